What follows belongs to an exercise in optimizing a design on an open flow for small area; a production flow would make more cautious choices.
Where RTL was checked, it was by simulation tests only, not by an equivalence proof against the original.
The runs stand in the order in which they began. Some may have run side by side, so a run need not build on the results above it, and the first need not be the original design.
Some runs may be left out. An edit can pass the tests and still lose a function that they never use.
The RTL of runs 5 to 7 was laid out without a check of its function.
Power figures rest on the tool's default switching activity, not on a simulated workload.

==> design/flow/design.v <==
package gpio_pkg;
   localparam int gpio_max = 32;
   typedef logic [gpio_max-1:0] pin_vec_t;
   typedef logic [31:0]         apb_data_t;
   typedef logic [7:0]          apb_addr_t;
   typedef logic [2:0] int_type_t;
   localparam int_type_t int_level_high = 3'd0;
   localparam int_type_t int_level_low  = 3'd1;
   localparam int_type_t int_edge_pos   = 3'd2;
   localparam int_type_t int_edge_neg   = 3'd3;
   localparam int_type_t int_edge_both  = 3'd4;
   typedef struct packed {
      int_type_t int_type;
      logic      rsvd;
      logic      int_en;
      logic      oe_en;
      logic      in_en;
      logic      out_en;
   } pin_cfg_t;
   typedef logic [8*gpio_max-1:0] cfg_array_t;
   typedef struct packed {
      pin_vec_t cur;
      pin_vec_t prev;
   } pin_sample_t;
   localparam apb_addr_t addr_cfg_limit = 8'h80;
   localparam apb_addr_t addr_intr      = 8'h80;
   localparam apb_addr_t addr_gpin      = 8'h90;
   localparam apb_addr_t addr_gpout     = 8'hA0;
   function automatic pin_vec_t pin_mask(input int n);
      pin_mask = '0;
      for (int i = 0; i < gpio_max; i++)
      begin
         if (i < n)
            pin_mask[i] = 1'b1;
      end
   endfunction
endpackage
`timescale 1ns/1ps
module gpio_input_sync #(
   parameter int io_num = 32
) (
   input  logic                  PCLK,
   input  logic                  aresetn,
   input  gpio_pkg::pin_vec_t    gpio_in_i,
   output gpio_pkg::pin_sample_t sample_o
);
   localparam gpio_pkg::pin_vec_t io_mask = gpio_pkg::pin_mask(io_num);
   gpio_pkg::pin_vec_t gpin1;
   gpio_pkg::pin_vec_t gpin2;
   gpio_pkg::pin_vec_t gpin3;
   always_ff @(posedge PCLK or negedge aresetn)
   begin
      if (!aresetn)
      begin
         gpin1 <= '0;
         gpin2 <= '0;
         gpin3 <= '0;
      end
      else
      begin
         gpin1 <= gpio_in_i & io_mask;
         gpin2 <= gpin1;
         gpin3 <= gpin2;
      end
   end
   assign sample_o.cur  = gpin2;
   assign sample_o.prev = gpin3;
endmodule
`timescale 1ns/1ps
module gpio_irq_detect #(
   parameter int io_num = 32
) (
   input  logic                  PCLK,
   input  logic                  aresetn,
   input  gpio_pkg::pin_sample_t sample_i,
   input  gpio_pkg::cfg_array_t  cfg_i,
   input  gpio_pkg::pin_vec_t    clear_i,
   output gpio_pkg::pin_vec_t    intr_reg_o,
   output gpio_pkg::pin_vec_t    int_o,
   output logic                  int_or_o
);
   localparam gpio_pkg::pin_vec_t io_mask = gpio_pkg::pin_mask(io_num);
   gpio_pkg::pin_vec_t int_en;
   gpio_pkg::pin_vec_t rise;
   gpio_pkg::pin_vec_t fall;
   gpio_pkg::pin_vec_t toggle;
   gpio_pkg::pin_vec_t edge_pos_q;
   gpio_pkg::pin_vec_t edge_neg_q;
   gpio_pkg::pin_vec_t edge_both_q;
   gpio_pkg::pin_vec_t int_sel;
   gpio_pkg::pin_vec_t intr_q;
   logic               clear_cycle;
   logic [8*gpio_pkg::gpio_max-1:0] cfg_flat;
   assign cfg_flat = cfg_i;
   for (genvar i = 0; i < gpio_pkg::gpio_max; i++)
   begin : g_en
      assign int_en[i] = cfg_flat[8*i+3] & io_mask[i];
   end
   assign rise   = sample_i.cur & ~sample_i.prev;
   assign fall   = ~sample_i.cur & sample_i.prev;
   assign toggle = sample_i.cur ^ sample_i.prev;
   always_ff @(posedge PCLK or negedge aresetn)
   begin
      if (!aresetn)
      begin
         edge_pos_q  <= '0;
         edge_neg_q  <= '0;
         edge_both_q <= '0;
      end
      else
      begin
         edge_pos_q  <= int_en & (rise | (edge_pos_q & ~clear_i));
         edge_neg_q  <= int_en & (fall | (edge_neg_q & ~clear_i));
         edge_both_q <= int_en & (toggle | (edge_both_q & ~clear_i));
      end
   end
   for (genvar i = 0; i < gpio_pkg::gpio_max; i++)
   begin : g_sel
      gpio_pkg::int_type_t int_type;
      assign int_type = cfg_flat[8*i+5 +: 3];
      always_comb
      begin
         case (int_type)
            gpio_pkg::int_level_high: int_sel[i] = sample_i.prev[i];
            gpio_pkg::int_level_low:  int_sel[i] = ~sample_i.prev[i];
            gpio_pkg::int_edge_pos:   int_sel[i] = edge_pos_q[i];
            gpio_pkg::int_edge_neg:   int_sel[i] = edge_neg_q[i];
            gpio_pkg::int_edge_both:  int_sel[i] = edge_both_q[i];
            default:                  int_sel[i] = 1'b0;
         endcase
      end
   end
   assign int_o    = int_sel & int_en;
   assign int_or_o = |int_o;
   assign clear_cycle = |clear_i;
   always_ff @(posedge PCLK or negedge aresetn)
   begin
      if (!aresetn)
         intr_q <= '0;
      else if (clear_cycle)
         intr_q <= intr_q & ~clear_i;
      else
         intr_q <= int_o;
   end
   assign intr_reg_o = intr_q;
endmodule
`timescale 1ns/1ps
module gpio_apb_regs #(
   parameter int                 io_num      = 32,
   parameter gpio_pkg::pin_vec_t gpout_reset = '0
) (
   input  logic                  PCLK,
   input  logic                  aresetn,
   input  logic                  psel_i,
   input  logic                  penable_i,
   input  logic                  pwrite_i,
   input  gpio_pkg::apb_addr_t   paddr_i,
   input  gpio_pkg::apb_data_t   pwdata_i,
   input  gpio_pkg::pin_sample_t sample_i,
   input  gpio_pkg::pin_vec_t    intr_reg_i,
   output gpio_pkg::apb_data_t   prdata_o,
   output gpio_pkg::cfg_array_t  cfg_o,
   output gpio_pkg::pin_vec_t    clear_o,
   output gpio_pkg::pin_vec_t    gpio_out_o,
   output gpio_pkg::pin_vec_t    gpio_oe_o
);
   localparam gpio_pkg::pin_vec_t io_mask = gpio_pkg::pin_mask(io_num);
   gpio_pkg::cfg_array_t cfg_q;
   gpio_pkg::pin_vec_t   gpout_q;
   gpio_pkg::pin_vec_t   out_en;
   gpio_pkg::pin_vec_t   oe_en;
   gpio_pkg::pin_vec_t   in_en;
   gpio_pkg::pin_vec_t   gpin;
   logic [5:0]           cfg_idx;
   logic                 wr_en;
   logic                 cfg_hit;
   logic [8*gpio_pkg::gpio_max-1:0] cfg_flat;
   assign wr_en = psel_i & penable_i & pwrite_i;
   assign cfg_idx = paddr_i[7:2];
   assign cfg_hit = (paddr_i < gpio_pkg::addr_cfg_limit) && (int'(cfg_idx) < io_num);
   for (genvar i = 0; i < gpio_pkg::gpio_max; i++)
   begin : g_cfg
      always_ff @(posedge PCLK or negedge aresetn)
      begin
         if (!aresetn)
            cfg_q[8*i +: 8] <= '0;
         else if (wr_en && cfg_hit && (cfg_idx[4:0] == 5'(i)))
            cfg_q[8*i +: 8] <= pwdata_i[7:0];
      end
   end
   always_ff @(posedge PCLK or negedge aresetn)
   begin
      if (!aresetn)
         gpout_q <= gpout_reset & io_mask;
      else if (wr_en && (paddr_i == gpio_pkg::addr_gpout))
         gpout_q <= pwdata_i & io_mask;
   end
   assign clear_o = (wr_en && (paddr_i == gpio_pkg::addr_intr)) ? pwdata_i : '0;
   assign cfg_o = cfg_q;
   assign cfg_flat = cfg_q;
   for (genvar i = 0; i < gpio_pkg::gpio_max; i++)
   begin : g_split
      assign out_en[i] = cfg_flat[8*i+0];
      assign in_en[i]  = cfg_flat[8*i+1];
      assign oe_en[i]  = cfg_flat[8*i+2];
   end
   assign gpin = sample_i.prev & in_en;
   always_comb
   begin
      prdata_o = '0;
      if (paddr_i < gpio_pkg::addr_cfg_limit)
      begin
         if (cfg_hit)
            prdata_o = {24'h0, cfg_flat[8*cfg_idx[4:0] +: 8]};
      end
      else
      begin
         case (paddr_i)
            gpio_pkg::addr_intr:  prdata_o = intr_reg_i;
            gpio_pkg::addr_gpin:  prdata_o = gpin;
            gpio_pkg::addr_gpout: prdata_o = gpout_q;
            default:              prdata_o = '0;
         endcase
      end
   end
   assign gpio_out_o = gpout_q & out_en;
   assign gpio_oe_o  = oe_en & out_en;
endmodule
`timescale 1ns/1ps
module gpio_top #(
   parameter int                 io_num      = 32,
   parameter gpio_pkg::pin_vec_t gpout_reset = '0
) (
   input  logic                PCLK,
   input  logic                aresetn,
   input  logic                psel_i,
   input  logic                penable_i,
   input  logic                pwrite_i,
   input  gpio_pkg::apb_addr_t paddr_i,
   input  gpio_pkg::apb_data_t pwdata_i,
   output gpio_pkg::apb_data_t prdata_o,
   output logic                pready_o,
   output logic                pslverr_o,
   input  gpio_pkg::pin_vec_t  gpio_in_i,
   output gpio_pkg::pin_vec_t  gpio_out_o,
   output gpio_pkg::pin_vec_t  gpio_oe_o,
   output gpio_pkg::pin_vec_t  int_o,
   output logic                int_or_o
);
   gpio_pkg::pin_sample_t sample;
   gpio_pkg::cfg_array_t  cfg;
   gpio_pkg::pin_vec_t    clear_mask;
   gpio_pkg::pin_vec_t    intr_reg;
   assign pready_o  = 1'b1;
   assign pslverr_o = 1'b0;
   gpio_input_sync #(
      .io_num (io_num)
   ) sync_inst (
      .PCLK      (PCLK),
      .aresetn   (aresetn),
      .gpio_in_i (gpio_in_i),
      .sample_o  (sample)
   );
   gpio_irq_detect #(
      .io_num (io_num)
   ) detect_inst (
      .PCLK       (PCLK),
      .aresetn    (aresetn),
      .sample_i   (sample),
      .cfg_i      (cfg),
      .clear_i    (clear_mask),
      .intr_reg_o (intr_reg),
      .int_o      (int_o),
      .int_or_o   (int_or_o)
   );
   gpio_apb_regs #(
      .io_num      (io_num),
      .gpout_reset (gpout_reset)
   ) regs_inst (
      .PCLK       (PCLK),
      .aresetn    (aresetn),
      .psel_i     (psel_i),
      .penable_i  (penable_i),
      .pwrite_i   (pwrite_i),
      .paddr_i    (paddr_i),
      .pwdata_i   (pwdata_i),
      .sample_i   (sample),
      .intr_reg_i (intr_reg),
      .prdata_o   (prdata_o),
      .cfg_o      (cfg),
      .clear_o    (clear_mask),
      .gpio_out_o (gpio_out_o),
      .gpio_oe_o  (gpio_oe_o)
   );
endmodule
==> design/flow/run.sh <==
#!/bin/bash
# synth_recipe.tcl (not shown) runs the flow's synth.tcl, then flattens the netlist and writes it again
# the make line also repeats each setting of config.mk as NAME=value (left out here)
make -C /OpenROAD-flow-scripts/flow DESIGN_CONFIG=/design/flow/config.mk WORK_HOME=/design/flow/orfs CLKGATE_MAP_FILE= SYNTH_SCRIPT=/design/flow/synth_recipe.tcl finish
==> design/flow/config.mk <==
export PLATFORM = sky130hd
export DESIGN_NAME = gpio_top
export DESIGN_NICKNAME = gpio_top
export VERILOG_FILES = /design/flow/design.v
export SDC_FILE = /design/flow/constraint.sdc
export NUM_CORES = 4
export LEC_CHECK = 0
export CAP_MARGIN = 20
export CORE_MARGIN = 2
export CORE_UTILIZATION = 40
export SLEW_MARGIN = 20
==> design/flow/constraint.sdc <==
create_clock -name core_clock -period 5.0 [get_ports {PCLK}]
set_input_delay 1.0000 -clock core_clock [delete_from_list [all_inputs] [get_ports {PCLK}]]
set_output_delay 1.0000 -clock core_clock [all_outputs]
set_load 0.01 [all_outputs]
==> results of run 1 <==
==> metal layers <==
layer	up-vias	wire length (um)	track usage [%]
met5	-	13	0
met4	2	3215	10.76
met3	149	5574	5.476
met2	598	34600	38.48
met1	8603	32390	33.03
li1	7375	-	-
==> registers in the layout (all words and copies together), names as in the netlist <==
signal,flops
sync_inst.gpin2,32
detect_inst.edge_neg_q,32
detect_inst.intr_q,32
detect_inst.edge_pos_q,32
regs_inst.cfg_q,256
detect_inst.edge_both_q,32
sync_inst.gpin1,32
sync_inst.gpin3,32
regs_inst.gpout_q,32
==> cells in the final DEF, fill, tap and decap left out, drive strengths merged, types with 20 or more instances in the layout <==
cell,instances
dfrtp,512
mux2,286
clkdlybuf4s50,201
nand2,126
inv,108
clkbuf,90
a21oi,69
and2,68
nor2b,67
nand3,67
o21ai,65
ha,64
mux2i,63
buf,59
mux4,58
a21boi,32
xnor2,31
nor2,28
a22oi,24
nand3b,21
nor3,20
==> per-stage QoR <==
stage	utilization (%)	total power, mW	hold WS, ns	instance area, sq um	instances
2_1_floorplan	-	4.876	0.3312	24090	1931
3_3_place_gp	45.94	5.287	0.3319	27210	2879
3_5_place_dp	45.94	5.307	0.3347	27210	2879
4_1_cts	49.44	9.879	0.3475	29290	2986
5_1_grt	49.45	10.15	0.3508	29300	2986
6_report	49.45	9.803	0.3427	29300	2986
==> worst paths after layout <==
check                                                    to  depth (start not counted)
setup / recovery                                prdata_o[4]                          8
hold / removal                sync_inst.gpin2[18]$_DFF_PN0_                          0
setup reg to reg           detect_inst.intr_q[16]$_DFF_PN0_                          4
hold reg to reg               sync_inst.gpin2[18]$_DFF_PN0_                          0
max in group asynchronous  regs_inst.cfg_q[216]$_DFFE_PN0P_                          2
min in group asynchronous     sync_inst.gpin1[13]$_DFF_PN0_                          1
==> worst reg2reg max path, cell delays in order, from the launching register on <==
cell     delay (ns)
dfrtp_1        0.49
mux2i_1        0.23
nor4b_1        0.07
a31oi_1        0.64
o21ai_0        0.20
==> area by class of cell <==
cell class	count	area share, %
sequential	512	43.73
multi-input combinational	1226	35.75
timing repair buffer	261	8.764
clock buffer	89	6.142
tap	773	3.301
inverter	107	1.371
clock inverter	18	0.9353
==> power by group <==
| part | total, mW | switching, mW | internal, mW |
|---|---|---|---|
| clock network | 4.57 | 1.75 | 2.82 |
| logic | 0.725 | 0.383 | 0.343 |
| registers | 4.51 | 0.200 | 4.31 |
| total | 9.80 | 2.33 | 7.47 |
==> cell families after synthesis <==
logic type / count (synthesis) / share of synthesized area, %
buffers and inverters: 193 / 3.417
muxes: 407 / 21.41
AOI/OAI and AO/OA: 252 / 6.492
adders and majority gates: 64 / 3.324
DFF: 512 / 53.18
and+or+nand+nor: 469 / 10.98
other: 2 / 0.03117
xor gates and xnor gates: 32 / 1.163
==> cell usage after synthesis, drive strengths merged (12+ instances only) <==
cell	instances	area (sq um)
clkbuf	52	195.2
xnor2	31	271.5
mux2	286	3221
nor3b	12	90.09
a31oi	12	75.07
nor4bb	13	130.1
nand3b	21	170.2
o21ai	65	325.3
ha	64	800.8
nand3	67	340.3
nand2	126	473.0
o31ai	14	105.1
inv	107	401.6
and2	68	425.4
nor4b	12	105.1
buf	34	226.5
nor3	20	131.4
a21oi	69	345.3
nor2b	67	419.2
dfrtp	512	12810
nor2	28	130.1
mux4	58	1306
a22oi	24	180.2
a21boi	32	240.2
mux2i	63	630.6
==> out/metrics.csv, run 1 <==
metric;value;unit
fin_skew;0.01247;ns
regArea;12810;sq um
synth_edf_count;0;
max-cap-violations;0;
ctsHoldBuffers;0;
syn_area_per_cell;12.48;sq um
drt_wl_total;75.79;mm
postCtsSetupBuffers;0;
io_buffers;205;
core_area;59240;sq um
overflow;0;
antenna_found_initial;2;
timing.final.crit_share;97.75;%
ys_seq_area_share;53.18;%
ios;208;
clk_latency;0.63;ns
critPathKind;in2out;
holdCritStartpoint;sync_inst.gpin1[18]$_DFF_PN0_;
via_per_inst;5.602;
dieWidth;249.4;um
slowest_stage;a2111oi_0;
finalHoldViolCount;0;
critPathArrivalTime;3.89;ns
h-tree-depth;2;
synth_ff_type;dfrtp_1;
row_count;89;
rsz0062_at_grt;false;
multi_input_area;10470;sq um
crit_fanout;24;
antenna_cells;0;
drive_above_1_share;23.41;%
cpLargestDelayFamily;buffers and inverters;
hold_class;reg2reg;
finalCriticalPeriod;4.887;ns
critPathLaunch;paddr_i[2];
wl_per_cell;25.38;um
setup_viol;0;
fin_ws;0.1127;ns
pre_cts_ws;0.1512;ns
cp.buffers_inverters;4;
max_clock_freq;204.6;MHz
grt_pass1_wl;114.2;mm
cpPeakStageDelay;0.59;ns
grt_pass1_vias;17510;
reg2reg_from;regs_inst.cfg_q[133]$_DFFE_PN0P_;
cts-root-buf;clkbuf_16;
fillers;5197;
post-dp-hpwl;53.97;mm
drt_pass1_iterations;5;
die_area;62210;sq um
ys_ff_latch;512;
clock-sinks;512;
num_vias;16730;
worstSetupEndpointType;output port;
cts_tree;done;
nNetsFinal;2306;
start_util;40.66;%
ant_nets;0;
worst_slew_pin_slew;1.055;ns
cp_data_required_time;4.00;ns
cp_common_cell;buf_4;
numCtsBuffers;57;
ys.warnings.count;3;
drt-initial-drc-count;1227;
groute.usage.overall;24.63;%
path_cells;buf_4 -> buf_4 -> mux4_2 -> a2111oi_0 -> buf_4 -> or3_1 -> nand3_1 -> clkdlybuf4s50_1;
maxSlewHeadroom;29.51;%
finalMaxSlewViolations;0;
cts_resized;0;
max-vdd-ir-drop;0.2819;mV
place.gp.congestion;0.8905;
grt_max_degree;121;
syn_area;24090;sq um
clockBufferDepth;3;
area.growth.synth_to_final;21.61;%
ys_types;55;
clk_pin_slew;0.06;ns
reg2reg_slack;3.22;ns
tns;0;ns
async_flop_share;100.0;%
die_h;249.4;um
worst_setup_path_start_kind;input port;
synth_cells;1931;
power.leakage;13.54;nW
drc;0;
status;timing/DRC/antenna clean;
powerDensity;334.6;nW/um^2
==> inputs of run 2 (changes only) <==
==> design/flow/design.v (replaced) <==
package gpio_pkg;
   localparam int gpio_max = 32;
   localparam logic [7:0] addr_intr  = 8'h80;
   localparam logic [7:0] addr_gpin  = 8'h90;
   localparam logic [7:0] addr_gpout = 8'hA0;
   localparam logic [2:0] int_level_high = 3'd0;
   localparam logic [2:0] int_level_low  = 3'd1;
   localparam logic [2:0] int_edge_pos   = 3'd2;
   localparam logic [2:0] int_edge_neg   = 3'd3;
   localparam logic [2:0] int_edge_both  = 3'd4;
endpackage
`timescale 1ns/1ps
module gpio_top (
   input  logic        PCLK,
   input  logic        aresetn,
   input  logic        psel_i,
   input  logic        penable_i,
   input  logic        pwrite_i,
   input  logic [7:0]  paddr_i,
   input  logic [31:0] pwdata_i,
   output logic [31:0] prdata_o,
   output logic        pready_o,
   output logic        pslverr_o,
   input  logic [31:0] gpio_in_i,
   output logic [31:0] gpio_out_o,
   output logic [31:0] gpio_oe_o,
   output logic [31:0] int_o,
   output logic        int_or_o
);
   localparam int n = gpio_pkg::gpio_max;
   assign pready_o  = 1'b1;
   assign pslverr_o = 1'b0;
   logic          wr_en;
   logic          hit_intr;
   logic          hit_gpin;
   logic          hit_gpout;
   logic [n-1:0]  cfg_sel;
   assign wr_en     = psel_i & penable_i & pwrite_i;
   assign hit_intr  = (paddr_i == gpio_pkg::addr_intr);
   assign hit_gpin  = (paddr_i == gpio_pkg::addr_gpin);
   assign hit_gpout = (paddr_i == gpio_pkg::addr_gpout);
   for (genvar i = 0; i < n; i++)
   begin : g_dec
      assign cfg_sel[i] = ~paddr_i[7] & (paddr_i[6:2] == 5'(i));
   end
   logic [n-1:0] gpin1;
   logic [n-1:0] cur;
   logic [n-1:0] prev;
   always_ff @(posedge PCLK or negedge aresetn)
   begin
      if (!aresetn)
      begin
         gpin1 <= '0;
         cur   <= '0;
      end
      else
      begin
         gpin1 <= gpio_in_i;
         cur   <= gpin1;
      end
   end
   always_ff @(posedge PCLK)
      prev <= cur;
   logic [7:0]   cfg_q [n];
   logic [n-1:0] cfg_ok;
   logic [n-1:0] out_en;
   logic [n-1:0] in_en;
   logic [n-1:0] oe_en;
   logic [n-1:0] int_en;
   for (genvar i = 0; i < n; i++)
   begin : g_cfg
      always_ff @(posedge PCLK)
      begin
         if (wr_en && cfg_sel[i])
            cfg_q[i] <= pwdata_i[7:0];
      end
      always_ff @(posedge PCLK or negedge aresetn)
      begin
         if (!aresetn)
            cfg_ok[i] <= 1'b0;
         else
            cfg_ok[i] <= cfg_ok[i] | (wr_en & cfg_sel[i]);
      end
      assign out_en[i] = cfg_q[i][0] & cfg_ok[i];
      assign in_en[i]  = cfg_q[i][1] & cfg_ok[i];
      assign oe_en[i]  = cfg_q[i][2] & cfg_ok[i];
      assign int_en[i] = cfg_q[i][3] & cfg_ok[i];
   end
   logic [n-1:0] gpout_q;
   logic         gpout_ok;
   always_ff @(posedge PCLK)
   begin
      if (wr_en && hit_gpout)
         gpout_q <= pwdata_i;
   end
   always_ff @(posedge PCLK or negedge aresetn)
   begin
      if (!aresetn)
         gpout_ok <= 1'b0;
      else
         gpout_ok <= gpout_ok | (wr_en & hit_gpout);
   end
   assign gpio_out_o = gpout_q & out_en & {n{gpout_ok}};
   assign gpio_oe_o  = oe_en & out_en;
   logic [n-1:0] clear;
   logic [n-1:0] pos_q;
   logic [n-1:0] neg_q;
   assign clear = {n{wr_en & hit_intr}} & pwdata_i;
   always_ff @(posedge PCLK)
   begin
      pos_q <= int_en & ((cur & ~prev) | (pos_q & ~clear));
      neg_q <= int_en & ((~cur & prev) | (neg_q & ~clear));
   end
   for (genvar i = 0; i < n; i++)
   begin : g_sel
      logic [2:0] int_type;
      logic       sel;
      assign int_type = cfg_q[i][7:5];
      always_comb
      begin
         case (int_type)
            gpio_pkg::int_level_high: sel = prev[i];
            gpio_pkg::int_level_low:  sel = ~prev[i];
            gpio_pkg::int_edge_pos:   sel = pos_q[i];
            gpio_pkg::int_edge_neg:   sel = neg_q[i];
            gpio_pkg::int_edge_both:  sel = pos_q[i] | neg_q[i];
            default:                  sel = 1'b0;
         endcase
      end
      assign int_o[i] = sel & int_en[i];
   end
   assign int_or_o = |int_o;
   logic [n-1:0] intr_q;
   logic         intr_ok;
   logic [n-1:0] intr;
   logic         clear_cycle;
   always_ff @(posedge PCLK or negedge aresetn)
   begin
      if (!aresetn)
         intr_ok <= 1'b0;
      else
         intr_ok <= 1'b1;
   end
   assign intr        = intr_q & {n{intr_ok}};
   assign clear_cycle = |clear;
   always_ff @(posedge PCLK)
   begin
      if (clear_cycle)
         intr_q <= intr & ~clear;
      else
         intr_q <= int_o;
   end
   logic [7:0] cfg_rd;
   always_comb
   begin
      cfg_rd = '0;
      for (int i = 0; i < n; i++)
         cfg_rd = cfg_rd | (cfg_q[i] & {8{cfg_sel[i] & cfg_ok[i]}});
   end
   assign prdata_o = {24'h0, cfg_rd}
                   | (intr & {n{hit_intr}})
                   | (prev & in_en & {n{hit_gpin}})
                   | (gpout_q & {n{hit_gpout & gpout_ok}});
endmodule
==> run 2 against run 1 <==
Compared with the run above: worst setup slack lost 0.048 ns; largest cell class unchanged; synthesized area is 12% lower; sequential cell count rose by 2; largest power group is now registers.
==> out/metrics.csv, run 2 <==
metric;value;unit
worstSetupEndpointType;output port;
finalMaxSlewViolations;0;
final_cell_mix;288 x edfxtp_1, 223 x nand2_1, 200 x clkdlybuf4s50_1, 153 x buf_4, 151 x nor2_1;
core_area;52660;sq um
mostFrequentLayoutCell;edfxtp_1;
ys.warnings.count;2;
worst_setup_path_start_kind;input port;
async_flop_share;19.07;%
drt_pass1_iterations;5;
power.leakage;9.691;nW
grt_pass1_wl;128.3;mm
rsz0062_at_grt;false;
place.gp.congestion;1.027;
ios;208;
clk_latency;0.62;ns
finalCriticalPeriod;4.935;ns
overflow;0;
syn_area_per_cell;11.59;sq um
maxSlewHeadroom;28.94;%
final_util;51.52;%
drt_wl_total;92.24;mm
setup_viol;0;
finalPower;9.292;mW
holdWs;0.3039;ns
worst_slew_pin_slew;1.061;ns
max-cap-violations;0;
drive_above_1_share;14.09;%
synth.area.top_cells;edfxtp_1 41%, dfxtp_1 12%, dfrtp_1 12%;
die_area;55160;sq um
regMostFlops;cfg_q;
row_count;84;
numCtsBuffers;55;
via_per_inst;5.964;
finalHoldViolCount;0;
clockBufferDepth;3;
post-synth-top-count-cell;edfxtp_1;
power_frac_seq;49.9;%
grt_max_degree;39;
clockPowerShare;45.1;%
netSwitchingFraction;22.84;%
status;timing/DRC/antenna clean;
reg2reg_depth;5;
max_clock_freq;202.6;MHz
syn_area;21320;sq um
post-dp-hpwl;70.75;mm
regArea;13660;sq um
comb_power_share;5.0;%
ant_nets;0;
fin_skew;0.02248;ns
synth_edf_count;288;
start_util;40.49;%
postCtsSetupBuffers;0;
critPathArrivalTime;3.93;ns
p_switching;2.123;mW
drt-initial-drc-count;1842;
layoutNonFillerInstCount;2916;
cp_data_required_time;4.00;ns
antenna_cells;0;
synth_top_area_share;40.57;%
ys_ff_latch;514;
dp.cells;2814;
die_h;234.9;um
timing.final.crit_share;98.70;%
clk_pin_slew;0.06;ns
postPlaceCellArea;25200;sq um
hold_class;in2async;
antenna_found_initial;4;
ys_seq_area_share;64.09;%
critPathKind;in2out;
h-tree-depth;2;
multi_input_area;7395;sq um
synth_cells;1839;
grt_pass1_vias;16790;
nNetsFinal;2260;
ctsHoldBuffers;0;
clock-sinks;514;
cts_tree;done;
internal-power;7.169;mW
area.growth.synth_to_final;27.26;%
largest_reg_flops;256;
ys_types;66;
wl_per_cell;31.63;um
cts-root-buf;clkbuf_16;
groute.usage.overall;32.75;%
io_buffers;205;
max-vdd-ir-drop;0.2628;mV
finalInstanceArea;27130;sq um
drc;0;
synth_ff_type;edfxtp_1;
num_vias;17390;
dieWidth;234.9;um
crit_fanout;8;
powerDensity;342.5;nW/um^2
synth_largest_area_cell;edfxtp_1;
synth_common_cells;288 x edfxtp_1, 224 x nand2_1, 152 x nor2_1;
fillers;4679;
==> run 2: cell count changes in the layout (fill, tap and decap cells not counted), sizes merged, moves of 101 or more <==
cell,before,now
dfrtp,512,98
edfxtp,0,288
mux2,286,0
dfxtp,0,128
nor2,28,153
buf,59,162
inv,108,7
==> run 2: cell families (layout without fill, tap and decap cells) <==
family,after synthesis,after routing,synth area share (%)
compound gates,320,320,9.584
xor+xnor,32,32,1.315
buf+inv,83,471,1.790
flops,514,514,64.09
mux,39,39,1.831
other cells,2,3,0.03523
simple gates,849,849,21.35
==> run 2: cell type report <==
class / count / share of cell area [%]
well taps: 688 / 3.173
clock inverters: 31 / 1.204
multi-input cells: 1243 / 27.26
inverters: 3 / 0.04151
clock buffers: 71 / 5.553
flip-flops and latches: 514 / 50.37
repair buffers: 366 / 12.40
==> run 2: per-layer routing <==
metal	share of wire (%)	vias to the layer above	global-route usage [%]	routed length, um
met5	0.040	-	0	37
met4	3.3	6	9.916	3039
met3	6.9	143	4.852	6345
met2	47	829	53.16	43280
met1	43	8862	45.51	39530
li1	-	7550	-	-
==> run 2: timing repair <==
| action | in CTS | in global routing |
|---|---|---|
| setup endpoints to repair | 5 | 7 |
| pin swaps | 1 | 5 |
| gates resized for setup | 13 | 12 |
==> run 2: through the flow <==
stage          setup slack (ns)  setup TNS [ns]
2_1_floorplan             1.518               0
3_3_place_gp            -0.6846          -1.483
3_5_place_dp            -0.6125          -1.281
4_1_cts                -0.04638        -0.04638
5_1_grt                 0.01418               0
6_report                0.06524               0
==> run 2: critical path: stages <==
cell and delay, ns:
clkdlybuf4s50_1 0.41, buf_4 0.18, buf_4 0.15, or4b_2 0.70
buf_4 0.22, a21oi_1 0.27, a21oi_1 0.08, and4_1 0.18
nand3_1 0.16, clkdlybuf4s50_1 0.58
==> run 2: power by group through the flow <==
stage	logic (mW)	registers (mW)	clock network, mW
2_1_floorplan	0.167	4.68	0
3_3_place_gp	0.450	4.72	0
3_5_place_dp	0.454	4.73	0
4_1_cts	0.456	4.64	4.23
5_1_grt	0.484	4.65	4.40
6_report	0.462	4.64	4.19
==> run 2: final timing paths <==
| path | to | slack, ns | start |
|---|---|---|---|
| max reg2reg | intr_q[14]$_DFF_P_ | 2.86 | cfg_q[14][7]$_DFFE_PP_ |
| min in group core_clock | cur[16]$_DFF_PN0_ | 0.35 | gpin1[16]$_DFF_PN0_ |
| max | prdata_o[4] | 0.07 | paddr_i[6] |
| max in group asynchronous | cfg_ok[10]$_DFF_PN0_ | 3.72 | aresetn |
| min | cfg_ok[6]$_DFF_PN0_ | 0.30 | aresetn |
| min reg2reg | cur[16]$_DFF_PN0_ | 0.35 | gpin1[16]$_DFF_PN0_ |
==> inputs of run 3 (changes only) <==
--- a/design/flow/config.mk
+++ b/design/flow/config.mk
@@ -8,4 +8,6 @@
 export CAP_MARGIN = 20
 export CORE_MARGIN = 2
 export CORE_UTILIZATION = 40
+export CTS_BUF_LIST = sky130_fd_sc_hd__clkbuf_2 sky130_fd_sc_hd__clkbuf_4 sky130_fd_sc_hd__clkbuf_8
+export GPL_TIMING_DRIVEN = 0
 export SLEW_MARGIN = 20
==> run 3 against run 2 <==
Compared with the run above: now fails the layout checks on setup timing; global-route usage increased by 1.8 points; count of clock-buffer cells in the layout increased by 79; cell count decreased by 0.31%.
==> out/metrics.csv, run 3 <==
metric;value;unit
status;failed layout checks;
violations;setup timing;
overflow;0;
cpLargestDelayFamily;simple AND/OR/NAND/NOR gates;
ys_types;66;
post-synth-top-count-cell;edfxtp_1;
synth_edf_count;288;
die_area;55160;sq um
drc;0;
worstSetupEndpointType;output port;
synth.area.top_cells;edfxtp_1 41%, dfxtp_1 12%, dfrtp_1 12%;
synth_compound_area_share;9.584;%
reg2reg_slack;2.29;ns
finalPower;9.214;mW
nNetsFinal;2218;
syn_area;21320;sq um
regMostFlops;cfg_q;
setup_viol;2;
groute.usage.overall;34.57;%
slowest_stage;or4_4;
fillers;4705;
critPathKind;reg2out;
wl_met3;9.636;mm
synthMuxAreaShare;1.831;%
synth_common_cells;288 x edfxtp_1, 224 x nand2_1, 152 x nor2_1;
synth_xor_xnor_area_share;1.315;%
finalMaxSlewViolations;0;
hold_class;in2async;
rsz0062_at_grt;false;
num_vias;17870;
wl_met2;43.23;mm
synth_cells;1839;
drive_above_1_share;14.71;%
worst_slew_pin_slew;1.141;ns
ys.warnings.count;2;
io_buffers;205;
cts-root-buf;clkbuf_8;
mostFrequentLayoutCell;edfxtp_1;
holdWs;0.2109;ns
start_util;40.49;%
cp_data_required_time;4.00;ns
numCtsBuffers;89;
reg2reg_depth;5;
area.growth.synth_to_final;25.37;%
grt_pass1_vias;17060;
drt_pass1_iterations;7;
grt_max_degree;52;
ios;208;
clk_pin_slew;0.06;ns
grt_pass1_wl;133.1;mm
power.leakage;9.485;nW
row_count;84;
fin_skew;0.02713;ns
clock-sinks;514;
powerDensity;344.7;nW/um^2
synth_fa_ha_area_share;0;%
fin_ws;-0.03140;ns
regArea;13660;sq um
clockBufferDepth;3;
final_util;50.76;%
synth_top_area_share;40.57;%
maxSlewHeadroom;23.92;%
ant_nets;0;
ys_ff_latch;514;
h-tree-depth;3;
drt-initial-drc-count;2193;
max_clock_freq;198.8;MHz
cpPeakStageDelay;0.67;ns
cp.buffers_inverters;1;
synth_comb_area_leader;simple AND/OR/NAND/NOR gates;
synth-simple-area-share;21.35;%
path_cells;and2_1 -> o21ai_1 -> a31oi_4 -> nor4_4 -> nand4_1 -> or4_4 -> clkdlybuf4s50_1;
async_flop_share;19.07;%
drt_wl_total;97.22;mm
ctsHoldBuffers;0;
ys_seq_area_share;64.09;%
finalHoldViolCount;0;
wl_per_cell;33.44;um
synth_largest_area_cell;edfxtp_1;
rr_endpoint;intr_q[10]$_DFF_P_;
via_per_inst;6.146;
die_h;234.9;um
place.gp.congestion;1.007;
antenna_found_initial;6;
worst_setup_path_start_kind;flip-flop;
max-vdd-ir-drop;0.2867;mV
finalCriticalPeriod;5.031;ns
clk_latency;0.71;ns
dieWidth;234.9;um
largest_reg_flops;256;
final_cell_mix;288 x edfxtp_1, 220 x nand2_1, 185 x clkdlybuf4s50_1, 149 x nor2_1, 128 x dfxtp_1;
multi_input_area;7553;sq um
post-dp-hpwl;72.86;mm
crit_fanout;5;
critPathArrivalTime;4.03;ns
cts_tree;done;
max-cap-violations;0;
core_area;52660;sq um
synth_ff_type;edfxtp_1;
reg2reg_from;intr_ok$_DFF_PN0_;
wl_met1;39.31;mm
timing.final.crit_share;100.6;%
syn_area_per_cell;11.59;sq um
top_layer;met5;
==> run 3: cell counts after synthesis <==
No cell type changed its count.
==> run 3: how the worst max path moves through the flow <==
| stage | start | endpoint | slack, ns | cells after the start |
|---|---|---|---|---|
| 3_5_place_dp | paddr_i[3] | prdata_o[18] | -1.22 | 9 |
| 3_3_place_gp | aresetn | cur[11]$_DFF_PN0_ | -2.06 | 1 |
| 5_1_grt | paddr_i[1] | prdata_o[18] | 0.009 | 8 |
| 6_report | cfg_q[14][6]$_DFFE_PP_ | int_or_o | -0.03 | 7 |
| 2_1_floorplan | paddr_i[5] | prdata_o[3] | 1.52 | 8 |
| 4_1_cts | paddr_i[6] | prdata_o[5] | -0.0009 | 10 |
==> run 3: cells by family after synthesis <==
kind of cell | after synthesis
AO/OA/AOI/OAI | 320
XOR/XNOR | 32
buffers and inverters | 83
flip-flops | 514
multiplexers | 39
other | 2
AND/OR/NAND/NOR | 849
==> run 3: worst register-to-register path: stages (launching register included) <==
cell and delay (ns):
dfrtp_1 0.32, clkbuf_1 0.39, clkbuf_1 0.64, clkbuf_1 0.91, nand3_1 0.18, o21ai_1 0.18
==> run 3: area by class of cell <==
class / count / area share, %
antenna: 3 / 0.02809
buffer: 62 / 1.372
clock buffer: 150 / 6.835
clock inverter: 16 / 0.3137
inverter: 3 / 0.04213
multi-input combinational: 1243 / 28.26
sequential: 514 / 51.12
tap: 688 / 3.221
timing repair buffer: 228 / 8.806
==> run 3: report_power, final <==
part           internal [mW]  switching, mW  total, mW  leakage, nW
clock                   2.30           1.79       4.09         1.03
sequential              4.54         0.0850       4.63         4.83
combinational          0.185          0.309      0.494         3.62
total                   7.03           2.19       9.21         9.49
==> run 3: metrics by stage <==
step	cells	instance area, sq um	setup WS [ns]	TNS, ns
2_1_floorplan	1840	21320	1.518	0
3_3_place_gp	2733	24230	-2.064	-300.12
3_5_place_dp	2744	24470	-1.218	-23.70
4_1_cts	2904	26640	-0.0008678	-0.0008678
5_1_grt	2906	26720	0.008932	0
6_report	2907	26730	-0.03140	-0.06199
==> run 3: timing repair <==
| item | in CTS | in global routing |
|---|---|---|
| cloned | 0 | 0 |
| endpoints found under the hold margin | 0 | 0 |
| resized for setup | 76 | 23 |
| pin swaps | 18 | 12 |
| setup endpoints to repair | 32 | 23 |
| setup buffers | 7 | 5 |
==> run 3: layer usage <==
metal	global-route usage, %	vias to the layer above
li1	-	7486
met1	46.46	8988
met2	52.47	1133
met3	9.023	250
met4	15.80	10
met5	0	-
==> inputs of run 4 (changes only) <==
==> design/flow/flow/run.sh (new file) <==
#!/bin/bash
# Standard layout, with the port buffers made from the smallest buffer.
set -euo pipefail
export BUFFER_PORTS_ARGS="-buffer_cell sky130_fd_sc_hd__buf_1"
bash standard.sh > standard_flow.log 2>&1
==> design/flow/standard.sh (new file) <==
#!/bin/bash
# synth_recipe.tcl (not shown) runs the flow's synth.tcl, then flattens the netlist and writes it again
# the make line also repeats each setting of config.mk as NAME=value (left out here)
make -C /OpenROAD-flow-scripts/flow DESIGN_CONFIG=/design/flow/config.mk WORK_HOME=/design/flow/orfs CLKGATE_MAP_FILE= SYNTH_SCRIPT=/design/flow/synth_recipe.tcl "${@:-finish}"
removed: design/flow/run.sh
==> run 4 against run 3 <==
Compared with the run above: largest power group unchanged; the layout still fails its checks (setup timing); hold slack got worse by 0.0087 ns; utilization fell by 2.8 points; sequential share of layout area grew 3.0 points; clock skew down 0.0073 ns; combinational power shrank 13%; power down 1.3%; die area is the same; clock power decreased by 1%; global-route usage down 0.42 points; critical path depth increased by 4.
==> out/metrics.csv, run 4 <==
metric;value;unit
critPathKind;in2out;
synth_largest_area_cell;edfxtp_1;
worstSetupEndpointType;output port;
grt_max_degree;30;
multi_input_area;7346;sq um
tns;-0.2639;ns
ys_seq_area_share;64.09;%
mostFrequentLayoutCell;edfxtp_1;
finalMaxSlewViolations;0;
start_util;40.49;%
finalPower;9.090;mW
status;failed layout checks;
powerDensity;360.2;nW/um^2
fin_ws;-0.1442;ns
finalHoldViolCount;0;
numCtsBuffers;88;
fin_skew;0.01986;ns
die_h;234.9;um
ys.warnings.count;2;
syn_area_per_cell;11.59;sq um
dp.cells;2748;
final_cell_mix;288 x edfxtp_1, 224 x nand2_1, 199 x buf_1, 150 x nor2_1, 128 x dfxtp_1;
via_per_inst;6.162;
grt_pass1_vias;17270;
maxSlewHeadroom;26.91;%
critPathArrivalTime;4.14;ns
largest_reg_flops;256;
hold_class;in2async;
clk_pin_slew;0.06;ns
setup_viol;2;
drt-initial-drc-count;2512;
wl_met2;43.61;mm
drc;0;
overflow;0;
area.growth.synth_to_final;18.39;%
synth_edf_count;288;
timing.final.crit_share;102.9;%
fillers;4841;
synth_ff_type;edfxtp_1;
reg2reg_slack;2.49;ns
h-tree-depth;3;
max-vdd-ir-drop;0.2852;mV
syn_area;21320;sq um
finalCriticalPeriod;5.144;ns
core_area;52660;sq um
cts_tree;done;
nNetsFinal;2225;
regMostFlops;cfg_q;
async_flop_share;19.07;%
post-synth-top-count-cell;edfxtp_1;
wl_met3;8.845;mm
synth_common_cells;288 x edfxtp_1, 224 x nand2_1, 152 x nor2_1;
wl_per_cell;33.02;um
top_layer;met5;
place.gp.congestion;1.025;
postCtsSetupBuffers;0;
drt_wl_total;96.31;mm
num_vias;17980;
wl_met1;39.30;mm
ant_nets;0;
post-dp-hpwl;73.31;mm
clk_latency;0.71;ns
grt_pass1_wl;131.6;mm
io_buffers;205;
drt_pass1_iterations;6;
clock-sinks;514;
rsz0062_at_grt;false;
crit_fanout;10;
violations;setup timing;
pre_cts_ws;-0.3790;ns
synth.area.top_cells;edfxtp_1 41%, dfxtp_1 12%, dfrtp_1 12%;
max_clock_freq;194.4;MHz
die_area;55160;sq um
ys_ff_latch;514;
synth_top_area_share;40.57;%
groute.usage.overall;34.15;%
ios;208;
antenna_found_initial;3;
regArea;13660;sq um
clockBufferDepth;3;
synth_cells;1839;
ys_types;66;
worst_setup_path_start_kind;input port;
worst_slew_pin_slew;1.096;ns
max-cap-violations;0;
cp_data_required_time;4.00;ns
drive_above_1_share;11.83;%
cts-root-buf;clkbuf_8;
row_count;84;
layoutNonFillerInstCount;2917;
power.leakage;8.798;nW
dieWidth;234.9;um
==> run 4: final timing paths <==
check / endpoint / startpoint / cells after the start
max in group asynchronous: gpin1[21]$_DFF_PN0_ / aresetn / 3
min in group core_clock: cur[21]$_DFF_PN0_ / gpin1[21]$_DFF_PN0_ / 0
worst min-delay path: cur[0]$_DFF_PN0_ / aresetn / 1
worst max-delay path: prdata_o[7] / paddr_i[2] / 11
worst max register to register: intr_q[22]$_DFF_P_ / intr_ok$_DFF_PN0_ / 5
worst min register to register: cur[21]$_DFF_PN0_ / gpin1[21]$_DFF_PN0_ / 0
==> run 4: worst max-delay path: stages <==
cell and delay, ns:
buf_1 0.16, buf_2 0.26, and2_1 0.21, buf_2 0.24, and3_1 0.21, clkbuf_1 0.21, a22oi_1 0.51, o21ai_0 0.29
a211oi_2 0.45, nand4_1 0.34, buf_1 0.25
==> run 4: through the flow <==
step | utilization, % | hold WS, ns | instance area [sq um]
after floorplan | - | 0.3312 | 21320
after global placement | 43.59 | 0.3313 | 22950
after detailed placement | 44.29 | 0.3347 | 23320
after CTS | 47.87 | 0.1813 | 25210
after global routing | 47.91 | 0.1861 | 25230
final | 47.93 | 0.2021 | 25240
==> run 4: kinds of logic (layout without fill, tap and decap cells) <==
family	Yosys count	after routing	share of synthesized area, %
flip-flops	514	514	64.09
AND/OR/NAND/NOR	849	849	21.35
AO/OA/AOI/OAI	320	320	9.584
multiplexers	39	39	1.831
XOR/XNOR	32	32	1.315
other	2	9	0.03523
buffers and inverters	83	466	1.790
==> run 4: metal layers <==
layer / up-vias / GRT usage (%)
li1: 7494 / -
met1: 9156 / 45.77
met2: 1096 / 52.59
met3: 227 / 8.306
met4: 2 / 15.29
met5: - / 0
==> run 4: what timing repair did <==
item                                    in CTS  in global routing
hold endpoints to repair                     0                  0
gates resized for setup                      8                  4
endpoints found under the setup margin      15                  3
hold buffers                                 0                  0
==> run 4: power by group <==
group | leakage, nW | total (mW) | internal [mW] | switching (mW)
Combinational | 2.99 | 0.429 | 0.127 | 0.302
Sequential | 4.83 | 4.63 | 4.54 | 0.0853
Clock | 0.977 | 4.03 | 2.24 | 1.79
==> run 4: cell type report <==
cell class / instances / share of cell area (%)
buffer: 78 / 1.472
tap: 688 / 3.411
antenna: 6 / 0.05949
timing repair buffer: 220 / 4.412
sequential: 514 / 54.14
multi-input combinational: 1243 / 29.11
clock buffer: 133 / 6.460
inverter: 3 / 0.04462
clock inverter: 32 / 0.8973
==> inputs of run 5 (changes only) <==
--- a/design/flow/design.v
+++ b/design/flow/design.v
@@ -61,26 +61,43 @@
    end
    always_ff @(posedge PCLK)
       prev <= cur;
-   logic [7:0]   cfg_q [n];
-   logic [n-1:0] cfg_ok;
-   logic [n-1:0] out_en;
-   logic [n-1:0] in_en;
-   logic [n-1:0] oe_en;
-   logic [n-1:0] int_en;
+   localparam int gs    = 4;
+   localparam int gb    = $clog2(gs);
+   localparam int n_grp = n / gs;
+   logic [7:0]       cfg_q [n];
+   logic [n_grp-1:0] grp_hit;
+   logic [n_grp-1:0] grp_ok;
+   logic [gs-1:0]    pos_hit;
+   logic [7:0]       cfg_d [gs];
+   logic [n-1:0]     cfg_ok;
+   logic [n-1:0]     out_en;
+   logic [n-1:0]     in_en;
+   logic [n-1:0]     oe_en;
+   logic [n-1:0]     int_en;
+   for (genvar p = 0; p < gs; p++)
+   begin : g_pos
+      assign pos_hit[p] = (paddr_i[2 +: gb] == gb'(p));
+      assign cfg_d[p]   = pwdata_i[7:0] & {8{pos_hit[p]}};
+   end
+   for (genvar g = 0; g < n_grp; g++)
+   begin : g_grp
+      assign grp_hit[g] = wr_en & ~paddr_i[7] & (paddr_i[6:2+gb] == (5-gb)'(g));
+      always_ff @(posedge PCLK or negedge aresetn)
+      begin
+         if (!aresetn)
+            grp_ok[g] <= 1'b0;
+         else
+            grp_ok[g] <= grp_ok[g] | grp_hit[g];
+      end
+   end
    for (genvar i = 0; i < n; i++)
    begin : g_cfg
       always_ff @(posedge PCLK)
       begin
-         if (wr_en && cfg_sel[i])
-            cfg_q[i] <= pwdata_i[7:0];
+         if (grp_hit[i/gs] && (pos_hit[i%gs] || !grp_ok[i/gs]))
+            cfg_q[i] <= cfg_d[i%gs];
       end
-      always_ff @(posedge PCLK or negedge aresetn)
-      begin
-         if (!aresetn)
-            cfg_ok[i] <= 1'b0;
-         else
-            cfg_ok[i] <= cfg_ok[i] | (wr_en & cfg_sel[i]);
-      end
+      assign cfg_ok[i] = grp_ok[i/gs];
       assign out_en[i] = cfg_q[i][0] & cfg_ok[i];
       assign in_en[i]  = cfg_q[i][1] & cfg_ok[i];
       assign oe_en[i]  = cfg_q[i][2] & cfg_ok[i];
==> design/flow/flow/run.sh (replaced) <==
#!/bin/bash
# Standard layout, with the port buffers made from the smallest buffer and a
# clock tree of larger sink clusters without dummy loads.
set -euo pipefail
export BUFFER_PORTS_ARGS="-buffer_cell sky130_fd_sc_hd__buf_1"
export CTS_ARGS="-sink_clustering_enable -repair_clock_nets -dont_use_dummy_load -sink_clustering_size 14 -sink_clustering_max_diameter 50 -buf_list {sky130_fd_sc_hd__clkbuf_4 sky130_fd_sc_hd__clkbuf_8}"
export RECOVER_POWER=100
bash standard.sh > standard_flow.log 2>&1
--- a/design/flow/config.mk
+++ b/design/flow/config.mk
@@ -8,6 +8,5 @@
 export CAP_MARGIN = 20
 export CORE_MARGIN = 2
 export CORE_UTILIZATION = 40
-export CTS_BUF_LIST = sky130_fd_sc_hd__clkbuf_2 sky130_fd_sc_hd__clkbuf_4 sky130_fd_sc_hd__clkbuf_8
-export GPL_TIMING_DRIVEN = 0
+export SETUP_SLACK_MARGIN = 0.2
 export SLEW_MARGIN = 20
==> run 5 against run 4 <==
Compared with the run above: the layout fails its checks (capacitance limit, slew limit, setup timing); synthesized cell count grew 2.3%; wire length grew 9.9%; clock power shrank 43%; maximum frequency grew 1.7%.
==> out/metrics.csv, run 5 <==
metric;value;unit
status;failed layout checks;
violations;capacitance limit, slew limit, setup timing;
synth_common_cells;288 x edfxtp_1, 222 x nand2_1, 128 x dfxtp_1;
cp_data_required_time;4.00;ns
mostFrequentLayoutCell;edfxtp_1;
worst_setup_path_start_kind;flip-flop;
nNetsFinal;2245;
cts-root-buf;clkbuf_8;
drt_pass1_iterations;5;
wl_per_cell;37.04;um
clock-sinks;490;
netSwitchingFraction;27.74;%
crit_fanout;13;
largest_reg_flops;256;
grt_pass1_wl;140.7;mm
synth_cells;1881;
post-synth-top-count-cell;edfxtp_1;
worst_slew_pin_slew;3.691;ns
row_count;84;
maxSlewHeadroom;-146.1;%
clockPowerShare;29.8;%
core_area;52340;sq um
p_switching;2.134;mW
clk_latency;0.68;ns
drt-initial-drc-count;2615;
max-vdd-ir-drop;0.2376;mV
grt_most_used_layer;met2;
num_vias;18220;
max_clock_freq;197.7;MHz
ys_types;72;
dieWidth;233.5;um
timing.final.crit_share;101.2;%
cts_tree;done;
async_flop_share;15.10;%
die_area;54520;sq um
synth_compound_area_share;12.03;%
synth_ff_type;edfxtp_1;
synth_largest_area_cell;edfxtp_1;
fin_ws;-0.05928;ns
internal-power;5.558;mW
ys_seq_area_share;62.01;%
final_cell_mix;288 x edfxtp_1, 222 x nand2_1, 189 x buf_1, 128 x dfxtp_1, 123 x a21oi_1;
final_util;45.50;%
finalHoldViolCount;0;
io_buffers;205;
max-cap-violations;2;
critPathArrivalTime;4.06;ns
critPathKind;reg2out;
place.gp.congestion;1.049;
synth_edf_count;288;
ys_ff_latch;490;
comb_power_share;11.1;%
drc;0;
synth.area.top_cells;edfxtp_1 41%, dfxtp_1 12%, dfrtp_1 8.8%;
antenna_found_initial;16;
drive_above_1_share;6.510;%
numCtsBuffers;53;
start_util;40.25;%
clk_pin_slew;0.08;ns
finalPower;7.692;mW
clockBufferDepth;3;
h-tree-depth;2;
rsz0062_at_grt;true;
syn_area;21070;sq um
ant_nets;0;
synth_fa_ha_area_share;0;%
synth-simple-area-share;20.43;%
postCtsSetupBuffers;0;
ios;208;
via_per_inst;6.378;
groute.usage.overall;38.39;%
power.leakage;7.889;nW
regMostFlops;cfg_q;
finalCriticalPeriod;5.059;ns
synth_top_area_share;41.05;%
powerDensity;323.0;nW/um^2
power_frac_seq;59.0;%
grt_max_degree;64;
die_h;233.5;um
synth_comb_area_leader;simple AND/OR/NAND/NOR gates;
synth_xor_xnor_area_share;1.330;%
worstSetupEndpointType;output port;
use_met1;55.17;%
area.growth.synth_to_final;13.06;%
met3_usage;8.276;%
drt_wl_total;105.8;mm
gr-usage-met2;56.17;%
grt_pass1_vias;16730;
post-dp-hpwl;82.22;mm
hold_class;reg2reg;
fin_skew;0.06658;ns
setup_viol;2;
ys.warnings.count;3;
syn_area_per_cell;11.20;sq um
finalMaxSlewViolations;71;
overflow;0;
synthMuxAreaShare;2.079;%
fillers;4959;
==> run 5: cell count changes after synthesis, moves of 21 or more <==
cell,previous run,this run
a21oi_1,71,123
a22oi_1,66,38
and2_1,27,60
and3_1,61,87
and4_1,38,3
dfrtp_1,98,74
nand3_1,43,77
nand4_1,64,21
nor2_1,152,105
o21ai_0,36,79
o21ai_1,29,1
o221ai_1,1,25
o22ai_1,28,7
or2_2,32,6
==> run 5: repair_timing <==
action,CTS,global route
pin swaps,0,1
resized for setup,2,3
hold buffers,0,0
endpoints found under the setup margin,2,4
==> run 5: metal layers <==
metal	wire length, um	up-vias
li1	-	7539
met1	44760	9126
met2	44300	1302
met3	11420	249
met4	5318	6
met5	34	-
==> run 5: logic make-up after synthesis <==
| group | count (synthesis) |
|---|---|
| DFF | 490 |
| muxes | 43 |
| other | 2 |
| buffers and inverters | 105 |
| and+or+nand+nor | 814 |
| xor gates and xnor gates | 32 |
| AOI/OAI and AO/OA | 395 |
==> run 5: path summary, 6_finish.rpt <==
check / startpoint / endpoint / slack (ns) / cells past startpoint
setup / recovery: grp_ok[4]$_DFF_PN0_ / int_o[17] / -0.06 / 5
min in group asynchronous: aresetn / cur[13]$_DFF_PN0_ / 1.60 / 1
setup reg to reg: grp_ok[4]$_DFF_PN0_ / intr_q[17]$_DFF_P_ / 1.52 / 6
max in group asynchronous: aresetn / intr_ok$_DFF_PN0_ / 1.01 / 1
hold reg to reg: gpin1[2]$_DFF_PN0_ / cur[2]$_DFF_PN0_ / 0.34 / 0
hold / removal: gpin1[2]$_DFF_PN0_ / cur[2]$_DFF_PN0_ / 0.34 / 0
==> run 5: power by group through the flow <==
stage | Combinational, mW | Sequential, mW | Clock, mW
finish | 0.858 | 4.54 | 2.30
global route | 0.885 | 4.54 | 2.45
CTS | 0.841 | 4.53 | 2.33
detailed placement | 0.837 | 4.62 | 0
global placement | 0.834 | 4.62 | 0
floorplan | 0.429 | 4.52 | 0
==> run 5: metrics by stage <==
stage / hold slack, ns / setup WS [ns] / instances / area [sq um] / TNS (ns)
final: 0.3427 / -0.05928 / 2857 / 23820 / -0.09567
after global placement: 0.3320 / 0.08682 / 2800 / 23290 / 0
after detailed placement: 0.3347 / 0.1148 / 2800 / 23300 / 0
after CTS: 0.3440 / 0.2394 / 2853 / 24040 / 0
after floorplan: 0.3312 / 0.3086 / 1882 / 21070 / 0
after global routing: 0.3430 / 0.1128 / 2854 / 23810 / 0
==> run 5: final cells by class <==
| type | count | area [sq um] | area share, % |
|---|---|---|---|
| sequential | 490 | 13060 | 54.85 |
| multi-input combinational | 1287 | 7589 | 31.86 |
| timing repair buffer | 324 | 1520 | 6.383 |
| tap | 688 | 860.8 | 3.615 |
| clock buffer | 53 | 729.5 | 3.063 |
| inverter | 12 | 45.04 | 0.1891 |
| antenna | 3 | 7.507 | 0.03152 |
==> run 5: critical path: stages, from the launching register on <==
cell	delay, ns
dfrtp_1	0.81
clkbuf_1	0.86
nand2_1	0.27
a31oi_2	0.66
clkbuf_1	0.58
buf_1	0.22
==> inputs of run 6 (changes only) <==
--- a/design/flow/flow/run.sh
+++ b/design/flow/flow/run.sh
@@ -4,5 +4,4 @@
 set -euo pipefail
 export BUFFER_PORTS_ARGS="-buffer_cell sky130_fd_sc_hd__buf_1"
 export CTS_ARGS="-sink_clustering_enable -repair_clock_nets -dont_use_dummy_load -sink_clustering_size 14 -sink_clustering_max_diameter 50 -buf_list {sky130_fd_sc_hd__clkbuf_4 sky130_fd_sc_hd__clkbuf_8}"
-export RECOVER_POWER=100
 bash standard.sh > standard_flow.log 2>&1
--- a/design/flow/config.mk
+++ b/design/flow/config.mk
@@ -7,6 +7,6 @@
 export LEC_CHECK = 0
 export CAP_MARGIN = 20
 export CORE_MARGIN = 2
-export CORE_UTILIZATION = 40
-export SETUP_SLACK_MARGIN = 0.2
+export CORE_UTILIZATION = 65
+export SETUP_SLACK_MARGIN = 0.1
 export SLEW_MARGIN = 20
==> run 6 against run 5 <==
Compared with the run above: the run now finishes clean; hold slack worse by 0.012 ns; clock skew down 0.017 ns; sequential share of layout area up 1.6 points; clock power down 8%; power down 3.3%; combinational power down 5.9%; largest cell class unchanged; largest power group unchanged.
==> out/metrics.csv, run 6 <==
metric;value;unit
critPathLaunch;paddr_i[3];
grt_max_degree;49;
worst_slew_pin_slew;1.127;ns
antenna_found_initial;5;
cp.buffers_inverters;3;
synth.area.top_cells;edfxtp_1 41%, dfxtp_1 12%, dfrtp_1 8.8%;
max-vdd-ir-drop;0.3165;mV
max_clock_freq;208.1;MHz
via_per_inst;7.546;
async_flop_share;15.10;%
cp_data_required_time;4.00;ns
ys_types;72;
groute.usage.overall;52.37;%
worst_setup_path_start_kind;input port;
reg2reg_from;grp_ok[6]$_DFF_PN0_;
ctsHoldBuffers;0;
grt_pass1_wl;123.8;mm
critPathArrivalTime;3.81;ns
postCtsSetupBuffers;0;
drc;0;
drive_above_1_share;6.885;%
post-synth-top-count-cell;edfxtp_1;
ys_seq_area_share;62.01;%
cts-root-buf;clkbuf_8;
finalPower;7.438;mW
die_area;33860;sq um
synth_largest_area_cell;edfxtp_1;
clk_latency;0.63;ns
clockBufferDepth;3;
fin_ws;0.1941;ns
final_util;72.90;%
final_cell_mix;288 x edfxtp_1, 222 x nand2_1, 201 x buf_1, 128 x dfxtp_1, 123 x a21oi_1;
clk_pin_slew;0.08;ns
cpPeakStageDelay;0.79;ns
timing.final.crit_share;96.12;%
synth_ff_type;edfxtp_1;
post-dp-hpwl;66.11;mm
status;timing/DRC/antenna clean;
ios;208;
h-tree-depth;2;
nNetsFinal;2185;
critPathKind;in2out;
rsz0062_at_grt;false;
area.growth.synth_to_final;9.759;%
crit_fanout;21;
die_h;184.0;um
drt_pass1_iterations;8;
pre_cts_ws;0.4814;ns
ant_nets;0;
place.gp.congestion;1.147;
syn_area;21070;sq um
regMostFlops;cfg_q;
hold_class;reg2reg;
largest_reg_flops;256;
tns;0;ns
slowest_stage;nor2_1;
path_cells;clkbuf_2 -> buf_4 -> or2_2 -> nor2_1 -> nand4_1 -> a21oi_1 -> nor4_1 -> nand3_1 -> buf_1;
postPlaceCellArea;22490;sq um
mostFrequentLayoutCell;edfxtp_1;
cts_tree;done;
row_count;65;
clock-sinks;490;
ys_ff_latch;490;
finalCriticalPeriod;4.806;ns
synth_top_area_share;41.05;%
grt_pass1_vias;17840;
multi_input_area;7592;sq um
regArea;13060;sq um
num_vias;18940;
cts_resized;0;
core_area;31720;sq um
synth_cells;1881;
overflow;0;
syn_area_per_cell;11.20;sq um
start_util;66.41;%
worstSetupEndpointType;output port;
ys.warnings.count;3;
finalHoldViolCount;0;
setup_viol;0;
wl_per_cell;35.35;um
powerDensity;321.7;nW/um^2
synth_common_cells;288 x edfxtp_1, 222 x nand2_1, 128 x dfxtp_1;
numCtsBuffers;45;
fin_skew;0.04988;ns
maxSlewHeadroom;24.54;%
finalInstanceArea;23120;sq um
power.leakage;7.812;nW
holdCritStartpoint;gpin1[8]$_DFF_PN0_;
io_buffers;205;
cpLargestDelayFamily;simple AND/OR/NAND/NOR gates;
synth_edf_count;288;
dieWidth;184.0;um
drt_wl_total;88.72;mm
finalMaxSlewViolations;0;
drt-initial-drc-count;3601;
max-cap-violations;0;
fillers;2096;
run 6: cell count changes in the layout (fill, tap and decap cells not counted), sizes merged:
cell	delta
clkbuf	-82
buf	+22
diode	-1
run 6: final cells by class:
class                      count  share of cell area (%)
sequential                   490                   56.50
multi-input combinational   1287                   32.84
timing repair buffer         272                   5.590
clock buffer                  45                   2.679
tap                          402                   2.175
inverter                      12                  0.1948
antenna                        2                 0.02165
run 6: final timing paths:
kind	depth (start not counted)	end	slack, ns
max in group asynchronous	2	cur[1]$_DFF_PN0_	3.43
min	0	cur[8]$_DFF_PN0_	0.33
min in group asynchronous	1	cur[17]$_DFF_PN0_	0.41
min reg2reg	0	cur[8]$_DFF_PN0_	0.33
max reg2reg	5	intr_q[24]$_DFF_P_	2.70
max	9	prdata_o[3]	0.19
run 6: per-stage QoR:
| step | std cells | hold slack, ns |
|---|---|---|
| 2_1_floorplan | 1882 | 0.3312 |
| 3_3_place_gp | 2463 | 0.3316 |
| 3_5_place_dp | 2463 | 0.3347 |
| 4_1_cts | 2508 | 0.3406 |
| 5_1_grt | 2508 | 0.3436 |
| 6_report | 2510 | 0.3311 |
run 6: worst register-to-register path: stages, from the launching register on:
cell,delay [ns]
dfrtp_1,0.63
buf_4,0.36
nand2_1,0.33
a31oi_1,0.71
nand2_1,0.11
o21ai_0,0.09
run 6: kinds of logic (layout without fill, tap and decap cells):
group	after synthesis	count (layout)	share of synthesized area (%)
compound gates	395	395	12.03
xor+xnor	32	32	1.330
buf+inv	105	329	2.079
flops	490	490	62.01
mux	43	43	2.079
other cells	2	5	0.03565
simple gates	814	814	20.43
run 6: power breakdown:
group	leakage, nW	switching, mW	internal [mW]
registers	4.10	0.149	4.38
logic	3.39	0.566	0.242
clock network	0.324	1.30	0.804
run 6: per-layer routing:
layer / up-vias / global-route usage [%] / part of all wire (%)
li1: 7429 / - / -
met4: 6 / 32.67 / 8.0
met2: 2092 / 74.96 / 41
met1: 8937 / 66.21 / 33
met5: - / 0 / 0.052
met3: 476 / 21.65 / 18
==> inputs of run 7 (changes only) <==
==> design/flow/flow/run.sh (replaced) <==
#!/bin/bash
# Standard layout with three changes:
# * the combinational logic of the standard synthesis is mapped again with
#   an area-oriented ABC script (flip-flops keep their cells and names);
# * the port buffers are the smallest buffer;
# * the clock tree uses larger sink clusters and no dummy loads.
set -euo pipefail
here=$(pwd)
res=$here/orfs/results/${FLOW_PLATFORM}/gpio_top/base
lib=$FLOW_HOME/platforms/${FLOW_PLATFORM}/lib/sky130_fd_sc_hd__tt_025C_1v80.lib
yosys_bin=$FLOW_HOME/../tools/install/yosys/bin/yosys
[[ -x $yosys_bin ]] || yosys_bin=yosys

export BUFFER_PORTS_ARGS="-buffer_cell sky130_fd_sc_hd__buf_1"
export CTS_ARGS="-sink_clustering_enable -repair_clock_nets -dont_use_dummy_load -sink_clustering_size 14 -sink_clustering_max_diameter 50 -buf_list {sky130_fd_sc_hd__clkbuf_4 sky130_fd_sc_hd__clkbuf_8}"

# standard synthesis netlist
bash standard.sh synth > synth_flow.log 2>&1
cp "$res/1_2_yosys.v" "$here/standard_synth.v"

# area re-mapping of the combinational logic
RS_LIB=$lib RS_IN=$here/standard_synth.v RS_OUT=$here/resynth.v \
RS_ABC=$here/flow/area.abc RS_CONSTR=$here/flow/abc.constr RS_STAT=$here/resynth_stat.txt \
  "$yosys_bin" -c "$here/flow/resynth.tcl" > resynth.log 2>&1
cp "$here/resynth.v" "$res/1_2_yosys.v"
touch "$res/1_2_yosys.v"

# rest of the layout
bash standard.sh > standard_flow.log 2>&1
==> design/flow/flow/abc.constr (new file) <==
set_driving_cell sky130_fd_sc_hd__buf_1
set_load 5
==> design/flow/flow/area.abc (new file) <==
&get -n
&st
&synch2
&nf -R 1000 -p
&st
&syn2
&synch2
&nf -R 1000 -p
&st
&dch -f
&nf -R 1000 -p -F 8 -A 4
&put
==> design/flow/flow/resynth.tcl (new file) <==
# Re-map the combinational logic of the standard synthesis netlist with an
# area-oriented ABC script. Flip-flops keep their cells and instance names.
yosys -import
set lib $::env(RS_LIB)
set in  $::env(RS_IN)
set out $::env(RS_OUT)
set abcs $::env(RS_ABC)
read_liberty -overwrite -setattr liberty_cell -ignore_miss_func $lib
# flip-flops stay as cells
foreach c [split [string trim [tee -q -s result.string select -list-mod {A:liberty_cell}]] "\n"] {
  if {[regexp {__(df|edf|sdf|dl|conb|tap|fill|decap|diode)} $c]} {
    setattr -mod -set blackbox 1 $c
  }
}
read_verilog -defer $in
hierarchy -top gpio_top
flatten
opt_clean -purge
setattr -mod -unset blackbox
stat
opt -fast
abc -script $abcs -liberty $lib -dont_use *probe* -dont_use *lpflow* -constr $::env(RS_CONSTR) -D 5000
opt_clean -purge
hilomap -singleton -hicell sky130_fd_sc_hd__conb_1 HI -locell sky130_fd_sc_hd__conb_1 LO
insbuf -buf sky130_fd_sc_hd__buf_4 A X
opt_clean -purge
tee -o $::env(RS_STAT) stat -liberty $lib
write_verilog -noattr -nohex -nodec $out
==> run 7 against run 6 <==
Compared with the run above: non-clock buffer count up 5; first-iteration DRC count up 2.7%; critical path depth up 4; critical endpoint is now prdata_o[7]; design area down 3.0%; still clean; die area down 5.4%; critical path type unchanged.
==> out/metrics.csv, run 7 <==
metric;value;unit
drc;0;
syn_area;19900;sq um
regArea;13060;sq um
grt_pass1_wl;118.3;mm
finalCriticalPeriod;4.634;ns
drive_above_1_share;6.429;%
core_area;30350;sq um
regMostFlops;cfg_q;
finalMaxSlewViolations;0;
largest_reg_flops;256;
num_vias;18520;
critPathArrivalTime;3.63;ns
drt_wl_total;85.57;mm
ios;208;
maxSlewHeadroom;21.68;%
powerDensity;331.3;nW/um^2
holdWs;0.3524;ns
tns;0;ns
reg2reg_from;grp_ok[6]$_DFF_PN0_;
multi_input_area;6795;sq um
crit_fanout;14;
synth_cells;1698;
drt-initial-drc-count;3697;
grt_pass1_vias;17140;
worstSetupEndpointType;output port;
start_util;65.58;%
area.growth.synth_to_final;12.70;%
nNetsFinal;2101;
finalPower;7.433;mW
numCtsBuffers;46;
mostFrequentLayoutCell;edfxtp_1;
finalInstanceArea;22430;sq um
max_clock_freq;215.8;MHz
worstHoldEndpoint;cur[14]$_DFF_PN0_;
overflow;0;
reg2reg_slack;2.86;ns
reg2reg_depth;2;
max-vdd-ir-drop;0.2712;mV
h-tree-depth;2;
die_h;179.0;um
drt_pass1_iterations;9;
hold_depth;0;
final_util;73.92;%
clockBufferDepth;3;
postPlaceCellArea;21780;sq um
critPathKind;in2out;
finalHoldViolCount;0;
wl_per_cell;35.33;um
fillers;1998;
place.gp.congestion;1.131;
max-cap-violations;0;
fin_skew;0.05589;ns
worst_setup_path_start_kind;input port;
final_cell_mix;288 x edfxtp_1, 203 x buf_1, 182 x a21oi_1, 151 x nor2_1, 147 x nand2_1;
clock-sinks;490;
row_count;64;
ctsHoldBuffers;0;
holdCritStartpoint;gpin1[14]$_DFF_PN0_;
post-dp-hpwl;61.62;mm
ys.warnings.count;3;
power.leakage;7.435;nW
timing.final.crit_share;92.68;%
clk_pin_slew;0.08;ns
die_area;32040;sq um
grt_max_degree;57;
postCtsSetupBuffers;0;
syn_area_per_cell;11.72;sq um
dieWidth;179.0;um
clk_latency;0.61;ns
cts_tree;done;
rsz0062_at_grt;false;
pre_cts_ws;0.4799;ns
layoutNonFillerInstCount;2422;
rr_endpoint;cfg_q[26][4]$_DFFE_PP_;
io_buffers;205;
via_per_inst;7.648;
cts-root-buf;clkbuf_8;
hold_class;reg2reg;
groute.usage.overall;53.14;%
cp_data_required_time;4.00;ns
ant_nets;0;
dp.cells;2372;
status;timing/DRC/antenna clean;
setup_viol;0;
fin_ws;0.3659;ns
worst_slew_pin_slew;1.175;ns
antenna_found_initial;9;
run 7: metal layers:
metal	up-vias	global-route usage [%]	part of all wire [%]
li1	7161	-	-
met1	8746	65.91	32
met2	2045	75.71	41
met3	557	21.73	17
met4	14	36.69	9.3
met5	-	2.404	0.25
run 7: final cells by class:
cell class,instances,share of cell area [%]
antenna,4,0.04462
clock buffer,46,2.822
inverter,22,0.3681
multi-input combinational,1187,30.29
sequential,490,58.24
tap,396,2.209
timing repair buffer,277,6.029
run 7: worst max path at each step:
| stage | start | to | slack [ns] | cells past startpoint |
|---|---|---|---|---|
| 2_1_floorplan | paddr_i[3] | intr_q[14]$_DFF_P_ | 0.12 | 6 |
| 3_3_place_gp | paddr_i[5] | prdata_o[7] | 0.51 | 13 |
| 3_5_place_dp | paddr_i[5] | prdata_o[7] | 0.48 | 13 |
| 4_1_cts | paddr_i[5] | prdata_o[7] | 0.48 | 13 |
| 5_1_grt | paddr_i[5] | prdata_o[7] | 0.32 | 13 |
| 6_report | paddr_i[5] | prdata_o[7] | 0.37 | 13 |
run 7: critical path: stages:
cell	delay, ns
buf_1	0.26
buf_4	0.24
nor2b_1	0.08
nor2b_1	0.15
and2_0	0.13
buf_4	0.22
a22o_1	0.22
a221oi_1	0.32
nand3_1	0.33
a22o_1	0.29
a21oi_1	0.14
nand2_1	0.10
buf_1	0.14
run 7: power breakdown:
group / internal (mW) / switching [mW]
sequential: 4.38 / 0.135
clock: 0.819 / 1.28
combinational: 0.239 / 0.587
run 7: repair_timing:
action	4_1_cts	5_1_grt
setup endpoints to repair	0	1
resized for setup	0	1
endpoints found under the hold margin	0	0
==> inputs of run 8 (changes only) <==
--- a/design/flow/design.v
+++ b/design/flow/design.v
@@ -61,8 +61,8 @@
    end
    always_ff @(posedge PCLK)
       prev <= cur;
-   localparam int gs    = 4;
-   localparam int gb    = $clog2(gs);
+   localparam int gs    = 4;    
+   localparam int gb    = 2;    
    localparam int n_grp = n / gs;
    logic [7:0]       cfg_q [n];
    logic [n_grp-1:0] grp_hit;
==> design/flow/flow/run.sh (replaced) <==
#!/bin/bash
# Standard layout, with the port buffers made from the smallest buffer and a
# clock tree of larger sink clusters without dummy loads.
set -euo pipefail
export BUFFER_PORTS_ARGS="-buffer_cell sky130_fd_sc_hd__buf_1"
export CTS_ARGS="-sink_clustering_enable -repair_clock_nets -dont_use_dummy_load -sink_clustering_size 14 -sink_clustering_max_diameter 50 -buf_list {sky130_fd_sc_hd__clkbuf_4 sky130_fd_sc_hd__clkbuf_8}"
bash standard.sh > standard_flow.log 2>&1
removed: design/flow/flow/abc.constr
removed: design/flow/flow/area.abc
removed: design/flow/flow/resynth.tcl
==> run 8 against run 7 <==
Compared with the run above: wire length grew 3.7%; synthesized cell count grew 11%; clock power is essentially flat; power is essentially flat; maximum frequency shrank 3.6%; hold slack lost 0.021 ns; count of clock-buffer cells in the layout shrank 1; largest cell class unchanged.
==> out/metrics.csv, run 8 <==
metric;value;unit
status;timing/DRC/antenna clean;
ys_types;72;
dieWidth;184.0;um
synth.area.top_cells;edfxtp_1 41%, dfxtp_1 12%, dfrtp_1 8.8%;
drt_wl_total;88.72;mm
num_vias;18940;
post-dp-hpwl;66.11;mm
fin_skew;0.04988;ns
pre_cts_ws;0.4814;ns
grt_pass1_vias;17840;
ios;208;
synth_largest_area_cell;edfxtp_1;
max-vdd-ir-drop;0.3165;mV
final_cell_mix;288 x edfxtp_1, 222 x nand2_1, 201 x buf_1, 128 x dfxtp_1, 123 x a21oi_1;
finalCriticalPeriod;4.806;ns
timing.final.crit_share;96.12;%
fillers;2096;
cp_data_required_time;4.00;ns
max_clock_freq;208.1;MHz
holdWs;0.3311;ns
worst_slew_pin_slew;1.127;ns
core_area;31720;sq um
synth_cells;1881;
synth_top_area_share;41.05;%
worstHoldEndpoint;cur[8]$_DFF_PN0_;
largest_reg_flops;256;
fin_ws;0.1941;ns
reg2reg_slack;2.70;ns
numCtsBuffers;45;
reg2reg_from;grp_ok[6]$_DFF_PN0_;
clk_latency;0.63;ns
place.gp.congestion;1.147;
finalPower;7.438;mW
antenna_found_initial;5;
die_h;184.0;um
postPlaceCellArea;22490;sq um
finalMaxSlewViolations;0;
regArea;13060;sq um
start_util;66.41;%
dp.cells;2463;
clock-sinks;490;
syn_area;21070;sq um
postCtsSetupBuffers;0;
nNetsFinal;2185;
critPathArrivalTime;3.81;ns
grt_max_degree;49;
crit_fanout;21;
wl_per_cell;35.35;um
synth_edf_count;288;
h-tree-depth;2;
area.growth.synth_to_final;9.759;%
worstSetupEndpointType;output port;
async_flop_share;15.10;%
rsz0062_at_grt;false;
finalHoldViolCount;0;
holdCritStartpoint;gpin1[8]$_DFF_PN0_;
ys_seq_area_share;62.01;%
cts_resized;0;
cts-root-buf;clkbuf_8;
grt_pass1_wl;123.8;mm
maxSlewHeadroom;24.54;%
tns;0;ns
finalInstanceArea;23120;sq um
worst_setup_path_start_kind;input port;
overflow;0;
drt_pass1_iterations;8;
clk_pin_slew;0.08;ns
ant_nets;0;
drt-initial-drc-count;3601;
drc;0;
ys.warnings.count;3;
rr_endpoint;intr_q[24]$_DFF_P_;
setup_viol;0;
io_buffers;205;
mostFrequentLayoutCell;edfxtp_1;
drive_above_1_share;6.885;%
ctsHoldBuffers;0;
critPathKind;in2out;
groute.usage.overall;52.37;%
path_cells;clkbuf_2 -> buf_4 -> or2_2 -> nor2_1 -> nand4_1 -> a21oi_1 -> nor4_1 -> nand3_1 -> buf_1;
hold_depth;0;
cpPeakStageDelay;0.79;ns
power.leakage;7.812;nW
synth_ff_type;edfxtp_1;
die_area;33860;sq um
clockBufferDepth;3;
row_count;65;
syn_area_per_cell;11.20;sq um
powerDensity;321.7;nW/um^2
multi_input_area;7592;sq um
cts_tree;done;
reg2reg_depth;5;
slowest_stage;nor2_1;
final_util;72.90;%
ys_ff_latch;490;
max-cap-violations;0;
post-synth-top-count-cell;edfxtp_1;
regMostFlops;cfg_q;
via_per_inst;7.546;
hold_class;reg2reg;
layoutNonFillerInstCount;2510;
synth_common_cells;288 x edfxtp_1, 222 x nand2_1, 128 x dfxtp_1;
[run 8: power by group]
part / leakage [nW] / switching, mW / internal, mW
logic: 3.39 / 0.566 / 0.242
registers: 4.10 / 0.149 / 4.38
clock network: 0.324 / 1.30 / 0.804
total: 7.81 / 2.02 / 5.42
[run 8: cells by family after synthesis]
kind of cell | synth area share, %
compound gates | 12.03
xor+xnor | 1.330
buf+inv | 2.079
flops | 62.01
mux | 2.079
other cells | 0.03565
simple gates | 20.43
[run 8: how the worst max path moves through the flow]
stage                              from  depth (start not counted)                    to
global placement             paddr_i[3]                          9           prdata_o[3]
floorplan                    paddr_i[2]                          4  gpout_q[0]$_DFFE_PP_
finish                       paddr_i[3]                          9           prdata_o[3]
CTS                          paddr_i[3]                          9           prdata_o[3]
detailed placement           paddr_i[3]                          9           prdata_o[3]
global route        grp_ok[2]$_DFF_PN0_                          7              int_or_o
[run 8: worst max-delay path, delay by kind of cell]
family / cells / cell delay (ns)
compound gates: 1 / 0.34
buf+inv: 3 / 0.71
simple gates: 5 / 1.74
[run 8: final cells by class]
class / instances / share of cell area, %
clock buffers: 45 / 2.679
multi-input cells: 1287 / 32.84
diodes: 2 / 0.02165
repair buffers: 272 / 5.590
well taps: 402 / 2.175
flip-flops and latches: 490 / 56.50
inverters: 12 / 0.1948
[run 8: layer usage]
metal	track usage (%)	wire length (um)	up-vias
li1	-	-	7429
met1	66.21	29520	8937
met2	74.96	36140	2092
met3	21.65	15950	476
met4	32.67	7070	6
met5	0	46	-
==> inputs of run 9 (changes only) <==
==> design/flow/flow/run.sh (replaced) <==
#!/bin/bash
# Standard layout with three changes:
# * the combinational logic of the standard synthesis is mapped again with
#   an area-oriented ABC script (flip-flops keep their cells and names);
# * the port buffers are the smallest buffer;
# * the clock tree uses larger sink clusters and no dummy loads.
set -euo pipefail
here=$(pwd)
res=$here/orfs/results/${FLOW_PLATFORM}/gpio_top/base
lib=$FLOW_HOME/platforms/${FLOW_PLATFORM}/lib/sky130_fd_sc_hd__tt_025C_1v80.lib
yosys_bin=$FLOW_HOME/../tools/install/yosys/bin/yosys
[[ -x $yosys_bin ]] || yosys_bin=yosys

export BUFFER_PORTS_ARGS="-buffer_cell sky130_fd_sc_hd__buf_1"
export CTS_ARGS="-sink_clustering_enable -repair_clock_nets -dont_use_dummy_load -sink_clustering_size 14 -sink_clustering_max_diameter 50 -buf_list {sky130_fd_sc_hd__clkbuf_4 sky130_fd_sc_hd__clkbuf_8}"

# standard synthesis netlist
bash standard.sh synth > synth_flow.log 2>&1
cp "$res/1_2_yosys.v" "$here/standard_synth.v"

# area re-mapping of the combinational logic
RS_LIB=$lib RS_IN=$here/standard_synth.v RS_OUT=$here/resynth.v \
RS_ABC=$here/flow/area.abc RS_CONSTR=$here/flow/abc.constr RS_STAT=$here/resynth_stat.txt \
  "$yosys_bin" -c "$here/flow/resynth.tcl" > resynth.log 2>&1
cp "$here/resynth.v" "$res/1_2_yosys.v"
touch "$res/1_2_yosys.v"

# rest of the layout
bash standard.sh > standard_flow.log 2>&1
==> design/flow/flow/abc.constr (new file) <==
set_driving_cell sky130_fd_sc_hd__buf_1
set_load 5
==> design/flow/flow/area.abc (new file) <==
&get -n
&st
&synch2
&nf -R 1000 -p
&st
&syn2
&synch2
&nf -R 1000 -p
&st
&dch -f
&nf -R 1000 -p -F 8 -A 4
&put
==> design/flow/flow/resynth.tcl (new file) <==
# Re-map the combinational logic of the standard synthesis netlist with an
# area-oriented ABC script. Flip-flops keep their cells and instance names.
yosys -import
set lib $::env(RS_LIB)
set in  $::env(RS_IN)
set out $::env(RS_OUT)
set abcs $::env(RS_ABC)
read_liberty -overwrite -setattr liberty_cell -ignore_miss_func $lib
# flip-flops stay as cells
foreach c [split [string trim [tee -q -s result.string select -list-mod {A:liberty_cell}]] "\n"] {
  if {[regexp {__(df|edf|sdf|dl|conb|tap|fill|decap|diode)} $c]} {
    setattr -mod -set blackbox 1 $c
  }
}
read_verilog -defer $in
hierarchy -top gpio_top
flatten
opt_clean -purge
setattr -mod -unset blackbox
stat
opt -fast
abc -script $abcs -liberty $lib -dont_use *probe* -dont_use *lpflow* -constr $::env(RS_CONSTR) -D 5000
opt_clean -purge
hilomap -singleton -hicell sky130_fd_sc_hd__conb_1 HI -locell sky130_fd_sc_hd__conb_1 LO
insbuf -buf sky130_fd_sc_hd__buf_4 A X
opt_clean -purge
tee -o $::env(RS_STAT) stat -liberty $lib
write_verilog -noattr -nohex -nodec $out
--- a/design/flow/config.mk
+++ b/design/flow/config.mk
@@ -8,5 +8,6 @@
 export CAP_MARGIN = 20
 export CORE_MARGIN = 2
 export CORE_UTILIZATION = 65
+export GPL_TIMING_DRIVEN = 0
 export SETUP_SLACK_MARGIN = 0.1
 export SLEW_MARGIN = 20
==> run 9 against run 8 <==
Compared with the run above: the layout now fails its checks (setup timing); synthesized cell count shrank 9.7%; wire length decreased by 15%; cell count decreased by 5.7%; clock power fell by 2%; power is 1.5% lower; sequential share of layout area grew 2.2 points; register-to-register slack got worse by 0.31 ns; global-route usage shrank 5.1 points; via count shrank 8.6%; die area shrank 5.4%; synthesized area decreased by 5.5%; sequential cell count is the same; critical path type unchanged; largest cell class unchanged; largest power group unchanged.
==> out/metrics.csv, run 9 <==
metric;value;unit
ys.warnings.count;3;
post-dp-hpwl;54.15;mm
regMostFlops;cfg_q;
drive_above_1_share;5.076;%
mostFrequentLayoutCell;edfxtp_1;
clockPowerShare;28.3;%
regArea;13070;sq um
clk_pin_slew;0.09;ns
p_switching;1.952;mW
clock-sinks;490;
clockBufferDepth;3;
ios;208;
critPathLaunch;paddr_i[6];
internal-power;5.378;mW
rsz0062_at_grt;true;
dieWidth;179.0;um
final_cell_mix;288 x edfxtp_1, 198 x buf_1, 182 x a21oi_1, 149 x nor2_1, 147 x nand2_1;
grt_pass1_vias;15760;
worstSetupEndpointType;output port;
worst_slew_pin_slew;1.122;ns
syn_area;19900;sq um
critPathArrivalTime;4.07;ns
start_util;65.58;%
cts_tree;done;
violations;setup timing;
comb_power_share;9.2;%
max_clock_freq;197.1;MHz
timing.final.crit_share;101.5;%
fillers;2116;
finalCriticalPeriod;5.073;ns
powerDensity;328.9;nW/um^2
max-vdd-ir-drop;0.2825;mV
grt_pass1_wl;105.2;mm
reg2reg_from;grp_ok[2]$_DFF_PN0_;
power.leakage;7.242;nW
cts-root-buf;clkbuf_8;
setup_viol;2;
drc;0;
hold_class;reg2reg;
dp.cells;2318;
drt_pass1_iterations;7;
area.growth.synth_to_final;11.94;%
h-tree-depth;2;
worst_setup_path_start_kind;input port;
crit_fanout;28;
layoutNonFillerInstCount;2367;
grt_max_degree;65;
syn_area_per_cell;11.72;sq um
maxSlewHeadroom;24.60;%
finalPower;7.329;mW
cpPeakStageDelay;0.57;ns
core_area;30350;sq um
die_area;32040;sq um
largest_reg_flops;256;
drt_wl_total;75.72;mm
antenna_found_initial;5;
path_cells;buf_4 -> nor2_2 -> and3_4 -> and2_0 -> o2bb2ai_1 -> a2111oi_2 -> nand4_1 -> nor3_1 -> o21ai_0 -> buf_1;
nNetsFinal;2049;
multi_input_area;6872;sq um
io_buffers;205;
wl_per_cell;31.99;um
drt-initial-drc-count;3206;
fin_skew;0.03226;ns
status;failed layout checks;
netSwitchingFraction;26.63;%
groute.usage.overall;47.24;%
critPathKind;in2out;
fin_ws;-0.07286;ns
finalMaxSlewViolations;0;
finalHoldViolCount;0;
clk_latency;0.62;ns
max-cap-violations;0;
final_util;73.42;%
via_per_inst;7.317;
overflow;0;
cp_data_required_time;4.00;ns
ctsHoldBuffers;0;
slowest_stage;a2111oi_2;
numCtsBuffers;44;
num_vias;17320;
power_frac_seq;62.5;%
ant_nets;0;
holdCritStartpoint;gpin1[23]$_DFF_PN0_;
die_h;179.0;um
row_count;64;
place.gp.congestion;1.069;
synth_cells;1698;
## run 9: final timing paths
check	to	slack, ns	depth (start not counted)
worst max-delay path	prdata_o[4]	-0.07	10
worst min-delay path	cur[23]$_DFF_PN0_	0.33	0
worst max register to register	intr_q[8]$_DFF_P_	2.39	3
worst min register to register	cur[23]$_DFF_PN0_	0.33	0
max in group asynchronous	cur[18]$_DFF_PN0_	3.88	2
min in group asynchronous	gpout_ok$_DFF_PN0_	0.45	1
## run 9: worst max-delay path, delay by kind of cell
family	cells	cell delay, ns
AO/OA/AOI/OAI	3	1.02
buffers and inverters	2	0.54
AND/OR/NAND/NOR	5	1.47
## run 9: what timing repair did
item	in CTS	in global routing
setup buffers	0	3
pin swaps	1	1
gates cloned	1	0
setup endpoints to repair	31	13
resized for setup	15	4
## run 9: area by class of cell
type | instances | area share (%)
inverter | 22 | 0.3706
sequential | 490 | 58.66
multi-input combinational | 1188 | 30.84
timing repair buffer | 226 | 5.177
antenna | 1 | 0.01123
clock buffer | 44 | 2.718
tap | 396 | 2.224
## run 9: power groups by stage
stage	logic, mW	registers, mW	clock network, mW
after floorplan	0.338	4.56	0
after global placement	0.600	4.65	0
after detailed placement	0.638	4.66	0
after CTS	0.643	4.57	2.03
after global routing	0.705	4.59	2.17
final	0.677	4.58	2.07
## run 9: routing by layer
layer  global-route usage, %  wire length (um)
met1                   61.86             25380
met2                   68.67             32120
met3                   16.37             12860
met4                   26.86              5246
met5                   2.564               115
## run 9: per-stage QoR
stage               setup TNS (ns)  hold WS [ns]  setup slack, ns  area, sq um
floorplan                        0        0.3312           0.1172        19910
global placement           -599.08        0.3316           -5.093        21170
detailed placement          -4.436        0.3358           -1.126        21600
CTS                              0        0.3250           0.1183        22240
global route                     0        0.3465          0.06066        22280
finish                     -0.1021        0.3316         -0.07286        22280
==> inputs of run 10 (changes only) <==
--- a/design/flow/design.v
+++ b/design/flow/design.v
@@ -34,15 +34,10 @@
    logic          hit_intr;
    logic          hit_gpin;
    logic          hit_gpout;
-   logic [n-1:0]  cfg_sel;
    assign wr_en     = psel_i & penable_i & pwrite_i;
    assign hit_intr  = (paddr_i == gpio_pkg::addr_intr);
    assign hit_gpin  = (paddr_i == gpio_pkg::addr_gpin);
    assign hit_gpout = (paddr_i == gpio_pkg::addr_gpout);
-   for (genvar i = 0; i < n; i++)
-   begin : g_dec
-      assign cfg_sel[i] = ~paddr_i[7] & (paddr_i[6:2] == 5'(i));
-   end
    logic [n-1:0] gpin1;
    logic [n-1:0] cur;
    logic [n-1:0] prev;
@@ -130,21 +125,19 @@
    end
    for (genvar i = 0; i < n; i++)
    begin : g_sel
-      logic [2:0] int_type;
-      logic       sel;
-      assign int_type = cfg_q[i][7:5];
+      logic [2:0] t;
+      logic       low4;
+      assign t = cfg_q[i][7:5];
       always_comb
       begin
-         case (int_type)
-            gpio_pkg::int_level_high: sel = prev[i];
-            gpio_pkg::int_level_low:  sel = ~prev[i];
-            gpio_pkg::int_edge_pos:   sel = pos_q[i];
-            gpio_pkg::int_edge_neg:   sel = neg_q[i];
-            gpio_pkg::int_edge_both:  sel = pos_q[i] | neg_q[i];
-            default:                  sel = 1'b0;
+         case (t[1:0])
+            2'd0:    low4 = prev[i];
+            2'd1:    low4 = ~prev[i];
+            2'd2:    low4 = pos_q[i];
+            default: low4 = neg_q[i];
          endcase
       end
-      assign int_o[i] = sel & int_en[i];
+      assign int_o[i] = int_en[i] & (t[2] ? (~t[1] & ~t[0] & (pos_q[i] | neg_q[i])) : low4);
    end
    assign int_or_o = |int_o;
    logic [n-1:0] intr_q;
@@ -167,13 +160,24 @@
       else
          intr_q <= int_o;
    end
-   logic [7:0] cfg_rd;
-   always_comb
-   begin
-      cfg_rd = '0;
-      for (int i = 0; i < n; i++)
-         cfg_rd = cfg_rd | (cfg_q[i] & {8{cfg_sel[i] & cfg_ok[i]}});
+   logic [7:0]       cfg_rd;
+   logic [n_grp-1:0] grp_rd;
+   logic [7:0]       pos_rd [gs];
+   for (genvar g = 0; g < n_grp; g++)
+   begin : g_grd
+      assign grp_rd[g] = grp_ok[g] & ~paddr_i[7] & (paddr_i[6:2+gb] == (5-gb)'(g));
    end
+   for (genvar p = 0; p < gs; p++)
+   begin : g_prd
+      logic [7:0] acc [n_grp+1];
+      assign acc[0] = '0;
+      for (genvar g = 0; g < n_grp; g++)
+      begin : g_or
+         assign acc[g+1] = acc[g] | (cfg_q[gs*g+p] & {8{grp_rd[g]}});
+      end
+      assign pos_rd[p] = acc[n_grp] & {8{pos_hit[p]}};
+   end
+   assign cfg_rd = pos_rd[0] | pos_rd[1] | pos_rd[2] | pos_rd[3];
    assign prdata_o = {24'h0, cfg_rd}
                    | (intr & {n{hit_intr}})
                    | (prev & in_en & {n{hit_gpin}})
--- a/design/flow/config.mk
+++ b/design/flow/config.mk
@@ -8,6 +8,5 @@
 export CAP_MARGIN = 20
 export CORE_MARGIN = 2
 export CORE_UTILIZATION = 65
-export GPL_TIMING_DRIVEN = 0
 export SETUP_SLACK_MARGIN = 0.1
 export SLEW_MARGIN = 20
==> run 10 against run 9 <==
Compared with the run above: now clean on timing, DRC and antenna; maximum frequency up 3.8%; largest power group unchanged; sequential cell count unchanged; critical endpoint is now prdata_o[6]; wire length down 1.1%; combinational power up 8.3%; cell count down 0.89%; clock skew is 0.013 ns higher; critical path type unchanged.
==> out/metrics.csv, run 10 <==
metric;value;unit
nNetsFinal;2031;
internal-power;5.378;mW
syn_area;19480;sq um
status;timing/DRC/antenna clean;
postCtsSetupBuffers;0;
max-cap-violations;0;
drive_above_1_share;5.840;%
max_clock_freq;204.6;MHz
core_area;29560;sq um
rsz0062_at_grt;false;
holdWs;0.3503;ns
place.gp.congestion;1.076;
finalMaxSlewViolations;0;
via_per_inst;7.361;
power.leakage;7.314;nW
hold_class;reg2reg;
area.growth.synth_to_final;12.35;%
wl_per_cell;31.93;um
setup_viol;0;
clockPowerShare;28.2;%
h-tree-depth;2;
worstSetupEndpointType;output port;
reg2reg_slack;2.88;ns
clk_latency;0.61;ns
io_buffers;205;
comb_power_share;10.1;%
dieWidth;177.1;um
finalInstanceArea;21880;sq um
reg2reg_from;grp_ok[2]$_DFF_PN0_;
postPlaceCellArea;21250;sq um
finalHoldViolCount;0;
drt-initial-drc-count;3411;
groute.usage.overall;47.37;%
critPathLaunch;paddr_i[7];
finalPower;7.266;mW
post-dp-hpwl;53.85;mm
clockBufferDepth;3;
p_switching;1.888;mW
ctsHoldBuffers;0;
cts_tree;done;
numCtsBuffers;44;
grt_max_degree;47;
final_cell_mix;288 x edfxtp_1, 203 x buf_1, 195 x nor2_1, 167 x a21oi_1, 133 x nand2_1;
synth_cells;1643;
drt_pass1_iterations;14;
crit_fanout;15;
num_vias;17270;
regMostFlops;cfg_q;
overflow;0;
fin_skew;0.04564;ns
die_area;31360;sq um
ant_nets;0;
power_frac_seq;61.7;%
grt_pass1_wl;106.1;mm
ios;208;
drt_wl_total;74.90;mm
cts-root-buf;clkbuf_8;
fin_ws;0.1126;ns
antenna_found_initial;9;
critPathArrivalTime;3.89;ns
max-vdd-ir-drop;0.2757;mV
start_util;65.89;%
cts_resized;0;
clk_pin_slew;0.09;ns
syn_area_per_cell;11.85;sq um
powerDensity;332.1;nW/um^2
mostFrequentLayoutCell;edfxtp_1;
netSwitchingFraction;25.98;%
maxSlewHeadroom;26.95;%
finalCriticalPeriod;4.887;ns
die_h;177.1;um
worst_slew_pin_slew;1.096;ns
pre_cts_ws;0.3134;ns
ys.warnings.count;8;
cp_data_required_time;4.00;ns
timing.final.crit_share;97.75;%
largest_reg_flops;256;
drc;0;
holdCritStartpoint;gpin1[20]$_DFF_PN0_;
tns;0;ns
worst_setup_path_start_kind;input port;
row_count;63;
critPathKind;in2out;
clock-sinks;490;
grt_pass1_vias;16170;
[run 10: worst paths after layout]
kind / end / depth (start not counted)
max in group asynchronous: cur[9]$_DFF_PN0_ / 2
worst min-delay path: cur[20]$_DFF_PN0_ / 0
worst min register to register: cur[20]$_DFF_PN0_ / 0
min in group asynchronous: gpin1[16]$_DFF_PN0_ / 1
worst max register to register: cfg_q[8][0]$_DFFE_PP_ / 2
worst max-delay path: prdata_o[6] / 13
[run 10: per-layer routing]
metal  GRT usage, %  vias to the layer above  part of all wire, %
met3          19.20                      431                   17
met4          24.59                       10                  6.7
met5          3.686                        -                 0.18
met1          57.71                     8151                   32
met2          72.49                     1750                   44
li1               -                     6928                    -
[run 10: power groups by stage]
stage | clock network (mW) | logic [mW] | registers (mW)
detailed placement | 0 | 0.680 | 4.57
floorplan | 0 | 0.309 | 4.56
global placement | 0 | 0.659 | 4.56
global route | 2.16 | 0.748 | 4.50
CTS | 2.00 | 0.683 | 4.48
finish | 2.05 | 0.733 | 4.48
[run 10: cell type report]
class | count | area (sq um)
multi-input combinational | 1138 | 6399
tap | 390 | 488.0
sequential | 490 | 13060
clock buffer | 44 | 605.6
antenna | 4 | 10.01
fill | 2009 | 7679
timing repair buffer | 264 | 1255
inverter | 16 | 60.06
[run 10: stage by stage]
step	instances	utilization, %
floorplan	1644	-
global placement	2298	71.89
detailed placement	2298	71.89
CTS	2342	73.93
global route	2345	74.01
finish	2346	74.02
[run 10: worst max-delay path, stage by stage]
cell and delay [ns]:
buf_1 0.24, nor2_1 0.09, buf_4 0.19, and3_1 0.20
and2_0 0.39, buf_12 0.28, a22oi_1 0.16, nand3_1 0.10
a211oi_1 0.35, o21ai_0 0.27, nand3_1 0.15, o221ai_1 0.24
buf_1 0.22
==> inputs of run 11 (changes only) <==
--- a/design/flow/config.mk
+++ b/design/flow/config.mk
@@ -7,6 +7,6 @@
 export LEC_CHECK = 0
 export CAP_MARGIN = 20
 export CORE_MARGIN = 2
-export CORE_UTILIZATION = 65
+export CORE_UTILIZATION = 70
 export SETUP_SLACK_MARGIN = 0.1
 export SLEW_MARGIN = 20
==> run 11 against run 10 <==
Compared with the run above: still clean; clock skew up 0.0097 ns; hold slack worse by 0.030 ns; worst setup slack better by 0.023 ns; utilization up 5.2 points; design area down 0.20%; die area down 7.0%; largest cell class unchanged.
==> out/metrics.csv, run 11 <==
metric;value;unit
critPathArrivalTime;3.86;ns
ctsHoldBuffers;0;
overflow;0;
groute.usage.overall;52.27;%
cp.buffers_inverters;2;
slowest_stage;nor4_1;
timing.final.crit_share;97.28;%
finalHoldViolCount;0;
cpLargestDelayFamily;simple AND/OR/NAND/NOR gates;
worstHoldEndpoint;cur[9]$_DFF_PN0_;
ios;208;
netSwitchingFraction;26.45;%
powerDensity;337.2;nW/um^2
final_cell_mix;288 x edfxtp_1, 204 x buf_1, 195 x nor2_1, 168 x a21oi_1, 133 x nand2_1;
layoutNonFillerInstCount;2332;
dp.cells;2285;
fin_skew;0.05529;ns
nNetsFinal;2032;
reg2reg_from;cfg_q[14][6]$_DFFE_PP_;
final_util;79.26;%
core_area;27550;sq um
finalInstanceArea;21840;sq um
reg2reg_slack;2.63;ns
grt_max_degree;39;
grt_pass1_wl;108.6;mm
area.growth.synth_to_final;12.12;%
holdCritStartpoint;gpin1[9]$_DFF_PN0_;
clockPowerShare;28.8;%
start_util;70.69;%
regArea;13060;sq um
cpPeakStageDelay;0.73;ns
die_h;170.8;um
internal-power;5.415;mW
fillers;1607;
drt-initial-drc-count;3814;
drc;0;
pre_cts_ws;0.3541;ns
power_frac_seq;61.1;%
post-dp-hpwl;53.54;mm
multi_input_area;6384;sq um
wl_per_cell;32.88;um
worst_setup_path_start_kind;flip-flop;
finalPower;7.363;mW
regMostFlops;cfg_q;
grt_pass1_vias;16810;
crit_fanout;5;
place.gp.congestion;1.066;
postCtsSetupBuffers;0;
numCtsBuffers;46;
ys.warnings.count;8;
postPlaceCellArea;21200;sq um
clk_pin_slew;0.09;ns
max-cap-violations;0;
antenna_found_initial;5;
holdWs;0.3204;ns
mostFrequentLayoutCell;edfxtp_1;
status;timing/DRC/antenna clean;
rsz0062_at_grt;false;
power.leakage;7.312;nW
io_buffers;205;
worst_slew_pin_slew;1.210;ns
tns;0;ns
ant_nets;0;
critPathKind;reg2out;
cp_data_required_time;4.00;ns
via_per_inst;7.624;
finalMaxSlewViolations;0;
max-vdd-ir-drop;0.3027;mV
h-tree-depth;2;
row_count;61;
path_cells;nor3_1 -> a21oi_1 -> o211ai_1 -> clkinv_1 -> nor4_1 -> nand4_1 -> nor4_1 -> nand4_1 -> buf_1;
largest_reg_flops;256;
synth_cells;1643;
syn_area_per_cell;11.85;sq um
fin_ws;0.1360;ns
dieWidth;170.8;um
syn_area;19480;sq um
worstSetupEndpointType;output port;
reg2reg_depth;6;
maxSlewHeadroom;19.35;%
setup_viol;0;
drt_pass1_iterations;15;
hold_class;reg2reg;
max_clock_freq;205.6;MHz
p_switching;1.947;mW
comb_power_share;10.1;%
finalCriticalPeriod;4.864;ns
critPathLaunch;cfg_q[23][7]$_DFFE_PP_;
cts_resized;0;
clockBufferDepth;3;
clk_latency;0.61;ns
clock-sinks;490;
rr_endpoint;intr_q[14]$_DFF_P_;
cts-root-buf;clkbuf_8;
cts_tree;done;
hold_depth;0;
drt_wl_total;76.67;mm
num_vias;17780;
die_area;29170;sq um
drive_above_1_share;5.735;%
## run 11: how the worst max path moves through the flow
stage / end / cells after the start
2_1_floorplan: prdata_o[6] / 9
3_3_place_gp: prdata_o[5] / 12
3_5_place_dp: prdata_o[5] / 12
4_1_cts: prdata_o[5] / 12
5_1_grt: prdata_o[6] / 14
6_report: int_or_o / 9
## run 11: power by group through the flow
stage	sequential, mW	combinational, mW	clock (mW)
floorplan	4.56	0.309	0
global placement	4.57	0.655	0
detailed placement	4.58	0.677	0
CTS	4.49	0.688	2.05
global route	4.50	0.753	2.19
finish	4.50	0.744	2.12
## run 11: final cells by class
type | count | share of cell area, %
Antenna cell | 1 | 0.01146
Clock buffer | 46 | 2.899
Inverter | 16 | 0.2750
Multi-Input combinational cell | 1138 | 29.23
Sequential cell | 490 | 59.82
Tap cell | 378 | 2.166
Timing Repair Buffer | 263 | 5.592
## run 11: layer usage
metal | GRT usage, % | part of all wire [%] | vias up
li1 | - | - | 6933
met1 | 62.63 | 31 | 8223
met2 | 78.17 | 43 | 2053
met3 | 21.79 | 18 | 565
met4 | 33.00 | 8.5 | 6
met5 | 4.348 | 0.18 | -
==> inputs of run 12 (changes only) <==
--- a/design/flow/design.v
+++ b/design/flow/design.v
@@ -56,6 +56,32 @@
    end
    always_ff @(posedge PCLK)
       prev <= cur;
+   function automatic logic [2:0] type_enc(input logic [2:0] t);
+      case (t)
+         3'd0:    type_enc = 3'd0;
+         3'd1:    type_enc = 3'd1;
+         3'd2:    type_enc = 3'd2;
+         3'd3:    type_enc = 3'd4;
+         3'd4:    type_enc = 3'd6;
+         3'd5:    type_enc = 3'd3;
+         3'd6:    type_enc = 3'd5;
+         default: type_enc = 3'd7;
+      endcase
+   endfunction
+   function automatic logic [2:0] type_dec(input logic [2:0] u);
+      case (u)
+         3'd0:    type_dec = 3'd0;
+         3'd1:    type_dec = 3'd1;
+         3'd2:    type_dec = 3'd2;
+         3'd4:    type_dec = 3'd3;
+         3'd6:    type_dec = 3'd4;
+         3'd3:    type_dec = 3'd5;
+         3'd5:    type_dec = 3'd6;
+         default: type_dec = 3'd7;
+      endcase
+   endfunction
+   logic [7:0] wdata_enc;
+   assign wdata_enc = {type_enc(pwdata_i[7:5]), pwdata_i[4:0]};
    localparam int gs    = 4;    
    localparam int gb    = 2;    
    localparam int n_grp = n / gs;
@@ -72,7 +98,7 @@
    for (genvar p = 0; p < gs; p++)
    begin : g_pos
       assign pos_hit[p] = (paddr_i[2 +: gb] == gb'(p));
-      assign cfg_d[p]   = pwdata_i[7:0] & {8{pos_hit[p]}};
+      assign cfg_d[p]   = wdata_enc & {8{pos_hit[p]}};
    end
    for (genvar g = 0; g < n_grp; g++)
    begin : g_grp
@@ -125,19 +151,21 @@
    end
    for (genvar i = 0; i < n; i++)
    begin : g_sel
-      logic [2:0] t;
-      logic       low4;
-      assign t = cfg_q[i][7:5];
+      logic [2:0] u;
+      logic       sel;
+      assign u = cfg_q[i][7:5];
       always_comb
       begin
-         case (t[1:0])
-            2'd0:    low4 = prev[i];
-            2'd1:    low4 = ~prev[i];
-            2'd2:    low4 = pos_q[i];
-            default: low4 = neg_q[i];
+         case (u)
+            3'd0:    sel = prev[i];
+            3'd1:    sel = ~prev[i];
+            3'd2:    sel = pos_q[i];
+            3'd4:    sel = neg_q[i];
+            3'd6:    sel = pos_q[i] | neg_q[i];
+            default: sel = 1'b0;
          endcase
       end
-      assign int_o[i] = int_en[i] & (t[2] ? (~t[1] & ~t[0] & (pos_q[i] | neg_q[i])) : low4);
+      assign int_o[i] = int_en[i] & sel;
    end
    assign int_or_o = |int_o;
    logic [n-1:0] intr_q;
@@ -177,7 +205,9 @@
       end
       assign pos_rd[p] = acc[n_grp] & {8{pos_hit[p]}};
    end
-   assign cfg_rd = pos_rd[0] | pos_rd[1] | pos_rd[2] | pos_rd[3];
+   logic [7:0] cfg_raw;
+   assign cfg_raw = pos_rd[0] | pos_rd[1] | pos_rd[2] | pos_rd[3];
+   assign cfg_rd  = {type_dec(cfg_raw[7:5]), cfg_raw[4:0]};
    assign prdata_o = {24'h0, cfg_rd}
                    | (intr & {n{hit_intr}})
                    | (prev & in_en & {n{hit_gpin}})
--- a/design/flow/config.mk
+++ b/design/flow/config.mk
@@ -7,6 +7,6 @@
 export LEC_CHECK = 0
 export CAP_MARGIN = 20
 export CORE_MARGIN = 2
-export CORE_UTILIZATION = 70
+export CORE_UTILIZATION = 65
 export SETUP_SLACK_MARGIN = 0.1
 export SLEW_MARGIN = 20
==> run 12 against run 11 <==
Compared with the run above: still clean; critical path depth is 5 higher; synthesized cell count down 9.6%; register-to-register slack better by 0.38 ns; utilization is 4.6 points lower; maximum frequency grew 1.3%; cell count fell by 6.0%; first-iteration DRC count decreased by 13%; sequential power hardly changed; highest routed layer unchanged.
==> out/metrics.csv, run 12 <==
metric;value;unit
setup_viol;0;
powerDensity;340.9;nW/um^2
netSwitchingFraction;25.74;%
maxSlewHeadroom;22.73;%
drt_pass1_iterations;10;
power_frac_seq;61.1;%
wl_per_cell;33.02;um
cp_data_required_time;4.00;ns
postCtsSetupBuffers;0;
multi_input_area;5892;sq um
start_util;66.02;%
drt-initial-drc-count;3302;
die_h;174.8;um
place.gp.congestion;1.056;
finalHoldViolCount;0;
p_switching;1.881;mW
clk_latency;0.60;ns
ant_nets;0;
worst_setup_path_start_kind;input port;
mostFrequentLayoutCell;edfxtp_1;
numCtsBuffers;46;
critPathArrivalTime;3.80;ns
use_met1;63.10;%
ys.warnings.count;8;
dieWidth;174.8;um
ctsHoldBuffers;0;
clock-sinks;490;
clockBufferDepth;3;
io_buffers;205;
max_clock_freq;208.2;MHz
status;timing/DRC/antenna clean;
layoutNonFillerInstCount;2191;
finalPower;7.308;mW
ios;208;
internal-power;5.427;mW
grt_pass1_wl;102.8;mm
groute.usage.overall;47.13;%
antenna_found_initial;2;
rsz0062_at_grt;false;
num_vias;16070;
die_area;30540;sq um
tns;0;ns
regArea;13060;sq um
final_cell_mix;288 x edfxtp_1, 204 x buf_1, 142 x nand2_1, 128 x dfxtp_1, 113 x a21oi_1;
drive_above_1_share;6.770;%
regMostFlops;cfg_q;
worst_slew_pin_slew;1.159;ns
crit_fanout;12;
nNetsFinal;1881;
max-vdd-ir-drop;0.3346;mV
syn_area;18950;sq um
core_area;28700;sq um
finalMaxSlewViolations;0;
clockPowerShare;28.7;%
row_count;62;
fillers;1850;
power.leakage;7.132;nW
finalCriticalPeriod;4.804;ns
grt_most_used_layer;met2;
synth_cells;1486;
dp.cells;2140;
cts_tree;done;
drc;0;
overflow;0;
cts-root-buf;clkbuf_8;
gr-usage-met2;68.61;%
largest_reg_flops;256;
drt_wl_total;72.34;mm
fin_skew;0.04973;ns
worstSetupEndpointType;output port;
met3_usage;14.47;%
area.growth.synth_to_final;13.12;%
via_per_inst;7.334;
grt_max_degree;45;
hold_class;reg2reg;
max-cap-violations;0;
clk_pin_slew;0.08;ns
comb_power_share;10.2;%
grt_pass1_vias;15400;
timing.final.crit_share;96.08;%
post-dp-hpwl;52.59;mm
critPathKind;in2out;
h-tree-depth;2;
syn_area_per_cell;12.75;sq um
==> run 12: cell count changes in the layout (fill, tap and decap cells not counted), moves of 10 or more <==
| cell | change |
|---|---|
| nand3_1 | +10 |
| a22oi_1 | +21 |
| o32a_1 | +19 |
| xnor2_1 | +33 |
| nor2_1 | -94 |
| a221oi_1 | -13 |
| o21ai_0 | -31 |
| a21oi_1 | -55 |
| nor3_1 | -18 |
| o211ai_1 | -10 |
| nor2b_1 | -13 |
| o32ai_1 | +13 |
==> run 12: layout make-up <==
| type | count | area share [%] |
|---|---|---|
| Clock buffer | 46 | 2.953 |
| Timing Repair Buffer | 269 | 6.023 |
| Tap cell | 384 | 2.241 |
| Inverter | 17 | 0.2977 |
| Antenna cell | 5 | 0.05837 |
| Sequential cell | 490 | 60.94 |
| Multi-Input combinational cell | 980 | 27.48 |
==> run 12: path summary, 6_finish.rpt <==
check / cells past startpoint / slack [ns] / startpoint / endpoint
max reg2reg: 2 / 3.01 / grp_ok[1]$_DFF_PN0_ / cfg_q[4][4]$_DFFE_PP_
min reg2reg: 0 / 0.34 / gpin1[3]$_DFF_PN0_ / cur[3]$_DFF_PN0_
min: 0 / 0.34 / gpin1[3]$_DFF_PN0_ / cur[3]$_DFF_PN0_
min in group asynchronous: 1 / 0.48 / aresetn / cur[22]$_DFF_PN0_
max in group asynchronous: 2 / 3.61 / aresetn / grp_ok[2]$_DFF_PN0_
max: 14 / 0.20 / paddr_i[5] / prdata_o[6]
==> run 12: routing by layer <==
| layer | vias to the layer above | routed length (um) | share of wire [%] |
|---|---|---|---|
| met3 | 376 | 11970 | 17 |
| met4 | 4 | 5456 | 7.5 |
| met2 | 1622 | 30640 | 42 |
| li1 | 6413 | - | - |
| met5 | - | 114 | 0.16 |
| met1 | 7654 | 24150 | 33 |
==> run 12: worst max-delay path, cell delays in order <==
cell,delay (ns)
buf_1,0.14
buf_4,0.20
nor2_1,0.12
nand3b_1,0.30
nor2_2,0.11
buf_4,0.22
a22oi_1,0.21
nand3_1,0.10
a211oi_1,0.53
nor4_1,0.09
buf_4,0.17
nand2b_1,0.14
mux2i_1,0.27
buf_1,0.21
==> run 12: power by group through the flow <==
stage               clock network [mW]  logic, mW  registers [mW]
CTS                               2.06      0.698            4.46
finish                            2.10      0.744            4.47
global route                      2.19      0.761            4.48
floorplan                            0      0.315            4.55
detailed placement                   0      0.695            4.55
global placement                     0      0.674            4.55
==> run 12: stage by stage <==
step           setup slack [ns]  instance area [sq um]  hold slack, ns  utilization (%)
2_1_floorplan            0.2538                  18980          0.3312                -
3_3_place_gp             0.3255                  20780          0.3319            72.40
3_5_place_dp             0.3177                  20780          0.3358            72.40
4_1_cts                  0.3068                  21410          0.3462            74.61
5_1_grt                  0.1106                  21420          0.3558            74.64
6_report                 0.1962                  21440          0.3351            74.69
==> run 12: repair_timing <==
item,in CTS,in global routing
endpoints found under the setup margin,0,2
gates resized for setup,0,2
endpoints found under the hold margin,0,0
==> inputs of run 13 (changes only) <==
--- a/design/flow/config.mk
+++ b/design/flow/config.mk
@@ -5,8 +5,8 @@
 export SDC_FILE = /design/flow/constraint.sdc
 export NUM_CORES = 4
 export LEC_CHECK = 0
-export CAP_MARGIN = 20
+export CAP_MARGIN = 5
 export CORE_MARGIN = 2
 export CORE_UTILIZATION = 65
 export SETUP_SLACK_MARGIN = 0.1
-export SLEW_MARGIN = 20
+export SLEW_MARGIN = 5
==> run 13 against run 12 <==
Compared with the run above: maximum frequency is 1.1% lower; die area unchanged; count of clock-buffer cells in the layout is the same; critical endpoint unchanged; non-clock buffer count is the same; largest power group unchanged; highest routed layer unchanged.
==> out/metrics.csv, run 13 <==
metric;value;unit
status;timing/DRC/antenna clean;
die_area;30540;sq um
critPathKind;in2out;
rr_endpoint;cfg_q[4][4]$_DFFE_PP_;
cp.depth;14;
comb_power_share;10.2;%
ios;208;
final_cell_mix;288 x edfxtp_1, 204 x buf_1, 142 x nand2_1, 128 x dfxtp_1, 114 x a21oi_1;
syn_area_per_cell;12.75;sq um
reg2reg_slack;3.01;ns
worstHoldEndpoint;cur[3]$_DFF_PN0_;
row_count;62;
regMostFlops;cfg_q;
critPathArrivalTime;3.86;ns
power.leakage;7.132;nW
mostFrequentLayoutCell;edfxtp_1;
via_per_inst;7.335;
start_util;66.02;%
largest_reg_flops;256;
num_vias;16080;
cp_data_required_time;4.00;ns
area.growth.synth_to_final;13.11;%
hold_depth;0;
worst_setup_path_start_kind;input port;
drt-initial-drc-count;3399;
maxSlewHeadroom;21.37;%
numCtsBuffers;46;
overflow;0;
finalPower;7.311;mW
reg2reg_depth;2;
powerDensity;341.0;nW/um^2
ys.warnings.count;8;
drive_above_1_share;6.715;%
io_buffers;205;
finalInstanceArea;21440;sq um
regArea;13060;sq um
syn_area;18950;sq um
worst_slew_pin_slew;1.180;ns
place.gp.congestion;1.056;
drc;0;
power_frac_seq;61.1;%
cp_common_cell;buf_4;
cpPeakStageDelay;0.33;ns
finalHoldViolCount;0;
reg2reg_from;grp_ok[1]$_DFF_PN0_;
timing.final.crit_share;97.19;%
dieWidth;174.8;um
setup_viol;0;
tns;0;ns
grt_pass1_wl;102.8;mm
fillers;1851;
cts-root-buf;clkbuf_8;
cpLargestDelayFamily;simple AND/OR/NAND/NOR gates;
multi_input_area;5888;sq um
clockPowerShare;28.7;%
cp.buffers_inverters;5;
drt_pass1_iterations;10;
worstSetupEndpointType;output port;
internal-power;5.427;mW
drt_wl_total;72.44;mm
die_h;174.8;um
post-dp-hpwl;52.59;mm
ctsHoldBuffers;0;
max-cap-violations;0;
grt_max_degree;45;
finalMaxSlewViolations;0;
grt_pass1_vias;15400;
crit_fanout;12;
wl_per_cell;33.05;um
nNetsFinal;1881;
cts_tree;done;
slowest_stage;nand3b_1;
p_switching;1.884;mW
max-vdd-ir-drop;0.3339;mV
path_cells;buf_1 -> buf_4 -> nor2_1 -> nand3b_1 -> nor2_2 -> buf_4 -> a22oi_1 -> nand3_1 -> a211oi_1 -> nor4_1 -> buf_4 -> nand2b_1 -> mux2i_1 -> buf_1;
rsz0062_at_grt;false;
antenna_found_initial;2;
core_area;28700;sq um
holdCritStartpoint;gpin1[3]$_DFF_PN0_;
max_clock_freq;205.8;MHz
hold_class;reg2reg;
clock-sinks;490;
fin_skew;0.04709;ns
ant_nets;0;
synth_cells;1486;
h-tree-depth;2;
clk_pin_slew;0.08;ns
finalCriticalPeriod;4.859;ns
clk_latency;0.60;ns
netSwitchingFraction;25.77;%
postPlaceCellArea;20780;sq um
holdWs;0.3391;ns
groute.usage.overall;47.13;%
clockBufferDepth;3;
==> run 13: final cells by class <==
cell class / count / area share [%]
sequential: 490 / 60.94
multi-input combinational: 980 / 27.47
timing repair buffer: 269 / 6.024
clock buffer: 46 / 2.954
tap: 384 / 2.241
inverter: 17 / 0.2977
antenna: 6 / 0.07004
==> run 13: worst max path at each step <==
stage / startpoint / endpoint / slack [ns]
floorplan: paddr_i[4] / prdata_o[6] / 0.25
global placement: paddr_i[6] / prdata_o[6] / 0.33
detailed placement: paddr_i[6] / prdata_o[6] / 0.32
CTS: paddr_i[6] / prdata_o[6] / 0.31
global route: paddr_i[7] / prdata_o[6] / 0.11
finish: paddr_i[5] / prdata_o[6] / 0.14
==> run 13: timing repair <==
item,CTS,global route
setup buffers,0,0
endpoints found under the setup margin,0,2
resized for setup,0,2
==> run 13: power by group through the flow <==
stage,Clock [mW],Combinational (mW),Sequential (mW)
3_5_place_dp,0,0.695,4.55
3_3_place_gp,0,0.674,4.55
6_report,2.10,0.744,4.47
2_1_floorplan,0,0.315,4.55
5_1_grt,2.19,0.760,4.48
4_1_cts,2.06,0.698,4.46
==> run 13: routing by layer <==
metal / GRT usage (%) / up-vias / part of all wire (%)
met1: 63.10 / 7669 / 34
met2: 68.61 / 1607 / 42
met3: 14.47 / 378 / 16
met5: 2.404 / - / 0.17
li1: - / 6421 / -
met4: 27.22 / 4 / 7.7
==> run 13: through the flow <==
step | worst slack, ns | cells | util, %
finish | 0.1407 | 2192 | 74.68
global route | 0.1106 | 2186 | 74.63
CTS | 0.3068 | 2186 | 74.61
detailed placement | 0.3177 | 2140 | 72.40
global placement | 0.3255 | 2140 | 72.40
floorplan | 0.2538 | 1487 | -
==> inputs of run 14 (changes only) <==
==> design/flow/flow/area.abc (replaced) <==
&get -n
&st
&dch -f
&nf -R 1000 -p -F 8 -A 4
&put
--- a/design/flow/config.mk
+++ b/design/flow/config.mk
@@ -5,8 +5,8 @@
 export SDC_FILE = /design/flow/constraint.sdc
 export NUM_CORES = 4
 export LEC_CHECK = 0
-export CAP_MARGIN = 5
+export CAP_MARGIN = 20
 export CORE_MARGIN = 2
 export CORE_UTILIZATION = 65
 export SETUP_SLACK_MARGIN = 0.1
-export SLEW_MARGIN = 5
+export SLEW_MARGIN = 20
==> run 14 against run 13 <==
Compared with the run above: non-clock buffer count fell by 20; wire length down 7.2%; synthesized area shrank 0.81%; die area decreased by 0.79%; critical path type unchanged; cell count shrank 3.0%; largest cell class unchanged; combinational power decreased by 3.0%.
==> out/metrics.csv, run 14 <==
metric;value;unit
row_count;62;
drt_wl_total;67.26;mm
hold_depth;0;
worstSetupEndpointType;output port;
powerDensity;341.3;nW/um^2
ys.warnings.count;8;
cp.buffers_inverters;3;
clock-sinks;490;
area.growth.synth_to_final;12.39;%
num_vias;15530;
timing.final.crit_share;93.74;%
pre_cts_ws;0.4474;ns
die_h;174.1;um
drive_above_1_share;5.514;%
drt-initial-drc-count;2925;
ant_nets;0;
cpLargestDelayFamily;simple AND/OR/NAND/NOR gates;
grt_pass1_wl;96.30;mm
nNetsFinal;1820;
slowest_stage;and3_1;
core_area;28630;sq um
max-cap-violations;0;
start_util;65.67;%
cts_resized;0;
cts-root-buf;clkbuf_8;
worst_setup_path_start_kind;input port;
fin_skew;0.05018;ns
status;timing/DRC/antenna clean;
critPathKind;in2out;
clockBufferDepth;3;
reg2reg_depth;3;
drc;0;
hold_class;reg2reg;
antenna_found_initial;1;
die_area;30300;sq um
crit_fanout;12;
ios;208;
fin_ws;0.3132;ns
cpPeakStageDelay;0.40;ns
reg2reg_slack;2.83;ns
place.gp.congestion;0.9910;
maxSlewHeadroom;20.78;%
grt_max_degree;51;
synth_cells;1448;
ctsHoldBuffers;0;
reg2reg_from;grp_ok[3]$_DFF_PN0_;
max-vdd-ir-drop;0.3248;mV
worst_slew_pin_slew;1.188;ns
largest_reg_flops;256;
groute.usage.overall;44.07;%
max_clock_freq;213.4;MHz
finalHoldViolCount;0;
mostFrequentLayoutCell;edfxtp_1;
finalMaxSlewViolations;0;
final_cell_mix;288 x edfxtp_1, 204 x buf_1, 136 x a21oi_1, 128 x dfxtp_1, 124 x nand2_1;
post-dp-hpwl;48.43;mm
clk_pin_slew;0.08;ns
regMostFlops;cfg_q;
rsz0062_at_grt;false;
cp_data_required_time;4.00;ns
numCtsBuffers;43;
grt_pass1_vias;14730;
critPathArrivalTime;3.69;ns
holdCritStartpoint;gpin1[4]$_DFF_PN0_;
via_per_inst;7.302;
h-tree-depth;2;
syn_area_per_cell;12.98;sq um
power.leakage;7.002;nW
postCtsSetupBuffers;0;
clk_latency;0.59;ns
dieWidth;174.1;um
wl_per_cell;31.64;um
drt_pass1_iterations;14;
rr_endpoint;cfg_q[14][6]$_DFFE_PP_;
io_buffers;205;
overflow;0;
cp_common_cell;buf_1;
worstHoldEndpoint;cur[4]$_DFF_PN0_;
syn_area;18800;sq um
path_cells;buf_1 -> nor2_1 -> and3_1 -> buf_4 -> a22o_1 -> a221oi_1 -> nand3_1 -> and4_1 -> nand2b_1 -> mux2_1 -> buf_1;
tns;0;ns
setup_viol;0;
cts_tree;done;
finalCriticalPeriod;4.687;ns
==> run 14: cell types whose count changed in the layout (fill, tap and decap cells not counted), sizes merged, moves of 9 or more <==
cell and delta:
a21oi +23, nor2 -11, a31oi +9, nand3 -38, nand4 +30, buf -20
nand2 -18
==> run 14: worst max path at each step <==
stage	startpoint	slack [ns]	end	cells after the start
3_3_place_gp	paddr_i[5]	0.43	prdata_o[6]	10
4_1_cts	paddr_i[5]	0.42	prdata_o[6]	10
2_1_floorplan	paddr_i[3]	0.16	prdata_o[5]	7
3_5_place_dp	paddr_i[5]	0.45	prdata_o[6]	11
6_report	paddr_i[5]	0.31	prdata_o[6]	11
5_1_grt	paddr_i[5]	0.26	prdata_o[6]	10
==> run 14: area by class of cell <==
type	count	area [sq um]
Clock buffer	43	591.8
Fill cell	1934	7500
Inverter	20	75.07
Tap cell	384	480.5
Antenna cell	1	2.502
Sequential cell	490	13060
Multi-Input combinational cell	939	5720
Timing Repair Buffer	249	1191
==> run 14: metal layers <==
metal | share of wire, % | GRT usage, % | vias to the layer above | wire [um]
met1 | 33 | 58.66 | 7437 | 22400
met4 | 8.2 | 27.17 | 0 | 5535
met2 | 43 | 65.67 | 1483 | 29190
li1 | - | - | 6284 | -
met5 | 0 | 0 | - | 0
met3 | 15 | 11.40 | 321 | 10130
==> run 14: through the flow <==
stage / utilization [%] / cells / instance area [sq um] / hold slack, ns / power [mW]
after floorplan: - / 1449 / 18830 / 0.3312 / 4.870
after CTS: 73.78 / 2125 / 21120 / 0.3365 / 7.139
after global placement: 71.71 / 2082 / 20530 / 0.3317 / 5.225
after detailed placement: 71.71 / 2082 / 20530 / 0.3347 / 5.245
after global routing: 73.80 / 2126 / 21130 / 0.3441 / 7.360
final: 73.80 / 2126 / 21130 / 0.3416 / 7.211
==> run 14: power by group <==
part           internal (mW)  switching [mW]  total (mW)  leakage, nW
logic                  0.227           0.494       0.722         2.60
clock network          0.771            1.24        2.01        0.309
registers               4.38          0.0992        4.48         4.10
==> inputs of run 15 (changes only) <==
--- a/design/flow/config.mk
+++ b/design/flow/config.mk
@@ -8,5 +8,6 @@
 export CAP_MARGIN = 20
 export CORE_MARGIN = 2
 export CORE_UTILIZATION = 65
+export GPL_TIMING_DRIVEN = 0
 export SETUP_SLACK_MARGIN = 0.1
 export SLEW_MARGIN = 20
==> run 15 against run 14 <==
Compared with the run above: largest cell class unchanged; power fell by 0.23%; synthesized cell count did not move; non-clock buffer count fell by 15; worst setup slack got worse by 0.21 ns; clock skew fell by 0.0089 ns; utilization rose by 0.55 points; highest routed layer is now met5; sequential cell count did not move; still clean on timing, DRC and antenna; clock power barely moved; sequential power rose by 2%; global-route usage fell by 2.6 points; wire length fell by 6.1%.
==> out/metrics.csv, run 15 <==
metric;value;unit
ios;208;
hold_depth;0;
wl_per_cell;29.90;um
met3_usage;10.32;%
mostFrequentLayoutCell;edfxtp_1;
grt_pass1_vias;14480;
finalCriticalPeriod;4.897;ns
num_vias;15220;
clk_pin_slew;0.08;ns
largest_reg_flops;256;
regMostFlops;cfg_q;
fillers;1976;
power.leakage;7.014;nW
postPlaceCellArea;20560;sq um
drive_above_1_share;6.189;%
ant_nets;0;
cts_tree;done;
max_clock_freq;204.2;MHz
ys.warnings.count;8;
drc;0;
drt-initial-drc-count;2735;
max-cap-violations;0;
critPathArrivalTime;3.90;ns
grt_pass1_wl;91.30;mm
pre_cts_ws;-0.6841;ns
regArea;13080;sq um
die_h;174.1;um
cp_data_required_time;4.00;ns
via_per_inst;7.201;
place.gp.congestion;0.9632;
fin_ws;0.1027;ns
clock-sinks;490;
hold_class;reg2reg;
post-dp-hpwl;44.79;mm
numCtsBuffers;45;
antenna_cells;0;
syn_area_per_cell;12.98;sq um
crit_fanout;20;
clockBufferDepth;3;
timing.final.crit_share;97.95;%
use_met1;56.92;%
h-tree-depth;2;
reg2reg_depth;1;
drt_wl_total;63.19;mm
drt_pass1_iterations;8;
rsz0062_at_grt;false;
worst_setup_path_start_kind;input port;
start_util;65.67;%
cts-root-buf;clkbuf_8;
antenna_found_initial;2;
worst_slew_pin_slew;1.155;ns
dieWidth;174.1;um
core_area;28630;sq um
io_buffers;205;
groute.usage.overall;41.43;%
nNetsFinal;1808;
critPathKind;in2out;
powerDensity;338.0;nW/um^2
final_cell_mix;288 x edfxtp_1, 200 x buf_1, 136 x a21oi_1, 128 x dfxtp_1, 124 x nand2_1;
grt_max_degree;63;
clk_latency;0.59;ns
grt_most_used_layer;met2;
multi_input_area;5767;sq um
maxSlewHeadroom;23.00;%
status;timing/DRC/antenna clean;
row_count;62;
die_area;30300;sq um
max-vdd-ir-drop;0.2892;mV
tns;0;ns
gr-usage-met2;60.86;%
final_util;74.35;%
area.growth.synth_to_final;13.23;%
worstSetupEndpointType;output port;
finalInstanceArea;21280;sq um
finalMaxSlewViolations;0;
fin_skew;0.04127;ns
ctsHoldBuffers;0;
setup_viol;0;
synth_cells;1448;
finalHoldViolCount;0;
finalPower;7.194;mW
overflow;0;
syn_area;18800;sq um
==> run 15: critical path, stage by stage <==
cell and delay (ns):
buf_2 0.46, or2_4 0.35, or4_4 0.27, nor3_4 0.06, buf_4 0.17, a32oi_1 0.19
o211ai_1 0.27, a31oi_1 0.62, o21ai_0 0.26, buf_1 0.20
==> run 15: worst paths after layout <==
path / from / to / slack (ns)
worst max-delay path: paddr_i[2] / prdata_o[0] / 0.10
worst min-delay path: gpin1[24]$_DFF_PN0_ / cur[24]$_DFF_PN0_ / 0.32
worst max register to register: grp_ok[4]$_DFF_PN0_ / cfg_q[17][7]$_DFFE_PP_ / 2.92
worst min register to register: gpin1[24]$_DFF_PN0_ / cur[24]$_DFF_PN0_ / 0.32
max in group asynchronous: aresetn / intr_ok$_DFF_PN0_ / 3.79
min in group asynchronous: aresetn / gpin1[9]$_DFF_PN0_ / 0.40
==> run 15: final cells by class <==
type / instances / area share, %
flip-flops and latches: 490 / 61.45
multi-input cells: 940 / 27.10
repair buffers: 234 / 5.932
clock buffers: 45 / 2.910
well taps: 384 / 2.257
inverters: 20 / 0.3527
==> run 15: layer usage <==
metal	wire length (um)	up-vias
li1	-	6271
met1	22300	7295
met2	27420	1367
met3	9234	278
met4	4209	4
met5	21	-
==> run 15: stage by stage <==
step           instances  hold slack (ns)
6_report            2113           0.3234
5_1_grt             2113           0.3257
4_1_cts             2111           0.3169
3_5_place_dp        2060           0.3355
3_3_place_gp        2038           0.3322
2_1_floorplan       1449           0.3312
==> run 15: report_power, final <==
part | switching [mW] | leakage [nW] | internal (mW)
combinational | 0.365 | 2.60 | 0.206
clock | 1.24 | 0.324 | 0.804
sequential | 0.199 | 4.09 | 4.38
==> run 15: repair_timing <==
action,CTS,global route
pin swaps,2,1
endpoints found under the setup margin,32,6
gates resized for setup,16,6
cloned,0,1
setup buffers,6,0

## port drivers added, routing unchanged
The results above use ideal ports. As a check the final layouts listed here were re-extracted and re-timed, cells and wires unchanged. Step 1: set_driving_cell puts a clkbuf_16 on PCLK and a buf_2 on each other input, an assumption about the parent block. Step 2 adds t to the input delays and takes it off the output delays; t is the mean of the earliest and latest rising clock arrival at the registers after step 1. Input paths then give back, and output paths get back, about the clock's delay inside the block. Slacks: ideal ports / drivers / drivers and shift; pairs: ideal ports / drivers.
| run | t (ns) | setup WS [ns] | worst setup path at the end |
|---|---|---|---|
| run 1 | 0.680 | 0.113 / 0.056 / 0.056 | input to output |
| run 2 | 0.665 | 0.065 / 0.037 / 0.037 | input to output |
| run 3 | 0.756 | -0.031 / -0.086 / -0.060 | input to output |
| run 4 | 0.760 | -0.144 / -0.176 / -0.176 | input to output |
| run 5 | 0.702 | -0.059 / -0.117 / -0.347 | input to register |
| run 6 | 0.655 | 0.194 / 0.171 / 0.171 | input to output |
| run 7 | 0.631 | 0.366 / 0.317 / 0.317 | input to output |
| run 8 | 0.655 | 0.194 / 0.171 / 0.171 | input to output |
| run 9 | 0.661 | -0.073 / -0.101 / -0.101 | input to output |
| run 10 | 0.639 | 0.113 / 0.062 / 0.062 | input to output |
| run 11 | 0.639 | 0.136 / 0.083 / 0.184 | input to output |
| run 12 | 0.634 | 0.196 / 0.130 / 0.130 | input to output |
| run 13 | 0.637 | 0.141 / 0.066 / 0.066 | input to output |
| run 14 | 0.615 | 0.313 / 0.266 / 0.266 | input to output |
| run 15 | 0.619 | 0.103 / 0.080 / 0.080 | input to output |
For run 5, which loses most, drivers alone change the setup slack by -0.058 ns; drivers and shift together by -0.288 ns.
